Source: an optimization exercise on an open RTL-to-GDS flow (aim: small area). Production flows keep margins and buffers that such runs may drop.
RTL that was checked went through simulation tests only; none was proved equivalent to the original.
The runs stand in the order in which they began. Some may have run side by side, so a run need not build on the results above it, and the first need not be the original design.
Some runs may be left out. An edit can pass the tests and still lose a function that they never use.
The RTL of runs 3 and 4 was laid out without a check of its function.
No activity file was given, so power comes from the tool's default toggle rates.

<file path="design/flow/run.sh">
#!/bin/bash
# synth_recipe.tcl (not shown) runs the flow's synth.tcl, then flattens the netlist and writes it again
# the make line also repeats each setting of config.mk as NAME=value (left out here)
make -C /OpenROAD-flow-scripts/flow DESIGN_CONFIG=/design/flow/config.mk WORK_HOME=/design/flow/orfs CLKGATE_MAP_FILE= SYNTH_SCRIPT=/design/flow/synth_recipe.tcl finish
</file>
<file path="design/flow/config.mk">
export PLATFORM = sky130hd
export DESIGN_NAME = exp_shifter_gen2
export DESIGN_NICKNAME = exp_shifter_gen2
export VERILOG_FILES = /design/flow/design.v
export SDC_FILE = /design/flow/constraint.sdc
export NUM_CORES = 4
export LEC_CHECK = 0
export CAP_MARGIN = 20
export CORE_MARGIN = 2
export CORE_UTILIZATION = 40
export SLEW_MARGIN = 20
</file>
<file path="design/flow/design.v">
module exp_shifter_gen2_lane #(
   parameter int DATA_W = 16,
   parameter int SH_W   = 4,
   parameter int WW     = 24
) (
   input  logic [DATA_W-1:0]      din,
   input  logic signed [SH_W-1:0] sh,
   output logic [DATA_W-1:0]      dout,
   output logic                   sat
);
   localparam logic signed [WW-1:0] POS_MAX = {{(WW-DATA_W+1){1'b0}}, {(DATA_W-1){1'b1}}};
   localparam logic signed [WW-1:0] NEG_MIN = {{(WW-DATA_W+1){1'b1}}, {(DATA_W-1){1'b0}}};
   logic [SH_W-1:0]      mag;
   logic signed [WW-1:0] xw, rnd, r;
   always_comb begin
      mag  = sh[SH_W-1] ? $unsigned(-sh) : $unsigned(sh);
      xw   = {{(WW-DATA_W){din[DATA_W-1]}}, din};
      rnd  = '0;
      if (sh[SH_W-1]) begin
         rnd = WW'(1) <<< (mag - SH_W'(1));
         r   = (xw + rnd) >>> mag;
      end else begin
         r   = xw <<< mag;
      end
      sat  = 1'b0;
      dout = r[DATA_W-1:0];
      if ($signed(r) > $signed(POS_MAX)) begin
         dout = POS_MAX[DATA_W-1:0];
         sat  = 1'b1;
      end else if ($signed(r) < $signed(NEG_MIN)) begin
         dout = NEG_MIN[DATA_W-1:0];
         sat  = 1'b1;
      end
   end
endmodule
module exp_shifter_gen2 #(
   parameter int DATA_W      = 16,
   parameter int TUSER_W     = 24,
   parameter int BIN_W       = 11,
   parameter int EXP_LSB     = 16,
   parameter int EXP_W       = 5,
   parameter int HEAD_ROOM   = 2,
   parameter int MAX_SHIFT   = 7,
   parameter int FIFO_ADDR_W = 6,
   parameter int AF_THRESH   = 16
) (
   input  logic                     clk,
   input  logic                     sync_reset,
   input  logic                     s_axis_tvalid,
   input  logic [2*DATA_W-1:0]      s_axis_tdata,
   input  logic [TUSER_W-1:0]       s_axis_tuser,
   input  logic                     s_axis_tlast,
   output logic                     s_axis_tready,
   input  logic [3:0]               avg_shift,
   input  logic                     bypass,
   input  logic                     sat_clear,
   output logic                     sat_flag,
   output logic                     eob_tag,
   output logic                     m_axis_tvalid,
   output logic [2*DATA_W-1:0]      m_axis_tdata,
   output logic [TUSER_W-1:0]       m_axis_tuser,
   output logic                     m_axis_tlast,
   input  logic                     m_axis_tready
);
   localparam int NUM_LANES = 2;
   localparam int STAGES    = 3;
   localparam int SH_W      = $clog2(MAX_SHIFT+1) + 1;
   localparam int WW        = DATA_W + MAX_SHIFT + 1;
   localparam int BEAT_W    = 2*DATA_W + TUSER_W + 1;
   localparam int AVG_W     = EXP_W + 8;
   localparam int SR_W      = EXP_W + 3;
   localparam logic signed [SR_W-1:0] SR_HI = SR_W'(MAX_SHIFT);
   localparam logic signed [SR_W-1:0] SR_LO = SR_W'(-MAX_SHIFT);
   localparam logic signed [SH_W-1:0] SH_HI = SH_W'(MAX_SHIFT);
   localparam logic signed [SH_W-1:0] SH_LO = SH_W'(-MAX_SHIFT);
   localparam int DEPTH     = 1 << FIFO_ADDR_W;
   localparam int FC_W      = FIFO_ADDR_W + 2;
   typedef struct packed {
      logic [2*DATA_W-1:0] data;
      logic [TUSER_W-1:0]  user;
      logic                last;
   } beat_t;
   typedef struct packed {
      beat_t            b;
      logic             start;
      logic [EXP_W-1:0] e;
      logic [3:0]       ash;
      logic             byp;
   } st1_t;
   typedef struct packed {
      beat_t                 b;
      logic signed [SH_W-1:0] sh;
   } st2_t;
   logic [STAGES:1]        vld_pipe_q, vld_pipe_d;
   st1_t                   st1_q, st1_d;
   st2_t                   st2_q, st2_d;
   beat_t                  st3_q, st3_d;
   logic [AVG_W-1:0]       avg_q, avg_d;
   logic                   first_q, first_d;
   logic signed [SH_W-1:0] blk_s_q, blk_s_d;
   logic                   sat_flag_q, sat_flag_d;
   logic [FIFO_ADDR_W-1:0] wr_ptr_q, wr_ptr_d, rd_ptr_q, rd_ptr_d;
   logic [FIFO_ADDR_W:0]   cnt_q, cnt_d;
   logic [BEAT_W-1:0]      mem_q [DEPTH];
   logic                   ready, take, blk_start, wr_en, rd_en, out_vld;
   logic [FC_W-1:0]        in_flight, free_ent;
   logic [EXP_W-1:0]       avg_floor;
   logic signed [SR_W-1:0] s_raw;
   logic signed [SH_W-1:0] s_new, sh2;
   logic [3:0]             ash_c;
   logic signed [AVG_W+1:0] diff, delta, sum;
   logic [1:0]             unused_sum_hi;
   beat_t                  head;
   logic [NUM_LANES-1:0][DATA_W-1:0] lane_in, lane_out;
   logic [NUM_LANES-1:0]             lane_sat;
   always_comb begin
      in_flight = '0;
      for (int i = 1; i <= STAGES; i++) in_flight = in_flight + FC_W'(vld_pipe_q[i]);
      free_ent  = FC_W'(DEPTH) - FC_W'(cnt_q) - in_flight;
      ready     = free_ent > FC_W'(AF_THRESH);
      take      = s_axis_tvalid & ready;
      vld_pipe_d = {vld_pipe_q[STAGES-1:1], take};
   end
   assign s_axis_tready = ready;
   always_comb begin
      st1_d = st1_q;
      if (take) begin
         st1_d.b.data = s_axis_tdata;
         st1_d.b.user = s_axis_tuser;
         st1_d.b.last = s_axis_tlast;
         st1_d.start  = (s_axis_tuser[BIN_W-1:0] == '0);
         st1_d.e      = s_axis_tuser[EXP_LSB +: EXP_W];
         st1_d.ash    = avg_shift;
         st1_d.byp    = bypass;
      end
   end
   always_comb begin
      blk_start = vld_pipe_q[1] & st1_q.start;
      avg_floor = first_q ? st1_q.e : avg_q[AVG_W-1:8];
      s_raw     = $signed({3'b000, st1_q.e}) - $signed({3'b000, avg_floor}) - SR_W'(HEAD_ROOM);
      if (s_raw > SR_HI)      s_new = SH_HI;
      else if (s_raw < SR_LO) s_new = SH_LO;
      else                    s_new = s_raw[SH_W-1:0];
      if (st1_q.byp) s_new = '0;
      sh2     = blk_start ? s_new : blk_s_q;
      blk_s_d = sh2;
      ash_c = (st1_q.ash > 4'd8) ? 4'd8 : st1_q.ash;
      diff  = $signed({2'b00, st1_q.e, 8'h00}) - $signed({2'b00, avg_q});
      delta = diff >>> ash_c;
      sum   = $signed({2'b00, avg_q}) + delta;
      unused_sum_hi = sum[AVG_W+1:AVG_W];
      avg_d   = avg_q;
      first_d = first_q;
      if (blk_start) begin
         avg_d   = first_q ? {st1_q.e, 8'h00} : sum[AVG_W-1:0];
         first_d = 1'b0;
      end
      st2_d = st2_q;
      if (vld_pipe_q[1]) begin
         st2_d.b  = st1_q.b;
         st2_d.sh = sh2;
      end
   end
   assign lane_in = st2_q.b.data;
   for (genvar g = 0; g < NUM_LANES; g++) begin : g_lane
      exp_shifter_gen2_lane #(.DATA_W(DATA_W), .SH_W(SH_W), .WW(WW)) u_lane (
         .din  (lane_in[g]),
         .sh   (st2_q.sh),
         .dout (lane_out[g]),
         .sat  (lane_sat[g])
      );
   end
   always_comb begin
      st3_d      = st3_q;
      sat_flag_d = sat_flag_q;
      if (vld_pipe_q[2]) begin
         st3_d      = st2_q.b;
         st3_d.data = lane_out;
      end
      if (sat_clear) sat_flag_d = 1'b0;
      if (vld_pipe_q[2] && |lane_sat) sat_flag_d = 1'b1;
   end
   always_comb begin
      out_vld  = (cnt_q != '0);
      wr_en    = vld_pipe_q[STAGES];
      rd_en    = out_vld & m_axis_tready;
      wr_ptr_d = wr_ptr_q + FIFO_ADDR_W'(wr_en);
      rd_ptr_d = rd_ptr_q + FIFO_ADDR_W'(rd_en);
      cnt_d    = cnt_q + (FIFO_ADDR_W+1)'(wr_en) - (FIFO_ADDR_W+1)'(rd_en);
      head     = out_vld ? beat_t'(mem_q[rd_ptr_q]) : '0;
   end
   assign m_axis_tvalid = out_vld;
   assign m_axis_tdata  = head.data;
   assign m_axis_tuser  = head.user;
   assign m_axis_tlast  = head.last;
   assign eob_tag       = head.user[TUSER_W-1];
   assign sat_flag      = sat_flag_q;
   always_ff @(posedge clk) begin
      if (wr_en) mem_q[wr_ptr_q] <= st3_q;
   end
   always_ff @(posedge clk or posedge sync_reset) begin
      if (sync_reset) begin
         vld_pipe_q <= '0;
         st1_q      <= '0;
         st2_q      <= '0;
         st3_q      <= '0;
         avg_q      <= '0;
         first_q    <= 1'b1;
         blk_s_q    <= '0;
         sat_flag_q <= 1'b0;
         wr_ptr_q   <= '0;
         rd_ptr_q   <= '0;
         cnt_q      <= '0;
      end else begin
         vld_pipe_q <= vld_pipe_d;
         st1_q      <= st1_d;
         st2_q      <= st2_d;
         st3_q      <= st3_d;
         avg_q      <= avg_d;
         first_q    <= first_d;
         blk_s_q    <= blk_s_d;
         sat_flag_q <= sat_flag_d;
         wr_ptr_q   <= wr_ptr_d;
         rd_ptr_q   <= rd_ptr_d;
         cnt_q      <= cnt_d;
      end
   end
endmodule
</file>
<file path="design/flow/constraint.sdc">
create_clock -name core_clock -period 7.0 [get_ports {clk}]
set_input_delay 1.4000 -clock core_clock [delete_from_list [all_inputs] [get_ports {clk}]]
set_output_delay 1.4000 -clock core_clock [all_outputs]
set_load 0.01 [all_outputs]
</file>
==> reports/results.ini, run 1 <==
[worst_setup_path]
worstPathRequired_ns=5.60
reg2reg_from=st2_q[0]
reg2reg_to=st3_q[47]
critPathMaxFanout=44
worstRegToRegCells=19
reg2reg_slack_ns=0.60
crit_start=rd_ptr_q[0]
arrival_ns=5.14
crit_end=m_axis_tdata[27]
critPathKind=reg2out
end_kind=primary output
cp-start-kind=flip-flop

[timing]
worst_pin_slew_ns=1.20
whs_ns=0.476
final_hold_viol_count=0
period_minus_slack_ns=6.54
fmax_mhz=153
setup_ws_ns=0.457
finalSetupViolCount=0
slew_headroom_pct=19.7
drv_slew=0
clock_skew_ns=0.0679
post-route-period-util_pct=93.5
rsz0062_at_grt=false

[logic_synthesis]
avgSynthCellArea_um2=20.9
synth_edf_count=3648
yosysWarnings=2
ys_seq_elements=3870
post_synth_num_cell_types=104
ys_async_sr_fraction_pct=5.74
yosysTopAreaCellShare_pct=70.2
netlist_area_mm2=0.156
synthTopCellsByArea=edfxtp_1, mux4_2, dfrtp_1
synth-main-ff-cell=edfxtp_1
syn_inst=7450
seq_area_frac_synth_pct=73.8
yosys.area.top_type=edfxtp_1

[pwr]
switching_power_mw=24.1
clockPowerShare_pct=26.7
power_frac_comb_pct=32.3
vdd_ir_drop_max_mv=0.355
internal-power_mw=52.0
leakage_nw=56.6
pwr-share-seq_pct=41.0
swShare_pct=31.7
powerDensity_mw_per_mm2=426

[placed_design]
dp_slack_ns=0.763
dpl.cell_count=12692
placed_cell_area_mm2=0.166
port_buffers=127
dpl.hpwl_um=260000
routabilityCongestion=0.869

[finish]
stdcell_area_mm2=0.179
fillerInstances=32401
synthToLayoutAreaGrowth_pct=14.6
final_common_cell=edfxtp_1
layout_common_cells=edfxtp_1, mux4_2, clkbuf_16
fin_cells=13421
drive_gt1_share_pct=28.4
layout.nets=8027

[floorplan]
fp.dieH_um=628
coreArea_mm2=0.389
pin_count=128
row_count=229
dieArea_mm2=0.395
initial_core_util_pct=40.1
die_w_um=628

[global_routing]
grt_max_degree=113
overflow=0
grt_pass1_wl_um=643000
antenna_found_initial=20
grt_pass1_vias=81496
grt.total_usage_pct=23.0

[detailed_routing]
vias=80767
post_drt_wl_per_cell_um=34.2
via_per_inst=6.02
drt_first_pass_iters=6
drt-initial-drc-count=11139
remaining_drc_errors=0
ant_nets=0
wl_um=459000

[clock_network]
path_clk_slew_ns=0.06
root_buffer=clkbuf_16
post-cts-setup-buffers=0
cts_inserted_buffers=392
cts-resized-gates=0
cts.sinks=3870
insertion_delay_ns=0.98
cts_buffer_depth=4
h-tree-depth=5
cts_tree=built
hold_buffers=0

[status]
outcome=complete, no violations

[run]
drv_cap=0

[worst_hold_path]
hold_path.class=reg2reg
min_from=st1_q[56]

==> power groups by stage <==
| stage | combinational, mW | sequential (mW) | clock [mW] |
|---|---|---|---|
| after global routing | 26.1 | 31.4 | 21.5 |
| after detailed placement | 24.9 | 31.7 | 0 |
| after CTS | 24.9 | 31.2 | 20.7 |
| after floorplan | 15.1 | 31.6 | 0 |
| final | 24.6 | 31.2 | 20.4 |
| after global placement | 24.5 | 31.5 | 0 |
==> flip-flops by register name, indices dropped and copies added (netlist names) <==
name / flops
st2_q: 61
st1_q: 63
rd_ptr_q: 6
mem_q: 3648
avg_q: 13
wr_ptr_q: 6
st3_q: 57
sat_flag_q: 1
blk_s_q: 4
cnt_q: 7
vld_pipe_q: 3
first_q: 1
==> routing by layer <==
layer	share of wire (%)	global-route usage, %	up-vias
met3	8.1	3.45	697
li1	-	-	32088
met2	50	38.3	3796
met4	2.8	6.11	6
met1	40	31.6	44180
met5	0.0089	0	-
==> Yosys cell counts, types with 10 or more instances <==
| cell type | instances |
|---|---|
| or3_1 | 10 |
| inv_1 | 78 |
| xnor2_1 | 61 |
| mux4_2 | 1199 |
| nor2_1 | 258 |
| a211o_1 | 18 |
| mux2i_1 | 70 |
| a211oi_1 | 36 |
| nor3_1 | 39 |
| nand3_1 | 44 |
| nor2b_1 | 15 |
| a2111oi_0 | 11 |
| xor2_1 | 19 |
| buf_2 | 15 |
| o32ai_1 | 18 |
| and3_1 | 16 |
| nor4_1 | 10 |
| o2111ai_1 | 11 |
| o31ai_1 | 11 |
| o21ai_0 | 125 |
| mux2_2 | 81 |
| ha_1 | 66 |
| edfxtp_1 | 3648 |
| or2_2 | 15 |
| o21bai_1 | 10 |
| clkbuf_1 | 319 |
| a31oi_1 | 24 |
| o22ai_1 | 29 |
| dfrtp_1 | 221 |
| buf_1 | 99 |
| a21oi_1 | 149 |
| a21o_1 | 27 |
| o221ai_1 | 17 |
| and2_1 | 76 |
| nand2b_1 | 13 |
| nand2_1 | 361 |
| o211ai_1 | 35 |
==> cells by family (layout without fill, tap and decap cells) <==
| logic type | after synthesis | in the layout | share of synthesized area (%) |
|---|---|---|---|
| muxes | 1350 | 1350 | 18.3 |
| and+or+nand+nor | 901 | 901 | 2.62 |
| other | 1 | 12 | 0.00240 |
| xor gates and xnor gates | 81 | 81 | 0.460 |
| AOI/OAI and AO/OA | 653 | 653 | 2.88 |
| DFF | 3870 | 3870 | 73.8 |
| buffers and inverters | 518 | 1281 | 1.27 |
| adders and majority gates | 76 | 76 | 0.626 |
==> critical path, cell delays in order (launching register included) <==
cell and delay, ns:
dfrtp_4 1.16, buf_4 0.33, buf_12 0.31, mux4_2 0.58, mux4_2 0.49, mux4_2 0.47, and2_1 0.27, clkdlybuf4s50_1 0.54
==> stage by stage <==
step	TNS [ns]	power [mW]	utilization, %
floorplan	-0.0366	46.7	-
detailed placement	0	56.6	42.8
global placement	0	56.0	42.7
finish	0	76.2	46.0
global route	0	79.0	46.0
CTS	0	76.8	46.0
==> area by class of cell <==
class / instances / area [µm²] / area share, %
Antenna cell: 8 / 20.0 / 0.0112
Clock buffer: 516 / 10600 / 5.91
Clock inverter: 205 / 1800 / 1.01
Inverter: 81 / 312 / 0.174
Multi-Input combinational cell: 3065 / 39400 / 22.1
Sequential cell: 3870 / 115000 / 64.4
Tap cell: 5197 / 6500 / 3.64
Timing Repair Buffer: 479 / 4960 / 2.77
==> worst min path at each step <==
stage	slack [ns]	cells after the start	to
2_1_floorplan	0.35	0	vld_pipe_q[2]
3_3_place_gp	0.46	2	st1_q[14]
3_5_place_dp	0.46	2	st1_q[56]
4_1_cts	0.47	2	st1_q[56]
5_1_grt	0.49	2	st1_q[20]
6_report	0.48	2	st1_q[56]
==> run 2: changes to the inputs <==
==> design/flow/design.v (replaced) <==
module exp_shifter_gen2 (
   input  logic        clk,
   input  logic        sync_reset,
   input  logic        s_axis_tvalid,
   input  logic [31:0] s_axis_tdata,
   input  logic [23:0] s_axis_tuser,
   input  logic        s_axis_tlast,
   output logic        s_axis_tready,
   input  logic [3:0]  avg_shift,
   input  logic        bypass,
   input  logic        sat_clear,
   output logic        sat_flag,
   output logic        eob_tag,
   output logic        m_axis_tvalid,
   output logic [31:0] m_axis_tdata,
   output logic [23:0] m_axis_tuser,
   output logic        m_axis_tlast,
   input  logic        m_axis_tready
);
   localparam int DEPTH  = 48;
   localparam int BEAT_W = 57;
   logic [DEPTH-1:0][BEAT_W-1:0] q_mem;
   logic [5:0]  held_q;         
   logic [2:0]  fly_q;          
   logic [12:0] avg_q;
   logic        first_q;
   logic [3:0]  amt_q;          
   logic [1:0]  sat_q;
   logic        sat_flag_q;
   logic        take, rd, out_vld, blk_start;
   logic [1:0]  n_fly;
   logic [4:0]  e, afl;
   logic [6:0]  t;
   logic [3:0]  amt_new, amt;
   logic [3:0]  ash;
   logic signed [14:0] diff, delta;
   logic [12:0] avg_new;
   logic [1:0]  lsat;
   logic [31:0] sdata;
   logic [BEAT_W-1:0] head;
   assign s_axis_tready = (held_q < 6'd48);
   assign take      = s_axis_tvalid & s_axis_tready;
   assign n_fly     = {1'b0, fly_q[0]} + {1'b0, fly_q[1]} + {1'b0, fly_q[2]};
   assign out_vld   = (held_q > {4'b0, n_fly});
   assign rd        = out_vld & m_axis_tready;
   assign blk_start = (s_axis_tuser[10:0] == 11'd0);
   assign e         = s_axis_tuser[20:16];
   assign afl       = avg_q[12:8];
   always_comb begin
      t = 7'd9 + {2'b0, afl} - {2'b0, e};
      if (t[6])              amt_new = 4'd0;
      else if (t > 7'd14)    amt_new = 4'd14;
      else                   amt_new = t[3:0];
      if (first_q)           amt_new = 4'd9;
      if (bypass)            amt_new = 4'd7;
      amt = blk_start ? amt_new : amt_q;
   end
   always_comb begin
      ash     = (avg_shift > 4'd8) ? 4'd8 : avg_shift;
      diff    = $signed({2'b00, e, 8'h00}) - $signed({2'b00, avg_q});
      delta   = diff >>> ash;
      avg_new = first_q ? {e, 8'h00} : 13'(avg_q + delta);
   end
   for (genvar g = 0; g < 2; g++) begin : g_lane
      logic signed [23:0] w;
      logic [16:0]        r;
      assign w = $signed({s_axis_tdata[16*g +: 16], 8'h00}) >>> amt;
      assign r = w[16:0] + {16'b0, amt[3]};
      assign lsat[g] = ~((&w[23:16]) | ~(|w[23:16]));
      assign sdata[16*g +: 16] = lsat[g] ? {w[23], {15{~w[23]}}} : r[16:1];
   end
   logic [DEPTH-1:0] rsel;
   always_comb begin
      for (int i = 0; i < DEPTH; i++) rsel[i] = out_vld & (held_q == 6'(i + 1));
      head = '0;
      for (int i = 0; i < DEPTH; i++) head = head | ({BEAT_W{rsel[i]}} & q_mem[i]);
   end
   assign m_axis_tvalid = out_vld;
   assign m_axis_tdata  = head[56:25];
   assign m_axis_tuser  = head[24:1];
   assign m_axis_tlast  = head[0];
   assign eob_tag       = head[24];
   assign sat_flag      = sat_flag_q;
   always_ff @(posedge clk) begin
      if (take) q_mem <= {q_mem[DEPTH-2:0], {sdata, s_axis_tuser, s_axis_tlast}};
   end
   always_ff @(posedge clk or posedge sync_reset) begin
      if (sync_reset) begin
         held_q     <= '0;
         fly_q      <= '0;
         avg_q      <= '0;
         first_q    <= 1'b1;
         amt_q      <= 4'd7;
         sat_q      <= '0;
         sat_flag_q <= 1'b0;
      end else begin
         held_q     <= held_q + 6'(take) - 6'(rd);
         fly_q      <= {fly_q[1:0], take};
         sat_q      <= {sat_q[0], take & (|lsat)};
         sat_flag_q <= (sat_flag_q & ~sat_clear) | sat_q[1];
         if (take & blk_start) begin
            avg_q   <= avg_new;
            first_q <= 1'b0;
            amt_q   <= amt_new;
         end
      end
   end
endmodule
==> reports/results.ini, run 2 <==
[status]
outcome=complete, no violations

[logic_synthesis]
yosysTopAreaCellShare_pct=79.5  ; +9.3 points
synth-main-ff-cell=edfxtp_1
ys_top_cells_by_count=edfxtp_1, a22oi_1, nand4_1
post_synth_num_cell_types=92  ; -12%
seq_area_frac_synth_pct=80.2  ; +6.4 points
yosysWarnings=1  ; -1
synth_edf_count=2736  ; -25%
syn_inst=5716  ; -23%
netlist_area_mm2=0.103  ; -34%
synth.most_common_cell=edfxtp_1
ys_async_sr_fraction_pct=1.08  ; -4.7 points
synthTopCellsByArea=edfxtp_1, a22oi_1, a221oi_1
avgSynthCellArea_um2=18.1  ; -14%
yosys.area.top_type=edfxtp_1
ys_seq_elements=2766  ; -29%

[detailed_routing]
via_per_inst=6.51  ; +8.2%
vias=62941  ; -22%
remaining_drc_errors=0  ; unchanged
drt_first_pass_iters=6  ; unchanged
drt-initial-drc-count=10815  ; -2.9%
ant_nets=0  ; unchanged
post_drt_wl_per_cell_um=33.1  ; -3.2%
wl_um=320000  ; -30%

[worst_setup_path]
end_kind=primary output
reg2reg_from=avg_q[1]
critPathMaxFanout=10  ; -77%
crit_start=fly_q[0]
critPathMaxStageDelay_ns=0.53  ; -0.63 ns
worstPathRequired_ns=5.60  ; about the same
cp_slowest_cell=nand4_1
cp-start-kind=flip-flop
arrival_ns=5.44  ; +0.30 ns
critPathKind=reg2out
crit_chain=fa_1 -> inv_1 -> ha_1 -> nor2b_1 -> o21ai_1 -> a32oi_1 -> nand2b_1 -> buf_4 -> nand2_2 -> buf_12 -> nor2_4 -> buf_4 -> a221oi_1 -> nand4_1 -> nor4_1 -> nand4_1 -> dlygate4sd2_1

[global_routing]
grt_pass1_wl_um=447000  ; -30%
grt_pass1_vias=59705  ; -27%
antenna_found_initial=14  ; -30%
overflow=0  ; unchanged
grt.total_usage_pct=23.6  ; +0.60 points
grt_max_degree=197  ; +74%

[worst_hold_path]
hold_path.class=reg2reg
min_from=sat_q[0]

[timing]
fmax_mhz=146  ; -4.3%
clock_skew_ns=0.0505  ; -0.0174 ns
post-route-period-util_pct=97.7  ; +4.2 points
slew_headroom_pct=20.9  ; +1.2 points
drv_slew=0  ; unchanged
worst_pin_slew_ns=1.19  ; -0.0156 ns
final_hold_viol_count=0  ; unchanged
period_minus_slack_ns=6.84  ; +0.295 ns
finalSetupViolCount=0  ; unchanged

[finish]
synthToLayoutAreaGrowth_pct=16.2
largest_reg_flops=2736  ; -25%
fillerInstances=21676  ; -33%
regMostFlops=q_mem
drive_gt1_share_pct=12.8  ; -16 points
reg_top3=q_mem (2736), avg_q (13), held_q (6)
layout_common_cells=edfxtp_1, a22oi_1, clkbuf_16
final_common_cell=edfxtp_1
layout.nets=6194  ; -23%
fin_cells=9667  ; -28%

[run]
drv_cap=0  ; unchanged

[floorplan]
coreArea_mm2=0.257  ; -34%
dieArea_mm2=0.262  ; -34%
fp.dieH_um=512  ; -18%
die_w_um=512  ; -18%
pin_count=128  ; unchanged
row_count=186  ; -19%
initial_core_util_pct=40.2  ; +0.073 points

[clock_network]
h-tree-depth=5  ; unchanged
cts_buffer_depth=4  ; unchanged
insertion_delay_ns=0.94  ; -0.04 ns
cts.sinks=2766  ; -29%
hold_buffers=0  ; unchanged
cts_inserted_buffers=297  ; -24%
cts_tree=built
path_clk_slew_ns=0.08  ; +0.02 ns
root_buffer=clkbuf_16

[placed_design]
dpl.hpwl_um=192000  ; -26%
port_buffers=127  ; unchanged
routabilityCongestion=0.887  ; +2.0%
dpl.cell_count=9127  ; -28%

[pwr]
power.total_mw=50.5  ; -34%
vdd_ir_drop_max_mv=0.318  ; -10%
powerDensity_mw_per_mm2=421  ; -1.2%
leakage_nw=39.2  ; -31%

run 2: cell count changes after synthesis, sizes merged, moves of 71 or more:
cell and delta:
a21oi -73, a221oi +282, a22o +279, a22oi +810, dfrtp -195, edfxtp -912, mux2 -71, mux4 -1199
nand2 -265, nand4 +296, nor2 -149
run 2: cells by family (layout without fill, tap and decap cells):
family / count (synthesis) / after routing / share of synthesized area, %
buffers and inverters: 400 / 961 / 1.54
and+or+nand+nor: 719 / 719 / 3.96
xor gates and xnor gates: 31 / 31 / 0.263
adders and majority gates: 50 / 50 / 0.642
DFF: 2766 / 2766 / 80.2
muxes: 62 / 62 / 0.620
AOI/OAI and AO/OA: 1688 / 1688 / 12.7
other: 0 / 6 / 0
run 2: power breakdown:
part | switching, mW | internal, mW | leakage, nW
sequential | 2.63 | 24.4 | 26.6
combinational | 5.98 | 2.58 | 8.21
clock | 6.34 | 8.56 | 4.40
total | 15.0 | 35.6 | 39.2
run 2: final timing paths:
| path | end | slack [ns] | cells after the start |
|---|---|---|---|
| max | m_axis_tdata[5] | 0.16 | 17 |
| min in group asynchronous | avg_q[6] | 0.88 | 3 |
| max in group asynchronous | first_q | 5.73 | 3 |
| max reg2reg | avg_q[12] | 1.29 | 24 |
| min | sat_q[1] | 0.39 | 0 |
| min reg2reg | sat_q[1] | 0.39 | 0 |
run 2: layout make-up:
type | count | area [µm²] | share of cell area, %
sequential | 2766 | 82900 | 69.0
clock inverter | 138 | 1120 | 0.930
clock buffer | 361 | 7840 | 6.53
antenna | 6 | 15.0 | 0.0125
multi-input combinational | 2550 | 19400 | 16.2
inverter | 55 | 210 | 0.175
timing repair buffer | 407 | 4330 | 3.61
tap | 3384 | 4230 | 3.53
run 2: per-stage QoR:
stage	utilization (%)	setup TNS (ns)	hold slack (ns)	worst slack [ns]	cell area [µm²]
floorplan	-	-	0.331	-36.76	103000
global placement	43.0	0	0.394	0.133	110000
detailed placement	43.0	0	0.409	0.150	110000
CTS	46.6	0	0.392	0.00358	120000
global route	46.7	-0.0179	0.386	-0.00797	120000
finish	46.7	0	0.392	0.162	120000
run 2: worst max-delay path: cells and delay by family, from the launching register on:
family	cells	cell delay [ns]
AO/OA/AOI/OAI	3	0.59
adder cells (fa/ha/maj)	2	0.67
buffers and inverters	5	1.23
flip-flops	1	0.40
AND/OR/NAND/NOR	7	1.57
run 2: what timing repair did:
item                                    4_1_cts  5_1_grt
setup buffers                                30        4
gates cloned                                  0        1
pin swaps                                    24       28
resized for setup                            32       60
endpoints found under the setup margin       53       58
run 2: routing by layer:
metal | vias to the layer above | global-route usage [%] | share of wire (%)
met1 | 32852 | 34.5 | 41
met3 | 533 | 5.30 | 12
met4 | 4 | 6.65 | 2.7
met5 | - | 0 | 0.0094
li1 | 25138 | - | -
met2 | 4414 | 35.2 | 45
==> run 3: changes to the inputs <==
--- a/design/flow/design.v
+++ b/design/flow/design.v
@@ -28,5 +28,8 @@
    logic [1:0]  sat_q;
+   logic        vld_q;          
    logic        sat_flag_q;
    logic        take, rd, out_vld, blk_start;
-   logic [1:0]  n_fly;
+   logic [5:0]  held_d;
+   logic [2:0]  fly_d;
+   logic [1:0]  n_fly_d;
    logic [4:0]  e, afl;
@@ -42,5 +45,7 @@
    assign take      = s_axis_tvalid & s_axis_tready;
-   assign n_fly     = {1'b0, fly_q[0]} + {1'b0, fly_q[1]} + {1'b0, fly_q[2]};
-   assign out_vld   = (held_q > {4'b0, n_fly});
+   assign out_vld   = vld_q;
    assign rd        = out_vld & m_axis_tready;
+   assign held_d    = held_q + 6'(take) - 6'(rd);
+   assign fly_d     = {fly_q[1:0], take};
+   assign n_fly_d   = {1'b0, fly_d[0]} + {1'b0, fly_d[1]} + {1'b0, fly_d[2]};
    assign blk_start = (s_axis_tuser[10:0] == 11'd0);
@@ -89,2 +94,3 @@
          held_q     <= '0;
+         vld_q      <= 1'b0;
          fly_q      <= '0;
@@ -96,4 +102,5 @@
       end else begin
-         held_q     <= held_q + 6'(take) - 6'(rd);
-         fly_q      <= {fly_q[1:0], take};
+         held_q     <= held_d;
+         vld_q      <= (held_d != {4'b0, n_fly_d});
+         fly_q      <= fly_d;
          sat_q      <= {sat_q[0], take & (|lsat)};
==> reports/results.ini, run 3 <==
[worst_setup_path]
reg2reg_to=q_mem[40]
critPathMaxFanout=20  ; +10
crit_start=held_q[4]
worstRegToRegCells=18  ; -25%
end_kind=primary output
reg2reg_slack_ns=1.42  ; +0.13 ns
crit_end=m_axis_tdata[15]
critPathKind=reg2out
cp-start-kind=flip-flop
worstPathRequired_ns=5.60  ; about the same
reg2reg_from=avg_q[9]
arrival_ns=5.18  ; -0.26 ns

[logic_synthesis]
netlist_area_mm2=0.103  ; -0.13%
synthTopCellsByArea=edfxtp_1, a221oi_1, a22o_1
syn_inst=5630  ; -1.5%
yosysTopAreaCellShare_pct=79.6  ; +0.10 points
ys_seq_elements=2766  ; unchanged
synth.most_common_cell=edfxtp_1
ys_top_cells_by_count=edfxtp_1, a221oi_1, a22o_1
ys_async_sr_fraction_pct=1.08  ; unchanged
synth-main-ff-cell=edfxtp_1
yosys.area.top_type=edfxtp_1
yosysWarnings=1  ; unchanged
seq_area_frac_synth_pct=80.3  ; +0.10 points
post_synth_num_cell_types=82  ; -11%
avgSynthCellArea_um2=18.3  ; +1.4%
synth_edf_count=2736  ; unchanged

[timing]
clock_skew_ns=0.0533  ; +0.00282 ns
slew_headroom_pct=19.9  ; -0.99 points
finalSetupViolCount=0  ; unchanged
post-route-period-util_pct=94.0  ; -3.7 points
final.setup.tns_ns=0  ; unchanged
worst_pin_slew_ns=1.20  ; +0.0119 ns
rsz0062_at_grt=false
fmax_mhz=152  ; +3.9%
drv_slew=0  ; unchanged
period_minus_slack_ns=6.58  ; -0.259 ns
final_hold_viol_count=0  ; unchanged

[detailed_routing]
wl_um=334000  ; +4.2%
remaining_drc_errors=0  ; unchanged
via_per_inst=6.57  ; +0.83%
ant_nets=0  ; unchanged
post_drt_wl_per_cell_um=35.1  ; +5.8%
vias=62475  ; -0.74%
drt_first_pass_iters=8  ; +2
drt-initial-drc-count=10994  ; +1.7%

[global_routing]
grt_pass1_vias=59288  ; -0.70%
overflow=0  ; unchanged
grt_pass1_wl_um=458000  ; +2.4%
grt.total_usage_pct=24.5  ; +0.97 points
antenna_found_initial=12  ; -2
grt_max_degree=200  ; +1.5%

[clock_network]
path_clk_slew_ns=0.06  ; -0.02 ns
cts_inserted_buffers=291  ; -2.0%
cts_tree=built
cts.sinks=2766  ; unchanged
h-tree-depth=5  ; unchanged
cts_buffer_depth=4  ; unchanged
hold_buffers=0  ; unchanged
post-cts-setup-buffers=0  ; -100%
insertion_delay_ns=0.96  ; +0.02 ns
root_buffer=clkbuf_16
cts-resized-gates=0  ; -100%

[placed_design]
routabilityCongestion=0.860  ; -3.1%
port_buffers=127  ; unchanged
dpl.hpwl_um=189000  ; -1.5%
placed_cell_area_mm2=0.110  ; -0.22%

[run]
drv_cap=0  ; unchanged

[floorplan]
initial_core_util_pct=40.2  ; about the same
die_w_um=512  ; about the same
dieArea_mm2=0.262  ; -0.13%
fp.dieH_um=512  ; about the same
coreArea_mm2=0.257  ; about the same
pin_count=128  ; unchanged
row_count=186  ; unchanged

[pwr]
powerDensity_mw_per_mm2=424  ; +0.80%
leakage_nw=39.0  ; -0.47%
power.total_mw=50.5  ; about the same
vdd_ir_drop_max_mv=0.315  ; -0.84%

[finish]
layout.nets=6049  ; -2.3%
largest_reg_flops=2736  ; unchanged
stdcell_area_mm2=0.119  ; -0.84%
final-seq-area_mm2=0.0829  ; unchanged
final_common_cell=edfxtp_1
multiInputGateArea_mm2=0.0192  ; -1.3%
layout_common_cells=edfxtp_1, a221oi_1, a22o_1
regMostFlops=q_mem
fillerInstances=21463  ; -0.98%
drive_gt1_share_pct=11.4  ; -1.4 points
synthToLayoutAreaGrowth_pct=15.4
reg_top3=q_mem (2736), avg_q (13), held_q (6)

[status]
outcome=complete, no violations

[worst_hold_path]
hold_path.class=reg2reg

-- run 3: changes by cell type after synthesis, moves of 12 or more --
cell	before	now
a221oi_1	290	507
a22o_1	287	503
a22oi_1	814	373
buf_1	72	47
clkbuf_1	249	277
mux2i_1	50	69
nand2_1	96	110
nand3_1	51	63
nand4_1	301	190
nor2_1	108	128
nor4_1	63	5
or4_1	7	61
xor2_1	10	24
-- run 3: final cells by class --
class / count / area share [%]
multi-input combinational: 2469 / 16.1
clock inverter: 130 / 0.965
inverter: 47 / 0.151
tap: 3384 / 3.56
timing repair buffer: 360 / 3.16
clock buffer: 350 / 6.43
sequential: 2766 / 69.6
antenna: 10 / 0.0210
-- run 3: critical path: stages, from the launching register on --
cell and delay (ns):
dfrtp_1 0.40, inv_1 0.12, ha_1 0.16, nand2_1 0.37
buf_4 0.37, nor2_4 0.75, buf_4 0.68, a221oi_1 0.21
nand4_1 0.12, or4_1 0.41, clkdlybuf4s50_1 0.65
-- run 3: logic make-up after synthesis --
| kind of cell | Yosys count | synth area share (%) |
|---|---|---|
| fa+ha+maj | 47 | 0.606 |
| mux | 84 | 0.876 |
| simple gates | 626 | 3.23 |
| flops | 2766 | 80.3 |
| buf+inv | 395 | 1.50 |
| xor+xnor | 51 | 0.433 |
| compound gates | 1661 | 13.0 |
-- run 3: power by group --
group          total (mW)  switching, mW  internal [mW]
Combinational        8.69           5.95           2.75
Clock                14.8           6.29           8.49
Sequential           27.0           2.63           24.4
Total                50.5           14.9           35.6
-- run 3: worst min-delay path by stage --
stage,startpoint,endpoint,slack [ns],depth (start not counted)
2_1_floorplan,sat_q[0],sat_q[1],0.33,0
3_3_place_gp,fly_q[0],fly_q[1],0.40,0
3_5_place_dp,fly_q[0],fly_q[1],0.41,0
4_1_cts,q_mem[2548],q_mem[2605],0.42,0
5_1_grt,q_mem[1586],q_mem[1643],0.43,0
6_report,q_mem[2548],q_mem[2605],0.42,0
-- run 3: metal layers --
layer / GRT usage [%] / vias up / part of all wire [%]
met2: 37.3 / 4700 / 45
met4: 10.0 / 10 / 4.3
li1: - / 24666 / -
met1: 34.3 / 32329 / 39
met3: 5.23 / 770 / 12
met5: 0 / - / 0.021
-- run 3: per-stage QoR --
step	instances	setup WS, ns	hold WS (ns)	utilization, %
6_report	9516	0.421	0.421	46.4
5_1_grt	9512	0.355	0.431	46.4
4_1_cts	9506	0.424	0.423	46.4
3_5_place_dp	9026	0.0253	0.412	42.9
3_3_place_gp	9020	0.182	0.396	42.9
2_1_floorplan	5630	-37.99	0.331	-
==> run 4: changes to the inputs <==
--- a/design/flow/config.mk
+++ b/design/flow/config.mk
@@ -10,2 +10,3 @@
 export CORE_UTILIZATION = 40
+export CTS_BUF_LIST = sky130_fd_sc_hd__clkbuf_4 sky130_fd_sc_hd__clkbuf_8
 export SLEW_MARGIN = 20
==> reports/results.ini, run 4 <==
[status]
outcome=complete, no violations

[timing]
worst_pin_slew_ns=1.19  ; -0.00865 ns
final_hold_viol_count=0  ; unchanged
fmax_mhz=148  ; -2.6%
post-route-period-util_pct=96.5  ; +2.5 points
final.setup.tns_ns=0  ; unchanged
period_minus_slack_ns=6.76  ; +0.177 ns
clock_skew_ns=0.0796  ; +0.0264 ns
slew_headroom_pct=20.5  ; +0.58 points
finalSetupViolCount=0  ; unchanged
rsz0062_at_grt=false
whs_ns=0.405  ; -0.0166 ns
drv_slew=0  ; unchanged

[logic_synthesis]
seq_area_frac_synth_pct=80.3  ; unchanged
yosysTopAreaCellShare_pct=79.6  ; unchanged
ys_seq_elements=2766  ; unchanged
ys_async_sr_fraction_pct=1.08  ; unchanged
yosysWarnings=1  ; unchanged
netlist_area_mm2=0.103  ; unchanged
avgSynthCellArea_um2=18.3  ; unchanged
syn_inst=5630  ; unchanged
yosys.area.top_type=edfxtp_1
post_synth_num_cell_types=82  ; unchanged
synth_edf_count=2736  ; unchanged
synth-main-ff-cell=edfxtp_1
synth.most_common_cell=edfxtp_1
synthTopCellsByArea=edfxtp_1, a221oi_1, a22o_1
ys_top_cells_by_count=edfxtp_1, a221oi_1, a22o_1

[detailed_routing]
drt_first_pass_iters=6  ; -2
ant_nets=0  ; unchanged
drt-initial-drc-count=11464  ; +4.3%
via_per_inst=6.49  ; -1.1%
remaining_drc_errors=0  ; unchanged
wl_um=336000  ; +0.71%
vias=63625  ; +1.8%
post_drt_wl_per_cell_um=34.3  ; -2.2%

[finish]
synthToLayoutAreaGrowth_pct=14.8
layout.nets=6189  ; +2.3%
reg_top3=q_mem (2736), avg_q (13), held_q (6)
layout_common_cells=edfxtp_1, a221oi_1, a22o_1
largest_reg_flops=2736  ; unchanged
fin_cells=9799  ; +3.0%
drive_gt1_share_pct=15.1  ; +3.8 points
fillerInstances=21662  ; +0.93%
regMostFlops=q_mem
final-seq-area_mm2=0.0829  ; unchanged
final_common_cell=edfxtp_1
multiInputGateArea_mm2=0.0192  ; unchanged

[clock_network]
post-cts-setup-buffers=0  ; unchanged
root_buffer=clkbuf_8
hold_buffers=0  ; unchanged
cts_tree=built
cts-resized-gates=0  ; unchanged
h-tree-depth=5  ; unchanged
path_clk_slew_ns=0.07  ; about the same
insertion_delay_ns=1.15  ; +0.19 ns
cts_buffer_depth=4  ; unchanged
cts.sinks=2766  ; unchanged
cts_inserted_buffers=431  ; +48%

[placed_design]
routabilityCongestion=0.860  ; unchanged
dpl.cell_count=9026  ; unchanged
dpl.hpwl_um=189000  ; unchanged
port_buffers=127  ; unchanged

[pwr]
powerDensity_mw_per_mm2=415  ; -2.2%
power.total_mw=49.2  ; -2.7%
vdd_ir_drop_max_mv=0.240  ; -24%
leakage_nw=39.0  ; +0.15%

[worst_setup_path]
cp-start-kind=flip-flop
critical-path-top-delay-family=simple AND/OR/NAND/NOR gates
critPathKind=reg2out
end_kind=primary output
cp_slowest_cell=nor2_4
critPathMaxStageDelay_ns=1.01  ; +0.26 ns
critPathMaxFanout=24  ; +20%
worstPathRequired_ns=5.60  ; about the same
cpMostUsedCell=nand3_1
crit_chain=inv_1 -> ha_1 -> nand3_1 -> nor2_4 -> buf_4 -> a22o_1 -> a221oi_1 -> nand3_1 -> or4_1 -> clkdlybuf4s50_1
arrival_ns=5.36  ; +0.18 ns
path_buf_inv=3  ; -1

[global_routing]
grt_max_degree=200  ; unchanged
grt_pass1_vias=60426  ; +1.9%
antenna_found_initial=14  ; +2
grt.total_usage_pct=24.7  ; +0.15 points
grt_pass1_wl_um=461000  ; +0.74%
overflow=0  ; unchanged

[floorplan]
pin_count=128  ; unchanged
dieArea_mm2=0.262  ; unchanged
die_w_um=512  ; unchanged
fp.dieH_um=512  ; unchanged
initial_core_util_pct=40.2  ; unchanged
row_count=186  ; unchanged
coreArea_mm2=0.257  ; unchanged

[run]
drv_cap=0  ; unchanged

[worst_hold_path]
hold_path.class=reg2reg

[run 4: cell types whose count changed in the layout (fill, tap and decap cells not counted), moves of 6 or more]
cell / before / now
bufinv_16: 20 / 14
clkbuf_8: 0 / 438
clkbuf_1: 52 / 0
clkbuf_4: 0 / 131
clkbuf_16: 298 / 0
clkinv_1: 55 / 117
clkinv_2: 40 / 51
[run 4: area by class of cell]
cell class                      instances  share of cell area [%]
Clock buffer                          569                    5.92
Sequential cell                      2766                    70.0
Tap cell                             3384                    3.57
Multi-Input combinational cell       2469                    16.2
Clock inverter                        194                    1.03
Antenna cell                           10                  0.0211
Inverter                               47                   0.152
Timing Repair Buffer                  360                    3.17
[run 4: worst reg2reg max path: cells and delay by family, from the launching register on]
family | cells | cell delay [ns]
compound gates | 6 | 1.99
fa+ha+maj | 3 | 1.09
buf+inv | 4 | 0.66
flops | 1 | 0.38
mux | 3 | 0.64
simple gates | 3 | 0.65
[run 4: path summary, 6_finish.rpt]
path | startpoint | to | slack (ns) | cells past startpoint
max | held_q[2] | m_axis_tdata[31] | 0.24 | 10
min | q_mem[683] | q_mem[740] | 0.40 | 0
max reg2reg | avg_q[9] | q_mem[40] | 1.42 | 19
min reg2reg | q_mem[683] | q_mem[740] | 0.40 | 0
max in group asynchronous | sync_reset | held_q[4] | 5.42 | 2
min in group asynchronous | sync_reset | amt_q[3] | 0.91 | 2
[run 4: routing by layer]
layer	GRT usage [%]	part of all wire, %
met5	0	0.018
met2	37.5	45
met1	34.4	39
met3	5.66	12
met4	9.67	4.0
[run 4: kinds of logic (layout without fill, tap and decap cells)]
group | Yosys count | count (layout) | synth area share (%)
AO/OA/AOI/OAI | 1661 | 1661 | 13.0
XOR/XNOR | 51 | 51 | 0.433
adder cells (fa/ha/maj) | 47 | 47 | 0.606
buffers and inverters | 395 | 1170 | 1.50
flip-flops | 2766 | 2766 | 80.3
multiplexers | 84 | 84 | 0.876
other | 0 | 10 | 0
AND/OR/NAND/NOR | 626 | 626 | 3.23
[run 4: power by group]
group | switching (mW) | internal, mW | total (mW) | leakage [nW]
clock | 6.40 | 7.01 | 13.4 | 4.37
combinational | 5.95 | 2.75 | 8.70 | 8.09
sequential | 2.64 | 24.4 | 27.0 | 26.6
[run 4: through the flow]
step / area (µm²) / util, % / setup slack, ns
detailed placement: 110000 / 42.9 / 0.0253
global placement: 110000 / 42.9 / 0.182
CTS: 118000 / 46.2 / 0.223
global route: 118000 / 46.2 / 0.131
finish: 119000 / 46.2 / 0.244
floorplan: 103000 / - / -37.99
==> run 5: changes to the inputs <==
--- a/design/flow/design.v
+++ b/design/flow/design.v
@@ -28,3 +28,4 @@
    logic [1:0]  sat_q;
-   logic        vld_q;          
+   logic        vld_q;
+   logic        full_q, full_h_q;   
    logic        sat_flag_q;
@@ -43,3 +44,3 @@
    logic [BEAT_W-1:0] head;
-   assign s_axis_tready = (held_q < 6'd48);
+   assign s_axis_tready = ~full_q;
    assign take      = s_axis_tvalid & s_axis_tready;
@@ -88,4 +89,8 @@
    assign sat_flag      = sat_flag_q;
+   logic hold;
+   logic [DEPTH-1:0][BEAT_W-1:0] q_shift;
+   assign hold    = ~s_axis_tvalid | full_h_q;
+   assign q_shift = {q_mem[DEPTH-2:0], {sdata, s_axis_tuser, s_axis_tlast}};
    always_ff @(posedge clk) begin
-      if (take) q_mem <= {q_mem[DEPTH-2:0], {sdata, s_axis_tuser, s_axis_tlast}};
+      q_mem <= ({(DEPTH*BEAT_W){take}} & q_shift) | ({(DEPTH*BEAT_W){hold}} & q_mem);
    end
@@ -95,2 +100,4 @@
          vld_q      <= 1'b0;
+         full_q     <= 1'b0;
+         full_h_q   <= 1'b0;
          fly_q      <= '0;
@@ -103,2 +110,4 @@
          held_q     <= held_d;
+         full_q     <= (held_d == 6'd48);
+         full_h_q   <= held_d[5] & held_d[4];
          vld_q      <= (held_d != {4'b0, n_fly_d});
--- a/design/flow/config.mk
+++ b/design/flow/config.mk
@@ -9,4 +9,5 @@
 export CORE_MARGIN = 2
-export CORE_UTILIZATION = 40
-export CTS_BUF_LIST = sky130_fd_sc_hd__clkbuf_4 sky130_fd_sc_hd__clkbuf_8
+export CORE_UTILIZATION = 60
+export CTS_CLUSTER_DIAMETER = 60
+export CTS_CLUSTER_SIZE = 30
 export SLEW_MARGIN = 20
==> reports/results.ini, run 5 <==
[status]
outcome=complete, no violations

[worst_setup_path]
crit_start=held_q[5]
reg2reg_from=avg_q[9]
arrival_ns=5.37  ; about the same
critPathKind=reg2out
end_kind=primary output
cp-start-kind=flip-flop
worstPathRequired_ns=5.60  ; about the same
critical-path-top-delay-family=buffers and inverters
critPathMaxStageDelay_ns=0.76  ; -0.25 ns
crit_chain=inv_1 -> ha_1 -> nand2_1 -> buf_4 -> nor2_4 -> buf_4 -> a221oi_1 -> nand4_1 -> or4_1 -> clkdlybuf4s50_1
cp_slowest_cell=buf_4
path_buf_inv=4  ; +1
critPathMaxFanout=25  ; +4.2%
cpMostUsedCell=buf_4

[floorplan]
dieArea_mm2=0.174  ; -34%
fp.dieH_um=417  ; -19%
coreArea_mm2=0.169  ; -34%
row_count=151  ; -19%
die_w_um=417  ; -19%
pin_count=128  ; unchanged
initial_core_util_pct=60.4  ; +20 points

[timing]
slew_headroom_pct=14.9  ; -5.6 points
final_hold_viol_count=0  ; unchanged
fmax_mhz=148  ; -0.17%
worst_pin_slew_ns=1.27  ; +0.0838 ns
finalSetupViolCount=0  ; unchanged
rsz0062_at_grt=false
final.setup.tns_ns=0  ; unchanged
drv_slew=0  ; unchanged
whs_ns=0.404  ; -0.000391 ns
clock_skew_ns=0.0665  ; -0.0131 ns
period_minus_slack_ns=6.77  ; +0.0117 ns
post-route-period-util_pct=96.7  ; +0.17 points

[run]
drv_cap=0  ; unchanged

[pwr]
leakage_nw=44.5  ; +14%
powerDensity_mw_per_mm2=448  ; +8.1%
vdd_ir_drop_max_mv=0.304  ; +27%
power.total_mw=50.2  ; +2.2%

[global_routing]
grt_pass1_vias=77459  ; +28%
met1_usage_pct=56.5  ; +22 points
antenna_found_initial=13  ; -1
use_met2_pct=59.7  ; +22 points
grt_max_degree=243  ; +22%
grt.total_usage_pct=40.5  ; +16 points
overflow=0  ; unchanged
grt_pass1_wl_um=535000  ; +16%
top_usage_layer=met2
grt_use_met3_pct=8.56  ; +2.9 points

[detailed_routing]
via_per_inst=7.75  ; +19%
drt_first_pass_iters=7  ; +1
ant_nets=0  ; unchanged
drt-initial-drc-count=14181  ; +24%
wl_um=368000  ; +9.4%
remaining_drc_errors=0  ; unchanged
vias=85527  ; +34%
post_drt_wl_per_cell_um=33.3  ; -2.8%

[finish]
layout.nets=8787  ; +42%
largest_reg_flops=2736  ; unchanged
fin_cells=11032  ; +13%
synthToLayoutAreaGrowth_pct=9.34
reg_top3=q_mem (2736), avg_q (13), held_q (6)
layout_common_cells=a22o_1, dfxtp_1, a221oi_1
regMostFlops=q_mem
final_common_cell=a22o_1
drive_gt1_share_pct=7.72  ; -7.4 points

[logic_synthesis]
avgSynthCellArea_um2=11.3  ; -38%
synth.most_common_cell=a22o_1
netlist_area_mm2=0.102  ; -0.74%
ys_top_cells_by_count=a22o_1, dfxtp_1, clkbuf_1
synthTopCellsByArea=dfxtp_1, a22o_1, a221oi_1
post_synth_num_cell_types=88  ; +7.3%
yosysTopAreaCellShare_pct=53.5  ; -26 points
syn_inst=9044  ; +61%
seq_area_frac_synth_pct=54.3  ; -26 points
ys_async_sr_fraction_pct=1.16  ; +0.071 points
synth-main-ff-cell=dfxtp_1
yosysWarnings=1  ; unchanged
yosys.area.top_type=dfxtp_1
ys_seq_elements=2768  ; +0.072%
synth_edf_count=0  ; -100%

[clock_network]
h-tree-depth=4  ; -1
post-cts-setup-buffers=0  ; unchanged
path_clk_slew_ns=0.06  ; about the same
cts.sinks=2768  ; +0.072%
hold_buffers=0  ; unchanged
cts_inserted_buffers=157  ; -64%
cts-resized-gates=0  ; unchanged
root_buffer=clkbuf_16
insertion_delay_ns=0.90  ; -0.25 ns
cts_tree=built
cts_buffer_depth=3  ; -1

[worst_hold_path]
min_from=fly_q[0]
hold_path.class=reg2reg

[placed_design]
dpl.hpwl_um=215000  ; +14%
port_buffers=127  ; unchanged
routabilityCongestion=0.908  ; +5.6%
dpl.cell_count=10731  ; +19%

==> run 5: final timing paths <==
kind | slack [ns] | to | depth (start not counted)
worst max-delay path | 0.23 | m_axis_tdata[22] | 10
worst min-delay path | 0.40 | fly_q[1] | 0
worst max register to register | 1.31 | q_mem[39] | 18
worst min register to register | 0.40 | fly_q[1] | 0
max in group asynchronous | 5.25 | first_q | 3
min in group asynchronous | 0.91 | full_q | 2
==> run 5: power by group <==
part,internal (mW),switching [mW],leakage (nW),total (mW)
Combinational,6.25,6.76,18.8,13.0
Clock,4.88,5.99,2.70,10.9
Sequential,21.2,5.11,23.0,26.4
==> run 5: per-layer routing <==
layer	part of all wire [%]	wire length [µm]
met5	0.025	92
met2	43	159000
met1	40	147000
met4	5.3	19500
met3	11	42200
==> run 5: through the flow <==
stage | setup slack, ns | area, µm² | util (%)
detailed placement | -0.0655 | 106000 | 62.8
global route | 0.196 | 112000 | 66.1
global placement | 0.0110 | 106000 | 62.7
finish | 0.232 | 112000 | 66.1
CTS | 0.295 | 112000 | 66.1
floorplan | 0.754 | 102000 | -
==> run 5: worst register-to-register path: cells and delay by family (launching register included) <==
kind,cells,cell delay (ns)
buffers and inverters,3,0.36
muxes,3,0.97
adders and majority gates,3,1.00
DFF,1,0.36
AOI/OAI and AO/OA,6,1.41
and+or+nand+nor,3,1.54
==> run 5: cell type report <==
cell class	count	area, µm²
antenna	9	22.5
clock buffer	179	4230
clock inverter	112	1390
fill	13071	57500
inverter	57	221
multi-input combinational	5261	43400
sequential	2768	55600
tap	2218	2780
timing repair buffer	428	4400
==> run 5: logic make-up after synthesis <==
group                      after synthesis  share of synthesized area (%)
and+or+nand+nor                        674                           3.56
xor gates and xnor gates                45                          0.385
DFF                                   2768                           54.3
muxes                                   52                          0.536
adders and majority gates               47                          0.611
AOI/OAI and AO/OA                     4443                           36.9
buffers and inverters                 1015                           3.76
==> run 6: changes to the inputs <==
--- a/design/flow/config.mk
+++ b/design/flow/config.mk
@@ -10,4 +10,4 @@
 export CORE_UTILIZATION = 60
-export CTS_CLUSTER_DIAMETER = 60
-export CTS_CLUSTER_SIZE = 30
+export CTS_CLUSTER_DIAMETER = 80
+export CTS_CLUSTER_SIZE = 24
 export SLEW_MARGIN = 20
==> reports/results.ini, run 6 <==
[status]
outcome=complete, no violations

[placed_design]
port_buffers=127  ; unchanged
routabilityCongestion=0.908  ; unchanged
dpl.hpwl_um=215000  ; unchanged
dp_slack_ns=-0.0655  ; unchanged

[global_routing]
grt_pass1_vias=77178  ; -0.36%
grt_max_degree=243  ; unchanged
grt.total_usage_pct=40.3  ; -0.14 points
overflow=0  ; unchanged
grt_pass1_wl_um=533000  ; -0.35%
antenna_found_initial=15  ; +2

[finish]
fillerInstances=13198  ; +0.97%
drive_gt1_share_pct=6.45  ; -1.3 points
regMostFlops=q_mem
largest_reg_flops=2736  ; unchanged
layout.nets=8766  ; -0.24%
synthToLayoutAreaGrowth_pct=7.61
reg_top3=q_mem (2736), avg_q (13), held_q (6)
fin_util_pct=65.0  ; -1.1 points
layout_common_cells=a22o_1, dfxtp_1, a221oi_1
final_common_cell=a22o_1

[logic_synthesis]
syn_inst=9044  ; unchanged
synth-main-ff-cell=dfxtp_1
post_synth_num_cell_types=88  ; unchanged
avgSynthCellArea_um2=11.3  ; unchanged
seq_area_frac_synth_pct=54.3  ; unchanged
ys_top_cells_by_count=a22o_1, dfxtp_1, clkbuf_1
synth.most_common_cell=a22o_1
synth_edf_count=0  ; unchanged
ys_async_sr_fraction_pct=1.16  ; unchanged
yosysWarnings=1  ; unchanged
yosysTopAreaCellShare_pct=53.5  ; unchanged
yosys.area.top_type=dfxtp_1
ys_seq_elements=2768  ; unchanged
synthTopCellsByArea=dfxtp_1, a22o_1, a221oi_1
netlist_area_mm2=0.102  ; unchanged

[timing]
worst_pin_slew_ns=1.32  ; +0.0493 ns
period_minus_slack_ns=6.69  ; -0.0775 ns
slew_headroom_pct=11.6  ; -3.3 points
clock_skew_ns=0.0496  ; -0.0169 ns
post-route-period-util_pct=95.6  ; -1.1 points
drv_slew=0  ; unchanged
finalSetupViolCount=0  ; unchanged
rsz0062_at_grt=false
final_hold_viol_count=0  ; unchanged
final.setup.tns_ns=0  ; unchanged
setup_ws_ns=0.310  ; +0.0775 ns
fmax_mhz=149  ; +1.2%

[detailed_routing]
via_per_inst=7.77  ; +0.29%
drt-initial-drc-count=14164  ; -0.12%
remaining_drc_errors=0  ; unchanged
vias=84769  ; -0.89%
wl_um=367000  ; -0.19%
post_drt_wl_per_cell_um=33.7  ; +0.99%
drt_first_pass_iters=8  ; +1
ant_nets=0  ; unchanged

[run]
drv_cap=0  ; unchanged

[worst_hold_path]
hold_path_end=fly_q[1]
hold_path.class=reg2reg
whs_path_depth=0  ; unchanged
min_from=fly_q[0]

[worst_setup_path]
end_kind=primary output
worstRegToRegCells=18  ; unchanged
critPathKind=reg2out
arrival_ns=5.29  ; -0.08 ns
reg2reg_slack_ns=1.32  ; about the same
reg2reg_to=q_mem[39]
worstPathRequired_ns=5.60  ; about the same
reg2reg_from=avg_q[9]
critPathMaxFanout=25  ; unchanged
cp-start-kind=flip-flop

[pwr]
leakage_nw=43.7  ; -1.8%
power_frac_comb_pct=26.9  ; +1.0 points
power.total_mw=48.3  ; -3.8%
internal-power_mw=31.3  ; -3.3%
swShare_pct=35.2  ; -0.37 points
vdd_ir_drop_max_mv=0.290  ; -4.4%
pwr-share-seq_pct=54.6  ; +2.1 points
clockPowerShare_pct=18.5  ; -3.1 points
switching_power_mw=17.0  ; -4.8%
powerDensity_mw_per_mm2=438  ; -2.3%

[clock_network]
root_buffer=clkbuf_16
cts-resized-gates=0  ; unchanged
cts_tree=built
hold_buffers=0  ; unchanged
path_clk_slew_ns=0.08  ; +0.02 ns
insertion_delay_ns=0.85  ; -0.05 ns
post-cts-setup-buffers=0  ; unchanged
cts.sinks=2768  ; unchanged
cts_buffer_depth=3  ; unchanged
cts_inserted_buffers=137  ; -13%
h-tree-depth=4  ; unchanged

[floorplan]
pin_count=128  ; unchanged
die_w_um=417  ; unchanged
fp.dieH_um=417  ; unchanged
row_count=151  ; unchanged
dieArea_mm2=0.174  ; unchanged
initial_core_util_pct=60.4  ; unchanged
coreArea_mm2=0.169  ; unchanged

[run 6: cell counts after synthesis]
Identical to the previous run, type by type.
[run 6: power by group through the flow]
stage                     logic (mW)  clock network (mW)  registers, mW
after global routing            13.8                9.51           26.8
after floorplan                 8.78                   0           24.6
after global placement          12.4                   0           26.2
final                           13.0                8.96           26.4
after detailed placement        12.7                   0           26.3
after CTS                       12.8                8.98           26.0
[run 6: metrics by stage]
stage,instances,instance area (µm²),hold WS (ns)
floorplan,9044,102000,0.331
global placement,10725,106000,0.397
detailed placement,10731,106000,0.397
CTS,10901,110000,0.398
global route,10903,110000,0.426
finish,10903,110000,0.396
[run 6: kinds of logic (layout without fill, tap and decap cells)]
logic type / Yosys count / after routing / share of synthesized area, %
AOI/OAI and AO/OA: 4443 / 4443 / 36.9
DFF: 2768 / 2768 / 54.3
buffers and inverters: 1015 / 654 / 3.76
and+or+nand+nor: 674 / 674 / 3.56
muxes: 52 / 52 / 0.536
adders and majority gates: 47 / 47 / 0.611
xor gates and xnor gates: 45 / 45 / 0.385
other: 0 / 2 / 0
[run 6: worst max path at each step]
stage / start / depth (start not counted) / endpoint
6_report: held_q[5] / 10 / m_axis_tdata[22]
3_5_place_dp: s_axis_tuser[17] / 20 / q_mem[40]
3_3_place_gp: s_axis_tuser[17] / 18 / q_mem[39]
5_1_grt: held_q[5] / 11 / m_axis_tdata[13]
4_1_cts: held_q[4] / 11 / m_axis_tdata[24]
2_1_floorplan: s_axis_tuser[17] / 20 / q_mem[50]
[run 6: layer usage]
| layer | global-route usage [%] | routed length (µm) | vias up |
|---|---|---|---|
| met1 | 56.4 | 147000 | 42409 |
| met4 | 18.3 | 18700 | 22 |
| met2 | 59.9 | 159000 | 5595 |
| li1 | - | - | 35741 |
| met5 | 0 | 146 | - |
| met3 | 8.46 | 42300 | 1002 |
[run 6: worst max-delay path, cell delays in order, from the launching register on]
cell and delay, ns:
dfrtp_1 0.41, inv_1 0.08, ha_1 0.16, nand2_1 0.58
buf_4 0.45, nor2_4 0.63, buf_4 0.75, a221oi_1 0.23
nand4_1 0.18, or4_1 0.34, clkdlybuf4s50_1 0.61
[run 6: final cells by class]
cell class | instances | area, µm² | share of cell area (%)
multi-input cells | 5261 | 43400 | 39.4
clock inverters | 20 | 255 | 0.232
diodes | 2 | 5.00 | 0.00454
repair buffers | 427 | 4380 | 3.97
clock buffers | 150 | 3620 | 3.29
flip-flops and latches | 2768 | 55600 | 50.4
inverters | 57 | 221 | 0.201
well taps | 2218 | 2780 | 2.52
==> run 7: changes to the inputs <==
--- a/design/flow/config.mk
+++ b/design/flow/config.mk
@@ -7,3 +7,3 @@
 export LEC_CHECK = 0
-export CAP_MARGIN = 20
+export CAP_MARGIN = 10
 export CORE_MARGIN = 2
@@ -12,2 +12,3 @@
 export CTS_CLUSTER_SIZE = 24
-export SLEW_MARGIN = 20
+export GPL_TIMING_DRIVEN = 0
+export SLEW_MARGIN = 10
==> reports/results.ini, run 7 <==
[logic_synthesis]
synth.most_common_cell=a22o_1
yosys.area.top_type=dfxtp_1
ys_async_sr_fraction_pct=1.16  ; unchanged
synth-main-ff-cell=dfxtp_1
synthTopCellsByArea=dfxtp_1, a22o_1, a221oi_1
ys_seq_elements=2768  ; unchanged
yosysTopAreaCellShare_pct=53.5  ; unchanged
post_synth_num_cell_types=88  ; unchanged
synth_edf_count=0  ; unchanged
ys_top_cells_by_count=a22o_1, dfxtp_1, clkbuf_1
syn_inst=9044  ; unchanged
yosysWarnings=1  ; unchanged
netlist_area_mm2=0.102  ; unchanged
avgSynthCellArea_um2=11.3  ; unchanged
seq_area_frac_synth_pct=54.3  ; unchanged

[global_routing]
grt_pass1_wl_um=1140000
overflow=2628
grt_max_degree=33
grt.total_usage_pct=93.1
grt_pass1_vias=115452

[placed_design]
dpl.hpwl_um=534000  ; +150%
routabilityCongestion=1.33  ; +47%
port_buffers=123  ; -3.1%

[floorplan]
fp.dieH_um=417  ; unchanged
row_count=151  ; unchanged
initial_core_util_pct=60.4  ; unchanged
pin_count=128  ; unchanged
die_w_um=417  ; unchanged

[status]
outcome=did not finish
stop_error=[ERROR GRT-0116] Global routing finished with congestion. Check the congestion regions in the DRC Viewer.
stop_stage=global routing

[clock_network]
cts.sinks=2768  ; unchanged
post-cts-setup-buffers=0  ; unchanged
h-tree-depth=4  ; unchanged
hold_buffers=0  ; unchanged
root_buffer=clkbuf_16
cts_buffer_depth=3  ; unchanged
cts_inserted_buffers=138  ; +0.73%

==> run 7: cell counts after synthesis <==
Identical to the previous run, type by type.
==> run 7: power by group through the flow <==
stage	clock network, mW	logic (mW)	registers (mW)
detailed placement	0	17.4	27.2
CTS	9.25	17.5	26.9
floorplan	0	8.78	24.6
global placement	0	16.3	27.0
==> run 7: through the flow <==
step | cell area (µm²) | instances | hold WS (ns) | TNS (ns) | setup slack (ns)
after floorplan | 102000 | 9044 | 0.331 | 0 | 0.754
after global placement | 106000 | 11385 | 0.344 | -129.89 | -2.48
after detailed placement | 112000 | 11615 | 0.340 | -37.51 | -1.56
after CTS | 117000 | 11798 | 0.362 | 0 | 0.00613
==> run 7: routing by layer <==
layer | GRT usage [%] | GRT overflow
met1 | 92.9 | 463
met2 | 98.5 | 970
met3 | 90.2 | 472
met4 | 89.7 | 665
met5 | 79.0 | 58
==> run 7: cell families after synthesis <==
group,count (synthesis),share of synthesized area [%]
buffers and inverters,1015,3.76
AND/OR/NAND/NOR,674,3.56
multiplexers,52,0.536
adder cells (fa/ha/maj),47,0.611
flip-flops,2768,54.3
XOR/XNOR,45,0.385
AO/OA/AOI/OAI,4443,36.9
==> run 7: how the worst min path moves through the flow <==
stage                    end  cells after the start  startpoint  slack, ns
floorplan           sat_q[1]                      0    sat_q[0]       0.33
global placement    sat_q[1]                      0    sat_q[0]       0.34
detailed placement  sat_q[1]                      0    sat_q[0]       0.34
CTS                 sat_q[1]                      0    sat_q[0]       0.36
==> run 7: what timing repair did <==
action / in CTS
resized for setup: 17
endpoints found under the setup margin: 78
endpoints found under the hold margin: 0
==> run 8: changes to the inputs <==
--- a/design/flow/config.mk
+++ b/design/flow/config.mk
@@ -7,3 +7,3 @@
 export LEC_CHECK = 0
-export CAP_MARGIN = 10
+export CAP_MARGIN = 0
 export CORE_MARGIN = 2
@@ -12,3 +12,2 @@
 export CTS_CLUSTER_SIZE = 24
-export GPL_TIMING_DRIVEN = 0
-export SLEW_MARGIN = 10
+export SLEW_MARGIN = 0
==> reports/results.ini, run 8 <==
[status]
outcome=complete, no violations

[logic_synthesis]
avgSynthCellArea_um2=11.3  ; unchanged
syn_inst=9044  ; unchanged
synthTopCellsByArea=dfxtp_1, a22o_1, a221oi_1
yosys.area.top_type=dfxtp_1
post_synth_num_cell_types=88  ; unchanged
ys_top_cells_by_count=a22o_1, dfxtp_1, clkbuf_1
ys_async_sr_fraction_pct=1.16  ; unchanged
synth_edf_count=0  ; unchanged
yosysWarnings=1  ; unchanged
synth-main-ff-cell=dfxtp_1
yosysTopAreaCellShare_pct=53.5  ; unchanged
seq_area_frac_synth_pct=54.3  ; unchanged
synth.most_common_cell=a22o_1
netlist_area_mm2=0.102  ; unchanged
ys_seq_elements=2768  ; unchanged

[finish]
final_common_cell=a22o_1
layout.nets=8760
drive_gt1_share_pct=6.34
largest_reg_flops=2736
fin_cells=10901
synthToLayoutAreaGrowth_pct=7.46
reg_top3=q_mem (2736), avg_q (13), held_q (6)
regMostFlops=q_mem
layout_common_cells=a22o_1, dfxtp_1, a221oi_1
fin_util_pct=65.0

[floorplan]
dieArea_mm2=0.174
fp.dieH_um=417  ; unchanged
initial_core_util_pct=60.4  ; unchanged
die_w_um=417  ; unchanged
row_count=151  ; unchanged
pin_count=128  ; unchanged
coreArea_mm2=0.169

[clock_network]
cts-resized-gates=0  ; -17
cts_buffer_depth=3  ; unchanged
cts.sinks=2768  ; unchanged
path_clk_slew_ns=0.08
h-tree-depth=4  ; unchanged
cts_tree=built
post-cts-setup-buffers=0  ; unchanged
hold_buffers=0  ; unchanged
cts_inserted_buffers=137  ; -0.72%
insertion_delay_ns=0.86
root_buffer=clkbuf_16

[worst_hold_path]
hold_path.class=reg2reg

[worst_setup_path]
critPathKind=reg2out
cp-start-kind=flip-flop
arrival_ns=5.38
end_kind=primary output
critPathMaxFanout=17
worstPathRequired_ns=5.60

[global_routing]
grt_max_degree=243
antenna_found_initial=11
grt_pass1_vias=77124
overflow=0
grt.total_usage_pct=40.2
grt_pass1_wl_um=532000

[detailed_routing]
drt_first_pass_iters=8
post_drt_wl_per_cell_um=33.6
via_per_inst=7.80
remaining_drc_errors=0
ant_nets=0
vias=85052
drt-initial-drc-count=14366
wl_um=366000

[timing]
fmax_mhz=147
final_hold_viol_count=0
clock_skew_ns=0.0540
rsz0062_at_grt=false
whs_ns=0.399
slew_headroom_pct=3.59
finalSetupViolCount=0
drv_slew=0
post-route-period-util_pct=96.9
period_minus_slack_ns=6.78
worst_pin_slew_ns=1.44

[placed_design]
port_buffers=127  ; +3.3%
routabilityCongestion=0.908  ; -32%
dpl.hpwl_um=214000  ; -60%
dpl.cell_count=10725  ; -7.7%

[pwr]
powerDensity_mw_per_mm2=438
vdd_ir_drop_max_mv=0.321
leakage_nw=43.7

[run]
drv_cap=0

## run 8: kinds of logic after synthesis
kind of cell | after synthesis | synth area share [%]
buffers and inverters | 1015 | 3.76
muxes | 52 | 0.536
adders and majority gates | 47 | 0.611
DFF | 2768 | 54.3
xor gates and xnor gates | 45 | 0.385
AOI/OAI and AO/OA | 4443 | 36.9
and+or+nand+nor | 674 | 3.56
## run 8: layout make-up
class | instances | area (µm²)
Antenna cell | 6 | 15.0
Clock buffer | 154 | 3650
Clock inverter | 16 | 201
Fill cell | 13227 | 59400
Inverter | 57 | 221
Multi-Input combinational cell | 5261 | 43400
Sequential cell | 2768 | 55600
Tap cell | 2218 | 2780
Timing Repair Buffer | 421 | 4240
## run 8: layer usage
metal / global-route usage [%] / vias to the layer above / share of wire (%)
li1: - / 35751 / -
met1: 56.5 / 42740 / 40
met2: 59.7 / 5538 / 43
met3: 7.92 / 1011 / 11
met4: 18.5 / 12 / 5.1
met5: 0 / - / 0.042
## run 8: final timing paths
path                            start          endpoint  slack, ns  depth (start not counted)
max                         held_q[4]  m_axis_tdata[29]       0.22                         10
min                          fly_q[0]          fly_q[1]       0.40                          0
max reg2reg                  avg_q[9]         q_mem[40]       1.35                         20
min reg2reg                  fly_q[0]          fly_q[1]       0.40                          0
max in group asynchronous  sync_reset           first_q       5.21                          3
min in group asynchronous  sync_reset          sat_q[0]       0.96                          2
## run 8: stage by stage
| stage | instance area, µm² | worst slack [ns] | total power [mW] | TNS (ns) |
|---|---|---|---|---|
| finish | 110000 | 0.215 | 48.2 | 0 |
| global route | 110000 | 0.252 | 50.0 | 0 |
| CTS | 110000 | 0.286 | 47.7 | 0 |
| detailed placement | 106000 | -0.0320 | 39.0 | -0.0529 |
| global placement | 106000 | 0.0110 | 38.6 | 0 |
| floorplan | 102000 | 0.754 | 33.4 | 0 |
## run 8: worst max-delay path: stages, from the launching register on
cell and delay, ns:
dfrtp_1 0.40, inv_1 0.11, ha_1 0.19, nand2_1 0.48, buf_4 0.38, nor2_4 0.99, buf_4 0.56, a22oi_1 0.20
nand4_1 0.20, or4_1 0.36, clkdlybuf4s50_1 0.63
## run 8: power by group
| group | leakage (nW) | internal (mW) | switching [mW] |
|---|---|---|---|
| sequential | 23.0 | 21.3 | 5.11 |
| combinational | 18.8 | 6.23 | 6.73 |
| clock | 1.89 | 3.77 | 5.13 |
==> run 9: changes to the inputs <==
==> design/flow/flow/run.sh (new file) <==
#!/bin/bash
# Layout flow: the standard flow (standard.sh), with two changes:
#  - synthesis is the standard flow's own script, except that ABC maps the logic with an
#    area-oriented script (flow/area.abc) instead of ORFS's speed script; the
#    flip-flops, their cells and names are untouched (ABC only maps logic);
#  - port buffers use the smallest buffer, and CTS settings come from CTS_ARGS.
set -euo pipefail
W=$(pwd)
F=$W/flow
{
cat <<EOT
proc abc {args} {
  set i [lsearch -exact \$args -script]
  if {\$i >= 0} { set args [lreplace \$args [expr {\$i+1}] [expr {\$i+1}] $F/area.abc] }
  yosys abc {*}\$args
}
EOT
cat "$W/synth_recipe.tcl"
} > "$W/area_synth.tcl"
sed "s|$W/synth_recipe.tcl|$W/area_synth.tcl|g" "$W/standard.sh" > "$W/area_standard.sh"
grep -q "area_synth.tcl" "$W/area_standard.sh"
if [[ -f "$F/env.sh" ]]; then source "$F/env.sh"; fi
bash "$W/area_standard.sh" > "$W/flow.log" 2>&1
==> design/flow/flow/area.abc (new file) <==
&get -n
&st
&syn2
&dch
&nf -a
&put
==> design/flow/flow/env.sh (new file) <==
export BUFFER_PORTS_ARGS="-buffer_cell sky130_fd_sc_hd__buf_1"
export CTS_ARGS="-sink_clustering_enable -repair_clock_nets -sink_clustering_size 24 -sink_clustering_max_diameter 80 -dont_use_dummy_load"
==> design/flow/standard.sh (new file) <==
#!/bin/bash
# synth_recipe.tcl (not shown) runs the flow's synth.tcl, then flattens the netlist and writes it again
# the make line also repeats each setting of config.mk as NAME=value (left out here)
make -C /OpenROAD-flow-scripts/flow DESIGN_CONFIG=/design/flow/config.mk WORK_HOME=/design/flow/orfs CLKGATE_MAP_FILE= SYNTH_SCRIPT=/design/flow/synth_recipe.tcl "${@:-finish}"
--- a/design/flow/config.mk
+++ b/design/flow/config.mk
@@ -7,7 +7,5 @@
 export LEC_CHECK = 0
-export CAP_MARGIN = 0
+export CAP_MARGIN = 20
 export CORE_MARGIN = 2
 export CORE_UTILIZATION = 60
-export CTS_CLUSTER_DIAMETER = 80
-export CTS_CLUSTER_SIZE = 24
-export SLEW_MARGIN = 0
+export SLEW_MARGIN = 20
removed: design/flow/run.sh
==> reports/results.ini, run 9 <==
[clock_network]
cts_tree=built
root_buffer=clkbuf_16
h-tree-depth=4  ; unchanged
insertion_delay_ns=0.82  ; -0.04 ns
cts.sinks=2768  ; unchanged
cts-resized-gates=0  ; unchanged
hold_buffers=0  ; unchanged
post-cts-setup-buffers=0  ; unchanged
path_clk_slew_ns=0.09  ; about the same
cts_inserted_buffers=137  ; unchanged
cts_buffer_depth=3  ; unchanged

[detailed_routing]
via_per_inst=7.71  ; -1.2%
drt-initial-drc-count=15986  ; +11%
post_drt_wl_per_cell_um=31.6  ; -6.0%
vias=81429  ; -4.3%
wl_um=334000  ; -8.9%
remaining_drc_errors=0  ; unchanged
drt_first_pass_iters=9  ; +1
ant_nets=0  ; unchanged

[placed_design]
placed_cell_area_mm2=0.103  ; -3.3%
dpl.hpwl_um=189000  ; -12%
dp_slack_ns=0.0798  ; +0.112 ns
port_buffers=127  ; unchanged
routabilityCongestion=0.886  ; -2.4%

[finish]
final_common_cell=a22o_1
fin_util_pct=66.2  ; +1.2 points
drive_gt1_share_pct=4.71  ; -1.6 points
synthToLayoutAreaGrowth_pct=9.61
regMostFlops=q_mem
layout.nets=8520  ; -2.7%
fillerInstances=12597  ; -4.8%
reg_top3=q_mem (2736), avg_q (13), held_q (6)
largest_reg_flops=2736  ; unchanged
stdcell_area_mm2=0.106  ; -3.5%
layout_common_cells=a22o_1, dfxtp_1, a222oi_1

[logic_synthesis]
yosysTopAreaCellShare_pct=56.5  ; +3.1 points
synth-main-ff-cell=dfxtp_1
synthTopCellsByArea=dfxtp_1, a22o_1, a222oi_1
syn_inst=7942  ; -12%
yosys.area.top_type=dfxtp_1
post_synth_num_cell_types=61  ; -31%
avgSynthCellArea_um2=12.2  ; +7.7%
ys_top_cells_by_count=a22o_1, dfxtp_1, a222oi_1
yosysWarnings=1  ; unchanged
synth.most_common_cell=a22o_1
synth_edf_count=0  ; unchanged
ys_async_sr_fraction_pct=1.16  ; unchanged
netlist_area_mm2=0.0969  ; -5.4%
ys_seq_elements=2768  ; unchanged
seq_area_frac_synth_pct=57.3  ; +3.1 points

[worst_setup_path]
end_kind=primary output
crit_chain=nand2_1 -> buf_4 -> nor2_4 -> buf_4 -> a222oi_1 -> and3_1 -> nand4_1 -> buf_1
critPathMaxFanout=23  ; +6
critPathMaxStageDelay_ns=0.98  ; about the same
worstPathRequired_ns=5.60  ; about the same
arrival_ns=4.88  ; -0.50 ns
cp-start-kind=flip-flop
cpMostUsedCell=buf_4
cp_slowest_cell=nor2_4
critPathKind=reg2out

[timing]
post-route-period-util_pct=89.7  ; -7.3 points
finalSetupViolCount=0  ; unchanged
slew_headroom_pct=14.7  ; +11 points
rsz0062_at_grt=false
final_hold_viol_count=0  ; unchanged
fmax_mhz=159  ; +8.1%
period_minus_slack_ns=6.28  ; -0.509 ns
final.setup.tns_ns=0  ; unchanged
clock_skew_ns=0.0620  ; +0.00795 ns
worst_pin_slew_ns=1.28  ; -0.164 ns
drv_slew=0  ; unchanged
setup_ws_ns=0.724  ; +0.509 ns

[pwr]
power.total_mw=46.6  ; -3.4%
powerDensity_mw_per_mm2=439  ; +0.11%
vdd_ir_drop_max_mv=0.427  ; +33%
leakage_nw=41.5  ; -4.8%

[floorplan]
die_w_um=406  ; -2.7%
coreArea_mm2=0.161  ; -5.3%
dieArea_mm2=0.165  ; -5.3%
initial_core_util_pct=60.4  ; -0.093 points
row_count=147  ; -2.6%
fp.dieH_um=406  ; -2.7%
pin_count=128  ; unchanged

[global_routing]
antenna_found_initial=7  ; -4
overflow=0  ; unchanged
grt.total_usage_pct=38.7  ; -1.5 points
grt_pass1_vias=73782  ; -4.3%
grt_pass1_wl_um=488000  ; -8.3%
grt_max_degree=310  ; +28%

[run]
drv_cap=0  ; unchanged

[status]
outcome=complete, no violations

[worst_hold_path]
hold_path.class=reg2reg

run 9: cell types whose count changed in the layout (fill, tap and decap cells not counted), moves of 50 or more:
cell,previous run,this run
a22o_1,3221,2863
nand3_1,88,164
nand2_1,108,304
a222oi_1,1,496
a221oi_1,513,105
a22oi_1,362,277
clkdlybuf4s50_1,127,0
or4_1,59,7
nand4_1,187,133
buf_4,233,139
buf_1,0,127
inv_1,56,0
nor4_1,10,60
run 9: layer usage:
layer  GRT usage [%]  up-vias  routed length (µm)
met5               0        -                  13
met3            7.51      856               37800
met1            55.2    40667              136000
met2            57.3     4970              145000
met4            16.4        2               15400
li1                -    34934                   -
run 9: worst paths after layout:
kind / startpoint / end / slack [ns] / cells after the start
max: vld_q / m_axis_tdata[18] / 0.72 / 8
max reg2reg: avg_q[9] / q_mem[41] / 1.11 / 22
min: sat_q[0] / sat_q[1] / 0.30 / 0
min in group asynchronous: sync_reset / sat_q[1] / 0.70 / 3
max in group asynchronous: sync_reset / first_q / 5.92 / 3
min reg2reg: sat_q[0] / sat_q[1] / 0.30 / 0
run 9: final cells by class:
cell class                 count  area (µm²)  area share, %
antenna                        2        5.00        0.00471
clock buffer                 137        3430           3.23
inverter                      36         161          0.152
multi-input combinational   5137       41600           39.2
sequential                  2768       55600           52.3
tap                         2160        2700           2.54
timing repair buffer         326        2740           2.58
run 9: metrics by stage:
stage / cells / hold slack [ns]
global placement: 10420 / 0.336
detailed placement: 10426 / 0.345
CTS: 10563 / 0.297
global route: 10564 / 0.310
floorplan: 7942 / 0.331
finish: 10566 / 0.301
run 9: logic make-up after synthesis:
| group | Yosys count | synth area share (%) |
|---|---|---|
| DFF | 2768 | 57.3 |
| buffers and inverters | 37 | 0.147 |
| xor gates and xnor gates | 43 | 0.389 |
| adders and majority gates | 47 | 0.646 |
| and+or+nand+nor | 938 | 4.85 |
| muxes | 27 | 0.283 |
| AOI/OAI and AO/OA | 4082 | 36.3 |
run 9: report_power, final:
part	internal (mW)	switching (mW)	leakage, nW	total, mW
clock network	3.51	4.90	1.69	8.41
logic	5.62	6.37	16.9	12.0
registers	21.2	4.95	23.0	26.2
total	30.4	16.2	41.5	46.6
run 9: critical path: cells and delay by family, from the launching register on:
family	cells	cell delay [ns]
simple gates	4	1.95
compound gates	1	0.17
flops	1	0.55
buf+inv	3	1.33
==> run 10: changes to the inputs <==
--- a/design/flow/design.v
+++ b/design/flow/design.v
@@ -78,6 +78,11 @@
    logic [DEPTH-1:0] rsel;
+   logic [15:0][BEAT_W-1:0] g3;
+   logic [3:0][BEAT_W-1:0]  g12;
    always_comb begin
       for (int i = 0; i < DEPTH; i++) rsel[i] = out_vld & (held_q == 6'(i + 1));
-      head = '0;
-      for (int i = 0; i < DEPTH; i++) head = head | ({BEAT_W{rsel[i]}} & q_mem[i]);
+      for (int g = 0; g < 16; g++)
+         g3[g] = ({BEAT_W{rsel[3*g]}} & q_mem[3*g]) | ({BEAT_W{rsel[3*g+1]}} & q_mem[3*g+1])
+               | ({BEAT_W{rsel[3*g+2]}} & q_mem[3*g+2]);
+      for (int g = 0; g < 4; g++) g12[g] = g3[4*g] | g3[4*g+1] | g3[4*g+2] | g3[4*g+3];
+      head = g12[0] | g12[1] | g12[2] | g12[3];
    end
==> design/flow/flow/area.abc (replaced) <==
&get -n
&st
&synch2
&nf -a
&put
--- a/design/flow/config.mk
+++ b/design/flow/config.mk
@@ -9,3 +9,3 @@
 export CORE_MARGIN = 2
-export CORE_UTILIZATION = 60
+export CORE_UTILIZATION = 66
 export SLEW_MARGIN = 20
==> reports/results.ini, run 10 <==
[detailed_routing]
drt-initial-drc-count=14661  ; -8.3%
vias=77606  ; -4.7%
wl_um=278000  ; -17%
via_per_inst=7.78  ; +0.93%
drt_first_pass_iters=10  ; +1
remaining_drc_errors=0  ; unchanged
post_drt_wl_per_cell_um=27.9  ; -12%
ant_nets=0  ; unchanged

[run]
drv_cap=0  ; unchanged

[global_routing]
grt_pass1_wl_um=422000  ; -13%
grt.total_usage_pct=35.7  ; -3.0 points
overflow=0  ; unchanged
antenna_found_initial=3  ; -4
grt_max_degree=260  ; -16%
grt_pass1_vias=69773  ; -5.4%

[logic_synthesis]
seq_area_frac_synth_pct=58.0  ; +0.64 points
synth_edf_count=0  ; unchanged
syn_inst=7652  ; -3.7%
netlist_area_mm2=0.0958  ; -1.1%
synthTopCellsByArea=dfxtp_1, a22o_1, a222oi_1
yosysWarnings=1  ; unchanged
yosys.area.top_type=dfxtp_1
post_synth_num_cell_types=56  ; -8.2%
yosysTopAreaCellShare_pct=57.1  ; +0.63 points
synth-main-ff-cell=dfxtp_1
ys_seq_elements=2768  ; unchanged
ys_async_sr_fraction_pct=1.16  ; unchanged
synth.most_common_cell=dfxtp_1
ys_top_cells_by_count=dfxtp_1, a22o_1, a222oi_1
avgSynthCellArea_um2=12.5  ; +2.7%

[timing]
drv_slew=0  ; unchanged
final.setup.tns_ns=0  ; unchanged
post-route-period-util_pct=91.0  ; +1.3 points
slew_headroom_pct=16.3  ; +1.6 points
final_hold_viol_count=0  ; unchanged
clock_skew_ns=0.0529  ; -0.00912 ns
period_minus_slack_ns=6.37  ; +0.0938 ns
rsz0062_at_grt=false
fmax_mhz=157  ; -1.5%
worst_pin_slew_ns=1.25  ; -0.0274 ns
finalSetupViolCount=0  ; unchanged

[pwr]
powerDensity_mw_per_mm2=440  ; +0.45%
power.total_mw=45.9  ; -1.4%
vdd_ir_drop_max_mv=0.325  ; -24%
leakage_nw=40.1  ; -3.4%

[clock_network]
h-tree-depth=4  ; unchanged
post-cts-setup-buffers=0  ; unchanged
cts.sinks=2768  ; unchanged
cts_buffer_depth=3  ; unchanged
cts_tree=built
path_clk_slew_ns=0.09  ; about the same
insertion_delay_ns=0.79  ; -0.03 ns
cts_inserted_buffers=137  ; unchanged
root_buffer=clkbuf_16
hold_buffers=0  ; unchanged
cts-resized-gates=0  ; unchanged

[worst_setup_path]
crit_start=held_q[4]
end_kind=primary output
reg2reg_slack_ns=1.48  ; +0.37 ns
crit_end=m_axis_tuser[22]
reg2reg_to=q_mem[33]
worstPathRequired_ns=5.60  ; about the same
critPathKind=reg2out
critPathMaxFanout=23  ; unchanged
worstRegToRegCells=20  ; -9.1%
cp-start-kind=flip-flop
arrival_ns=4.97  ; +0.09 ns
reg2reg_from=avg_q[9]

[status]
outcome=complete, no violations

[finish]
drive_gt1_share_pct=4.37  ; -0.34 points
fillerInstances=10155  ; -19%
reg_top3=q_mem (2736), avg_q (13), held_q (6)
largest_reg_flops=2736  ; unchanged
stdcell_area_mm2=0.104  ; -1.8%
layout.nets=8185  ; -3.9%
synthToLayoutAreaGrowth_pct=8.78
final_common_cell=dfxtp_1
layout_common_cells=dfxtp_1, a22o_1, a222oi_1
regMostFlops=q_mem

[placed_design]
routabilityCongestion=0.847  ; -4.4%
dpl.hpwl_um=165000  ; -13%
placed_cell_area_mm2=0.101  ; -1.9%
port_buffers=127  ; unchanged

[floorplan]
coreArea_mm2=0.144  ; -10%
dieArea_mm2=0.148  ; -10%
fp.dieH_um=385  ; -5.1%
pin_count=128  ; unchanged
row_count=139  ; -5.4%
initial_core_util_pct=66.6  ; +6.3 points
die_w_um=385  ; -5.1%

[worst_hold_path]
hold_path.class=reg2reg

-- run 10: cell count changes in the layout (fill, tap and decap cells not counted), sizes merged, moves of 44 or more --
cell / change
a222oi: +416
a22oi: -277
nand2: -193
a22o: -138
a221oi: -104
nor3: +75
nand3: -66
nor4: -49
o21ai: +47
buf: -45
nand4: +44
-- run 10: cell type report --
type	instances	area (µm²)	area share, %
flip-flops and latches	2768	55600	53.3
repair buffers	281	2160	2.07
clock buffers	137	3430	3.29
diodes	5	12.5	0.0120
well taps	1903	2380	2.28
inverters	42	184	0.176
multi-input cells	4841	40500	38.9
-- run 10: worst max-delay path: stages, from the launching register on --
cell	delay (ns)
dfrtp_1	0.41
clkinv_1	0.13
ha_1	0.21
nand2_1	0.54
buf_4	0.30
nor2_4	0.21
buf_4	0.31
a222oi_1	0.33
nand4_1	0.47
nor3_1	0.84
nand3_1	0.22
buf_1	0.18
-- run 10: through the flow --
stage	setup WS (ns)	utilization, %	cells	hold WS (ns)
6_report	0.631	72.5	9977	0.419
3_5_place_dp	0.472	70.1	9834	0.406
3_3_place_gp	0.488	70.1	9833	0.394
4_1_cts	0.681	72.5	9971	0.421
5_1_grt	0.427	72.5	9972	0.440
2_1_floorplan	-9.21	-	7652	0.331
-- run 10: per-layer routing --
metal  up-vias  routed length (µm)  track usage, %
met3       433               28100            6.00
met5         -                  27               0
met2      3906              124000            53.7
met4         4                7940            11.3
li1      34399                   -               -
met1     38864              118000            52.4
-- run 10: kinds of logic (layout without fill, tap and decap cells) --
group,Yosys count,count (layout),share of synthesized area (%)
mux,13,13,0.141
other cells,0,5,0
fa+ha+maj,47,47,0.653
xor+xnor,44,44,0.402
compound gates,4006,4006,36.7
flops,2768,2768,58.0
simple gates,731,731,3.93
buf+inv,43,460,0.172
-- run 10: how the worst min path moves through the flow --
stage / start / end / cells after the start
global route: fly_q[0] / fly_q[1] / 0
floorplan: sat_q[0] / sat_q[1] / 0
global placement: fly_q[0] / fly_q[1] / 0
finish: fly_q[0] / fly_q[1] / 0
detailed placement: fly_q[0] / fly_q[1] / 0
CTS: fly_q[0] / fly_q[1] / 0
-- run 10: where the power goes --
part | total [mW] | switching, mW | internal [mW]
clock | 8.29 | 4.78 | 3.51
sequential | 25.7 | 4.54 | 21.1
combinational | 12.0 | 6.49 | 5.47
==> run 11: changes to the inputs <==
==> design/flow/flow/env.sh (replaced) <==
export BUFFER_PORTS_ARGS="-buffer_cell sky130_fd_sc_hd__buf_1"
export CTS_ARGS="-sink_clustering_enable -repair_clock_nets -sink_clustering_size 32 -sink_clustering_max_diameter 60 -dont_use_dummy_load"
--- a/design/flow/config.mk
+++ b/design/flow/config.mk
@@ -9,3 +9,3 @@
 export CORE_MARGIN = 2
-export CORE_UTILIZATION = 66
+export CORE_UTILIZATION = 60
 export SLEW_MARGIN = 20
==> reports/results.ini, run 11 <==
[logic_synthesis]
synth-main-ff-cell=dfxtp_1
yosysWarnings=1  ; unchanged
synth.most_common_cell=dfxtp_1
post_synth_num_cell_types=56  ; unchanged
synthTopCellsByArea=dfxtp_1, a22o_1, a222oi_1
ys_top_cells_by_count=dfxtp_1, a22o_1, a222oi_1
ys_async_sr_fraction_pct=1.16  ; unchanged
ys_seq_elements=2768  ; unchanged
yosysTopAreaCellShare_pct=57.1  ; unchanged
avgSynthCellArea_um2=12.5  ; unchanged
yosys.area.top_type=dfxtp_1
netlist_area_mm2=0.0958  ; unchanged
seq_area_frac_synth_pct=58.0  ; unchanged
synth_edf_count=0  ; unchanged
syn_inst=7652  ; unchanged

[clock_network]
root_buffer=clkbuf_16
cts_buffer_depth=3  ; unchanged
cts_tree=built
hold_buffers=0  ; unchanged
path_clk_slew_ns=0.08  ; about the same
cts.sinks=2768  ; unchanged
h-tree-depth=4  ; unchanged
post-cts-setup-buffers=0  ; unchanged
cts_inserted_buffers=144  ; +5.1%
insertion_delay_ns=0.80  ; about the same
cts-resized-gates=0  ; unchanged

[worst_hold_path]
min_from=fly_q[0]
hold_path.class=reg2reg
whs_path_depth=0  ; unchanged
hold_path_end=fly_q[1]

[worst_setup_path]
critical-path-top-delay-family=simple AND/OR/NAND/NOR gates
reg2reg_slack_ns=1.63  ; +0.15 ns
cp_slowest_cell=nor2_4
critPathKind=reg2out
reg2reg_from=avg_q[9]
reg2reg_to=q_mem[54]
cp-start-kind=flip-flop
arrival_ns=4.94  ; -0.03 ns
worstRegToRegCells=21  ; +5.0%
crit_chain=clkinv_1 -> ha_1 -> nand2_1 -> buf_4 -> nor2_4 -> buf_4 -> a222oi_1 -> nand4_1 -> nor3_1 -> buf_4 -> nand3_1 -> buf_1
cpMostUsedCell=buf_4
worstPathRequired_ns=5.60  ; about the same
path_buf_inv=5  ; +1
end_kind=primary output
critPathMaxFanout=38  ; +65%
critPathMaxStageDelay_ns=0.86  ; +0.02 ns

[detailed_routing]
wl_um=284000  ; +1.9%
post_drt_wl_per_cell_um=27.9  ; about the same
ant_nets=0  ; unchanged
via_per_inst=7.65  ; -1.7%
remaining_drc_errors=0  ; unchanged
vias=77727  ; +0.16%
drt_first_pass_iters=10  ; unchanged
drt-initial-drc-count=14913  ; +1.7%

[finish]
fillerInstances=12320  ; +21%
layout_common_cells=dfxtp_1, a22o_1, a222oi_1
synthToLayoutAreaGrowth_pct=9.53
largest_reg_flops=2736  ; unchanged
multiInputGateArea_mm2=0.0405  ; unchanged
final_common_cell=dfxtp_1
reg_top3=q_mem (2736), avg_q (13), held_q (6)
layout.nets=8210  ; +0.31%
regMostFlops=q_mem
drive_gt1_share_pct=4.67  ; +0.30 points
final-seq-area_mm2=0.0556  ; unchanged
antenna_cells=0  ; -5

[status]
outcome=complete, no violations

[timing]
period_minus_slack_ns=6.34  ; -0.0310 ns
drv_slew=0  ; unchanged
finalSetupViolCount=0  ; unchanged
setup_ws_ns=0.661  ; +0.0310 ns
clock_skew_ns=0.112  ; +0.0595 ns
worst_pin_slew_ns=1.20  ; -0.0523 ns
post-route-period-util_pct=90.6  ; -0.44 points
final_hold_viol_count=0  ; unchanged
final.setup.tns_ns=0  ; unchanged
rsz0062_at_grt=false
whs_ns=0.409  ; -0.00947 ns
fmax_mhz=158  ; +0.49%
slew_headroom_pct=20.0  ; +3.7 points

[placed_design]
port_buffers=127  ; unchanged
dp_slack_ns=0.508  ; +0.0365 ns
dpl.hpwl_um=170000  ; +2.9%
routabilityCongestion=0.856  ; +1.1%

[floorplan]
initial_core_util_pct=60.4  ; -6.2 points
row_count=146  ; +5.0%
pin_count=128  ; unchanged
die_w_um=404  ; +4.8%
coreArea_mm2=0.159  ; +10%
dieArea_mm2=0.163  ; +9.9%
fp.dieH_um=404  ; +4.8%

[pwr]
powerDensity_mw_per_mm2=439  ; -0.33%
leakage_nw=40.3  ; +0.53%
vdd_ir_drop_max_mv=0.396  ; +22%

[global_routing]
grt_pass1_vias=69681  ; -0.13%
antenna_found_initial=6  ; +3
grt.total_usage_pct=33.1  ; -2.6 points
grt_pass1_wl_um=431000  ; +2.0%
grt_max_degree=255  ; -1.9%
overflow=0  ; unchanged

[run]
drv_cap=0  ; unchanged

-- run 11: cell counts after synthesis --
Identical to the previous run, type by type.
-- run 11: cell families after synthesis --
logic type                 Yosys count  share of synthesized area, %
AOI/OAI and AO/OA                 4006                          36.7
DFF                               2768                          58.0
adders and majority gates           47                         0.653
muxes                               13                         0.141
xor gates and xnor gates            44                         0.402
and+or+nand+nor                    731                          3.93
buffers and inverters               43                         0.172
-- run 11: worst register-to-register path, stage by stage, from the launching register on --
cell and delay [ns]:
dfrtp_1 0.38, clkinv_1 0.13, ha_1 0.39, clkinv_1 0.09, ha_1 0.17, clkinv_1 0.09, fa_1 0.47, nor3b_1 0.27
or4_1 0.16, nand4_1 0.12, buf_4 0.18, o21ai_2 0.17, buf_12 0.22, a21oi_1 0.14, o21ai_0 0.30, nand3_1 0.16
a32oi_1 0.52, nand4_1 0.21, or3_1 0.49, or4_1 0.54, nand3_1 0.10, a22o_1 0.12
-- run 11: how the worst max path moves through the flow --
stage | startpoint | endpoint | slack [ns] | cells after the start
2_1_floorplan | s_axis_tvalid | q_mem[26] | -9.21 | 2
3_3_place_gp | s_axis_tuser[17] | q_mem[37] | 0.48 | 21
3_5_place_dp | s_axis_tuser[17] | q_mem[54] | 0.51 | 21
4_1_cts | held_q[5] | m_axis_tuser[3] | 0.68 | 12
5_1_grt | held_q[5] | m_axis_tuser[22] | 0.48 | 12
6_report | held_q[5] | m_axis_tuser[3] | 0.66 | 12
-- run 11: per-stage QoR --
stage          utilization (%)  power, mW  instances  cell area [µm²]
3_3_place_gp              63.9       36.8      10020           101000
3_5_place_dp              63.9       37.5      10021           101000
2_1_floorplan                -       34.1       7652            95900
4_1_cts                   66.2       45.9      10165           105000
5_1_grt                   66.2       48.3      10166           105000
6_report                  66.2       46.1      10166           105000
-- run 11: report_power, final --
group	total, mW	switching, mW	internal (mW)
sequential	25.6	4.45	21.1
clock	8.48	4.81	3.67
combinational	12.0	6.50	5.51
-- run 11: layer usage --
metal | up-vias | track usage, % | share of wire [%]
met4 | 4 | 9.84 | 2.8
met5 | - | 0 | 0.0095
met1 | 39352 | 49.9 | 44
met3 | 368 | 5.08 | 9.1
met2 | 3532 | 48.9 | 44
li1 | 34471 | - | -
-- run 11: layout make-up --
type | instances | area share (%)
Clock buffer | 144 | 3.43
Inverter | 42 | 0.175
Multi-Input combinational cell | 4841 | 38.6
Sequential cell | 2768 | 52.9
Tap cell | 2072 | 2.47
Timing Repair Buffer | 299 | 2.39
==> run 12: changes to the inputs <==
==> design/flow/flow/env.sh (replaced) <==
export BUFFER_PORTS_ARGS="-buffer_cell sky130_fd_sc_hd__buf_1"
export CTS_ARGS="-sink_clustering_enable -repair_clock_nets -sink_clustering_size 24 -sink_clustering_max_diameter 80 -dont_use_dummy_load"
==> reports/results.ini, run 12 <==
[pwr]
leakage_nw=40.3  ; -0.18%
internal-power_mw=30.2  ; -0.47%
power_frac_comb_pct=26.1  ; about the same
vdd_ir_drop_max_mv=0.397  ; +0.14%
swShare_pct=34.3  ; +0.094 points
pwr-share-seq_pct=55.7  ; +0.2 points
clockPowerShare_pct=18.2  ; -0.2 points
switching_power_mw=15.8  ; about the same
powerDensity_mw_per_mm2=438  ; -0.19%

[worst_setup_path]
crit_chain=clkinv_1 -> ha_1 -> nand2_1 -> buf_4 -> nor2_4 -> buf_4 -> a222oi_1 -> nand4_1 -> nor3_1 -> buf_4 -> nand3_1 -> buf_1
cpMostUsedCell=buf_4
worstRegToRegCells=21  ; unchanged
critPathMaxStageDelay_ns=0.88  ; +0.02 ns
cp.depth=12  ; unchanged
critical-path-top-delay-family=simple AND/OR/NAND/NOR gates
end_kind=primary output
critPathKind=reg2out
cp_slowest_cell=nor2_4
path_buf_inv=5  ; unchanged
cp-start-kind=flip-flop
worstPathRequired_ns=5.60  ; about the same
arrival_ns=4.99  ; +0.05 ns
critPathMaxFanout=38  ; unchanged

[logic_synthesis]
ys_seq_elements=2768  ; unchanged
ys_async_sr_fraction_pct=1.16  ; unchanged
post_synth_num_cell_types=56  ; unchanged
synthTopCellsByArea=dfxtp_1, a22o_1, a222oi_1
synth_edf_count=0  ; unchanged
yosys.area.top_type=dfxtp_1
yosysTopAreaCellShare_pct=57.1  ; unchanged
synth-main-ff-cell=dfxtp_1
netlist_area_mm2=0.0958  ; unchanged
ys_top_cells_by_count=dfxtp_1, a22o_1, a222oi_1
seq_area_frac_synth_pct=58.0  ; unchanged
synth.most_common_cell=dfxtp_1
avgSynthCellArea_um2=12.5  ; unchanged
yosysWarnings=1  ; unchanged
syn_inst=7652  ; unchanged

[global_routing]
antenna_found_initial=8  ; +2
grt.total_usage_pct=33.1  ; about the same
grt_max_degree=255  ; unchanged
grt_pass1_wl_um=431000  ; about the same
grt_pass1_vias=69661  ; -0.029%
overflow=0  ; unchanged

[clock_network]
cts_buffer_depth=3  ; unchanged
cts-resized-gates=0  ; unchanged
cts.sinks=2768  ; unchanged
cts_tree=built
post-cts-setup-buffers=0  ; unchanged
h-tree-depth=4  ; unchanged
path_clk_slew_ns=0.09  ; about the same
insertion_delay_ns=0.78  ; -0.02 ns
cts_inserted_buffers=138  ; -4.2%
hold_buffers=0  ; unchanged
root_buffer=clkbuf_16

[finish]
final-seq-area_mm2=0.0556  ; unchanged
layout_common_cells=dfxtp_1, a22o_1, a222oi_1
regMostFlops=q_mem
drive_gt1_share_pct=4.60  ; -0.071 points
multiInputGateArea_mm2=0.0405  ; unchanged
final_common_cell=dfxtp_1
layout.nets=8204  ; -0.073%
reg_top3=q_mem (2736), avg_q (13), held_q (6)
synthToLayoutAreaGrowth_pct=9.38
largest_reg_flops=2736  ; unchanged
fillerInstances=12320  ; unchanged

[placed_design]
dp_slack_ns=0.508  ; unchanged
routabilityCongestion=0.856  ; unchanged
port_buffers=127  ; unchanged
dpl.hpwl_um=170000  ; unchanged

[timing]
fmax_mhz=156  ; -0.85%
slew_headroom_pct=19.4  ; -0.62 points
final_hold_viol_count=0  ; unchanged
finalSetupViolCount=0  ; unchanged
rsz0062_at_grt=false
setup_ws_ns=0.607  ; -0.0544 ns
clock_skew_ns=0.0921  ; -0.0203 ns
post-route-period-util_pct=91.3  ; +0.78 points
worst_pin_slew_ns=1.21  ; +0.00934 ns
final.setup.tns_ns=0  ; unchanged
period_minus_slack_ns=6.39  ; +0.0544 ns
drv_slew=0  ; unchanged

[worst_hold_path]
whs_path_depth=0  ; unchanged
hold_path.class=reg2reg

[floorplan]
dieArea_mm2=0.163  ; unchanged
coreArea_mm2=0.159  ; unchanged
fp.dieH_um=404  ; unchanged
pin_count=128  ; unchanged
die_w_um=404  ; unchanged
initial_core_util_pct=60.4  ; unchanged
row_count=146  ; unchanged

[detailed_routing]
ant_nets=0  ; unchanged
via_per_inst=7.64  ; about the same
drt-initial-drc-count=14984  ; +0.48%
vias=77681  ; -0.059%
drt_first_pass_iters=10  ; unchanged
remaining_drc_errors=0  ; unchanged
wl_um=284000  ; about the same
post_drt_wl_per_cell_um=27.9  ; about the same

[status]
outcome=complete, no violations

[run]
drv_cap=0  ; unchanged

==> run 12: cell count changes in the layout (fill, tap and decap cells not counted) <==
cell / delta
clkbuf_16: -6
diode_2: +4
==> run 12: worst paths after layout <==
| path | from | end | slack (ns) |
|---|---|---|---|
| setup / recovery | held_q[5] | m_axis_tuser[3] | 0.61 |
| hold / removal | fly_q[0] | fly_q[1] | 0.41 |
| setup reg to reg | avg_q[9] | q_mem[54] | 1.56 |
| hold reg to reg | fly_q[0] | fly_q[1] | 0.41 |
| max in group asynchronous | sync_reset | sat_q[1] | 5.80 |
| min in group asynchronous | sync_reset | fly_q[0] | 0.70 |
==> run 12: metal layers <==
layer	global-route usage [%]	vias to the layer above	routed length [µm]
li1	-	34484	-
met1	49.9	39296	126000
met2	48.7	3499	124000
met3	5.05	394	25800
met4	10.2	8	8040
met5	0	-	68
==> run 12: cell type report <==
class                   instances  share of cell area [%]
inverters                      42                   0.175
multi-input cells            4841                    38.6
well taps                    2072                    2.47
flip-flops and latches       2768                    53.0
diodes                          4                 0.00955
repair buffers                299                    2.39
clock buffers                 138                    3.29
==> run 12: cell families after synthesis <==
logic type,share of synthesized area (%)
multiplexers,0.141
AO/OA/AOI/OAI,36.7
AND/OR/NAND/NOR,3.93
flip-flops,58.0
adder cells (fa/ha/maj),0.653
XOR/XNOR,0.402
buffers and inverters,0.172
==> run 12: power groups by stage <==
stage / registers [mW] / logic [mW] / clock network (mW)
detailed placement: 25.6 / 11.8 / 0
global route: 26.2 / 12.9 / 9.03
finish: 25.6 / 12.0 / 8.35
floorplan: 24.4 / 9.68 / 0
CTS: 25.4 / 11.9 / 8.48
global placement: 25.4 / 11.5 / 0
==> run 12: metrics by stage <==
stage / area (µm²) / hold WS (ns) / total power [mW] / utilization, % / std cells
after detailed placement: 101000 / 0.397 / 37.5 / 63.9 / 10021
final: 105000 / 0.414 / 45.9 / 66.1 / 10164
after global routing: 105000 / 0.429 / 48.1 / 66.1 / 10160
after CTS: 105000 / 0.419 / 45.7 / 66.1 / 10159
after global placement: 101000 / 0.396 / 36.8 / 63.9 / 10020
after floorplan: 95900 / 0.331 / 34.1 / - / 7652
==> run 13: changes to the inputs <==
==> design/flow/flow/env.sh (replaced) <==
export BUFFER_PORTS_ARGS="-buffer_cell sky130_fd_sc_hd__buf_1"
export CTS_ARGS="-sink_clustering_enable -repair_clock_nets -sink_clustering_size 20 -sink_clustering_max_diameter 50 -sink_clustering_buffer sky130_fd_sc_hd__clkbuf_8 -dont_use_dummy_load"
==> reports/results.ini, run 13 <==
[worst_setup_path]
critPathKind=reg2out
worstPathRequired_ns=5.60  ; about the same
arrival_ns=4.99  ; about the same
end_kind=primary output
cp-start-kind=flip-flop
critPathMaxFanout=38  ; unchanged

[floorplan]
row_count=146  ; unchanged
die_w_um=404  ; unchanged
initial_core_util_pct=60.4  ; unchanged
coreArea_mm2=0.159  ; unchanged
pin_count=128  ; unchanged
dieArea_mm2=0.163  ; unchanged
fp.dieH_um=404  ; unchanged

[detailed_routing]
vias=77769  ; +0.11%
wl_met3_um=26000  ; +0.90%
top_layer_used=met5
via_per_inst=7.61  ; -0.42%
remaining_drc_errors=0  ; unchanged
drt-initial-drc-count=14092  ; -6.0%
wl_um=284000  ; about the same
m1WireLength_um=126000  ; about the same
drt_first_pass_iters=13  ; +3
post_drt_wl_per_cell_um=27.8  ; -0.43%
wl_met2_um=123000  ; -0.69%
ant_nets=0  ; unchanged

[global_routing]
overflow=0  ; unchanged
antenna_found_initial=6  ; -2
grt_pass1_wl_um=430000  ; about the same
grt_max_degree=255  ; unchanged
grt_pass1_vias=69984  ; +0.46%
grt.total_usage_pct=33.1  ; +0.037 points

[clock_network]
insertion_delay_ns=0.83  ; +0.05 ns
root_buffer=clkbuf_16
cts-resized-gates=0  ; unchanged
path_clk_slew_ns=0.08  ; about the same
h-tree-depth=4  ; unchanged
cts_buffer_depth=3  ; unchanged
post-cts-setup-buffers=0  ; unchanged
cts_inserted_buffers=191  ; +38%
cts_tree=built
hold_buffers=0  ; unchanged
cts.sinks=2768  ; unchanged

[logic_synthesis]
synth-main-ff-cell=dfxtp_1
synth.most_common_cell=dfxtp_1
yosys.area.top_type=dfxtp_1
ys_async_sr_fraction_pct=1.16  ; unchanged
ys_seq_elements=2768  ; unchanged
seq_area_frac_synth_pct=58.0  ; unchanged
post_synth_num_cell_types=56  ; unchanged
synthTopCellsByArea=dfxtp_1, a22o_1, a222oi_1
avgSynthCellArea_um2=12.5  ; unchanged
yosysWarnings=1  ; unchanged
synth_edf_count=0  ; unchanged
netlist_area_mm2=0.0958  ; unchanged
ys_top_cells_by_count=dfxtp_1, a22o_1, a222oi_1
yosysTopAreaCellShare_pct=57.1  ; unchanged
syn_inst=7652  ; unchanged

[finish]
fin_util_pct=65.7  ; -0.40 points
regMostFlops=q_mem
layout.nets=8257  ; +0.65%
largest_reg_flops=2736  ; unchanged
synthToLayoutAreaGrowth_pct=8.73
layout_common_cells=dfxtp_1, a22o_1, a222oi_1
drive_gt1_share_pct=5.22  ; +0.62 points
final_common_cell=dfxtp_1
fin_cells=10218  ; +0.53%
reg_top3=q_mem (2736), avg_q (13), held_q (6)

[timing]
fmax_mhz=156  ; about the same
clock_skew_ns=0.0923  ; +0.000134 ns
rsz0062_at_grt=false
worst_pin_slew_ns=1.28  ; +0.0752 ns
post-route-period-util_pct=91.3  ; about the same
whs_ns=0.412  ; -0.00133 ns
slew_headroom_pct=14.4  ; -5.0 points
drv_slew=0  ; unchanged
final.setup.tns_ns=0  ; unchanged
finalSetupViolCount=0  ; unchanged
final_hold_viol_count=0  ; unchanged
period_minus_slack_ns=6.39  ; -0.00108 ns

[run]
drv_cap=0  ; unchanged

[placed_design]
dpl.hpwl_um=170000  ; unchanged
port_buffers=127  ; unchanged
routabilityCongestion=0.856  ; unchanged
dpl.cell_count=10021  ; unchanged

[pwr]
powerDensity_mw_per_mm2=432  ; -1.4%
leakage_nw=40.0  ; -0.60%
vdd_ir_drop_max_mv=0.303  ; -24%

[worst_hold_path]
hold_path.class=reg2reg

[status]
outcome=complete, no violations

## run 13: cell count changes in the layout (fill, tap and decap cells not counted)
cell,before,now
clkbuf_8,0,174
clkbuf_16,138,17
diode_2,4,5
## run 13: power by group
group / switching, mW / internal, mW / leakage (nW)
clock: 4.77 / 2.68 / 1.46
sequential: 4.44 / 21.1 / 23.0
combinational: 6.49 / 5.51 / 15.5
total: 15.7 / 29.3 / 40.0
## run 13: final timing paths
kind / from / endpoint / slack (ns) / depth (start not counted)
max in group asynchronous: sync_reset / sat_q[0] / 5.84 / 3
min: fly_q[0] / fly_q[1] / 0.41 / 0
min reg2reg: fly_q[0] / fly_q[1] / 0.41 / 0
max reg2reg: avg_q[9] / q_mem[54] / 1.57 / 21
max: held_q[5] / m_axis_tuser[3] / 0.61 / 12
min in group asynchronous: sync_reset / avg_q[0] / 0.67 / 3
## run 13: metrics by stage
| step | power (mW) | cell area, µm² | worst slack [ns] |
|---|---|---|---|
| finish | 45.0 | 104000 | 0.608 |
| global route | 47.2 | 104000 | 0.443 |
| CTS | 44.8 | 104000 | 0.672 |
| detailed placement | 37.5 | 101000 | 0.508 |
| global placement | 36.8 | 101000 | 0.476 |
| floorplan | 34.1 | 95900 | -9.21 |
## run 13: worst max-delay path: stages, from the launching register on
cell,delay [ns]
dfrtp_1,0.41
clkinv_1,0.08
ha_1,0.14
nand2_1,0.55
buf_4,0.45
nor2_4,0.88
buf_4,0.73
a222oi_1,0.22
nand4_1,0.17
nor3_1,0.09
buf_4,0.17
nand3_1,0.12
buf_1,0.16
## run 13: logic make-up (layout without fill, tap and decap cells)
| group | count (synthesis) | in the layout | share of synthesized area [%] |
|---|---|---|---|
| flip-flops | 2768 | 2768 | 58.0 |
| buffers and inverters | 43 | 532 | 0.172 |
| other | 0 | 5 | 0 |
| multiplexers | 13 | 13 | 0.141 |
| XOR/XNOR | 44 | 44 | 0.402 |
| adder cells (fa/ha/maj) | 47 | 47 | 0.653 |
| AND/OR/NAND/NOR | 731 | 731 | 3.93 |
| AO/OA/AOI/OAI | 4006 | 4006 | 36.7 |
## run 13: cell type report
type	count	area, µm²
clock buffers	191	2820
well taps	2072	2590
repair buffers	299	2510
inverters	42	184
diodes	5	12.5
fillers	12429	54300
multi-input cells	4841	40500
flip-flops and latches	2768	55600
## run 13: metal layers
metal | up-vias | GRT usage [%]
met4 | 4 | 10.6
met2 | 3497 | 48.8
met5 | - | 0
li1 | 34538 | -
met3 | 456 | 5.44
met1 | 39274 | 49.6
==> run 14: changes to the inputs <==
--- a/design/flow/design.v
+++ b/design/flow/design.v
@@ -23,3 +23,3 @@
    logic [5:0]  held_q;         
-   logic [2:0]  fly_q;          
+   logic [1:0]  fly_q;          
    logic [12:0] avg_q;
@@ -28,3 +28,3 @@
    logic [1:0]  sat_q;
-   logic        vld_q;
+   logic        vld_q;          
    logic        full_q, full_h_q;   
@@ -49,3 +49,3 @@
    assign held_d    = held_q + 6'(take) - 6'(rd);
-   assign fly_d     = {fly_q[1:0], take};
+   assign fly_d     = {fly_q, take};      
    assign n_fly_d   = {1'b0, fly_d[0]} + {1'b0, fly_d[1]} + {1'b0, fly_d[2]};
@@ -70,8 +70,16 @@
    for (genvar g = 0; g < 2; g++) begin : g_lane
-      logic signed [23:0] w;
-      logic [16:0]        r;
-      assign w = $signed({s_axis_tdata[16*g +: 16], 8'h00}) >>> amt;
-      assign r = w[16:0] + {16'b0, amt[3]};
-      assign lsat[g] = ~((&w[23:16]) | ~(|w[23:16]));
-      assign sdata[16*g +: 16] = lsat[g] ? {w[23], {15{~w[23]}}} : r[16:1];
+      logic [15:0]        x;
+      logic [2:0]         ls, rs;
+      logic signed [22:0] lw;
+      logic signed [16:0] rw;
+      logic [16:0]        rr;
+      assign x  = s_axis_tdata[16*g +: 16];
+      assign ls = 3'(4'd7 - amt);
+      assign rs = 3'(amt - 4'd8);
+      assign lw = $signed({{7{x[15]}}, x}) <<< ls;
+      assign rw = $signed({x[15], x}) >>> rs;
+      assign rr = rw + 17'd1;
+      assign lsat[g] = ~amt[3] & ~((&lw[22:15]) | ~(|lw[22:15]));
+      assign sdata[16*g +: 16] = amt[3]  ? rr[16:1] :
+                                 lsat[g] ? {x[15], {15{~x[15]}}} : lw[15:0];
    end
@@ -118,3 +126,3 @@
          vld_q      <= (held_d != {4'b0, n_fly_d});
-         fly_q      <= fly_d;
+         fly_q      <= fly_d[1:0];
          sat_q      <= {sat_q[0], take & (|lsat)};
==> design/flow/flow/area.abc (replaced) <==
&get -n
&st
&synch2
&nf -a -R 1000
&put
==> design/flow/flow/env.sh (replaced) <==
export BUFFER_PORTS_ARGS="-buffer_cell sky130_fd_sc_hd__buf_1"
export CTS_ARGS="-sink_clustering_enable -repair_clock_nets -sink_clustering_size 24 -sink_clustering_max_diameter 80 -dont_use_dummy_load"
--- a/design/flow/config.mk
+++ b/design/flow/config.mk
@@ -9,3 +9,3 @@
 export CORE_MARGIN = 2
-export CORE_UTILIZATION = 60
+export CORE_UTILIZATION = 66
 export SLEW_MARGIN = 20
==> reports/results.ini, run 14 <==
[clock_network]
cts_buffer_depth=3  ; unchanged
cts_inserted_buffers=136  ; -29%
root_buffer=clkbuf_16
post-cts-setup-buffers=0  ; unchanged
cts.sinks=2768  ; unchanged
cts_tree=built
hold_buffers=0  ; unchanged
path_clk_slew_ns=0.10  ; +0.02 ns
insertion_delay_ns=0.79  ; -0.04 ns
cts-resized-gates=0  ; unchanged
h-tree-depth=4  ; unchanged

[worst_setup_path]
end_kind=primary output
cp-start-kind=flip-flop
worstPathRequired_ns=5.60  ; about the same
critPathKind=reg2out
arrival_ns=4.87  ; -0.12 ns
critPathMaxFanout=27  ; -29%

[placed_design]
placed_cell_area_mm2=0.100  ; -0.85%
routabilityCongestion=0.863  ; +0.79%
dp_slack_ns=0.285  ; -0.224 ns
port_buffers=127  ; unchanged
dpl.hpwl_um=162000  ; -4.7%

[finish]
drive_gt1_share_pct=4.62  ; -0.60 points
layout.nets=8084  ; -2.1%
largest_reg_flops=2736  ; unchanged
layout_common_cells=dfxtp_1, a22o_1, a222oi_1
final-seq-area_mm2=0.0556  ; unchanged
fillerInstances=10267  ; -17%
multiInputGateArea_mm2=0.0399  ; -1.4%
reg_top3=q_mem (2736), avg_q (13), held_q (6)
stdcell_area_mm2=0.104  ; -0.27%
synthToLayoutAreaGrowth_pct=9.07
regMostFlops=q_mem
final_common_cell=dfxtp_1

[global_routing]
grt_pass1_wl_um=417000  ; -3.0%
grt.total_usage_pct=35.5  ; +2.4 points
antenna_found_initial=6  ; unchanged
overflow=0  ; unchanged
grt_max_degree=281  ; +10%
grt_pass1_vias=68870  ; -1.6%

[logic_synthesis]
synthTopCellsByArea=dfxtp_1, a22o_1, a222oi_1
yosys.area.top_type=dfxtp_1
yosysWarnings=1  ; unchanged
ys_top_cells_by_count=dfxtp_1, a22o_1, a222oi_1
synth_edf_count=0  ; unchanged
ys_seq_elements=2768  ; unchanged
synth-main-ff-cell=dfxtp_1
ys_async_sr_fraction_pct=1.16  ; unchanged
synth.most_common_cell=dfxtp_1
netlist_area_mm2=0.0953  ; -0.58%
post_synth_num_cell_types=42  ; -25%
yosysTopAreaCellShare_pct=57.5  ; +0.34 points
avgSynthCellArea_um2=12.6  ; +0.96%
syn_inst=7535  ; -1.5%
seq_area_frac_synth_pct=58.3  ; +0.34 points

[floorplan]
pin_count=128  ; unchanged
coreArea_mm2=0.143  ; -9.5%
fp.dieH_um=384  ; -4.9%
dieArea_mm2=0.147  ; -9.5%
die_w_um=384  ; -4.9%
row_count=139  ; -4.8%
initial_core_util_pct=66.4  ; +6.0 points

[timing]
fmax_mhz=160  ; +2.0%
final_hold_viol_count=0  ; unchanged
rsz0062_at_grt=false
clock_skew_ns=0.0689  ; -0.0234 ns
slew_headroom_pct=17.5  ; +3.1 points
setup_ws_ns=0.732  ; +0.124 ns
worst_pin_slew_ns=1.24  ; -0.0470 ns
period_minus_slack_ns=6.27  ; -0.124 ns
post-route-period-util_pct=89.5  ; -1.8 points
drv_slew=0  ; unchanged
final.setup.tns_ns=0  ; unchanged
finalSetupViolCount=0  ; unchanged

[pwr]
leakage_nw=40.5  ; +1.1%
powerDensity_mw_per_mm2=443  ; +2.5%
vdd_ir_drop_max_mv=0.353  ; +17%

[worst_hold_path]
hold_path.class=reg2reg

[detailed_routing]
drt-initial-drc-count=13847  ; -1.7%
post_drt_wl_per_cell_um=27.8  ; about the same
via_per_inst=7.74  ; +1.7%
remaining_drc_errors=0  ; unchanged
vias=76418  ; -1.7%
ant_nets=0  ; unchanged
drt_first_pass_iters=10  ; -3
wl_um=274000  ; -3.5%

[run]
drv_cap=0  ; unchanged

[status]
outcome=complete, no violations

[run 14: logic make-up (layout without fill, tap and decap cells)]
group	after synthesis	after routing	synth area share, %
DFF	2768	2768	58.3
buffers and inverters	50	483	0.201
muxes	73	73	0.776
adders and majority gates	47	47	0.657
other	0	2	0
AOI/OAI and AO/OA	3857	3857	35.9
and+or+nand+nor	683	683	3.60
xor gates and xnor gates	57	57	0.524
[run 14: stage by stage]
step           power [mW]  hold WS [ns]  std cells  utilization, %
2_1_floorplan        34.2         0.331       7535               -
3_3_place_gp         36.9         0.395       9733            70.0
3_5_place_dp         37.6         0.403       9734            70.0
4_1_cts              45.7         0.424       9870            72.4
5_1_grt              48.2         0.437       9871            72.4
6_report             46.0         0.420       9873            72.4
[run 14: report_power, final]
group          leakage (nW)  total, mW  internal (mW)  switching [mW]
combinational          15.8       12.0           5.53            6.50
clock                  1.68       8.24           3.48            4.76
sequential             23.0       25.7           21.2            4.57
[run 14: worst paths after layout]
path | startpoint | endpoint | slack (ns) | depth (start not counted)
max in group asynchronous | sync_reset | amt_q[0] | 5.89 | 3
worst max register to register | avg_q[9] | q_mem[26] | 1.43 | 24
worst min-delay path | fly_q[0] | fly_q[1] | 0.42 | 0
worst max-delay path | held_q[4] | m_axis_tdata[24] | 0.73 | 10
min in group asynchronous | sync_reset | avg_q[0] | 0.69 | 3
worst min register to register | fly_q[0] | fly_q[1] | 0.42 | 0
[run 14: critical path, cell delays in order (launching register included)]
cell      delay (ns)
dfrtp_1         0.39
clkinv_1        0.13
ha_1            0.23
nand2_1         0.78
nor2_4          0.44
buf_4           0.44
a222oi_1        0.35
nand4_1         0.16
nor3_1          0.64
nand3_1         0.29
buf_1           0.20
[run 14: layout make-up]
cell class	instances	share of cell area, %
multi-input combinational	4717	38.4
clock buffer	136	3.27
tap	1903	2.29
antenna	2	0.00482
sequential	2768	53.5
inverter	49	0.202
timing repair buffer	298	2.31
[run 14: layer usage]
metal	GRT usage (%)	routed length [µm]	vias to the layer above
met2	52.4	121000	3651
li1	-	-	33799
met3	7.10	28400	451
met5	0	41	-
met1	52.2	117000	38511
met4	11.2	8470	6
==> run 15: changes to the inputs <==
--- a/design/flow/config.mk
+++ b/design/flow/config.mk
@@ -9,3 +9,3 @@
 export CORE_MARGIN = 2
-export CORE_UTILIZATION = 66
+export CORE_UTILIZATION = 72
 export SLEW_MARGIN = 20
==> reports/results.ini, run 15 <==
[detailed_routing]
vias=77381  ; +1.3%
m1WireLength_um=111000  ; -5.0%
remaining_drc_errors=0  ; unchanged
top_layer_used=met5
ant_nets=0  ; unchanged
drt-initial-drc-count=15479  ; +12%
wl_met3_um=30100  ; +5.8%
via_per_inst=7.96  ; +2.8%
wl_um=270000  ; -1.5%
wl_met2_um=118000  ; -1.9%
post_drt_wl_per_cell_um=27.8  ; about the same
drt_first_pass_iters=11  ; +1

[global_routing]
grt_max_degree=327  ; +16%
antenna_found_initial=8  ; +2
grt_pass1_vias=70230  ; +2.0%
grt.total_usage_pct=38.0  ; +2.5 points
overflow=0  ; unchanged
grt_pass1_wl_um=415000  ; -0.61%

[placed_design]
port_buffers=127  ; unchanged
dpl.hpwl_um=160000  ; -0.71%
dpl.cell_count=9577  ; -1.6%
routabilityCongestion=0.870  ; +0.79%

[logic_synthesis]
netlist_area_mm2=0.0953  ; unchanged
ys_top_cells_by_count=dfxtp_1, a22o_1, a222oi_1
synthTopCellsByArea=dfxtp_1, a22o_1, a222oi_1
synth-main-ff-cell=dfxtp_1
post_synth_num_cell_types=42  ; unchanged
avgSynthCellArea_um2=12.6  ; unchanged
synth.most_common_cell=dfxtp_1
synth_edf_count=0  ; unchanged
seq_area_frac_synth_pct=58.3  ; unchanged
yosys.area.top_type=dfxtp_1
ys_seq_elements=2768  ; unchanged
ys_async_sr_fraction_pct=1.16  ; unchanged
yosysWarnings=1  ; unchanged
syn_inst=7535  ; unchanged
yosysTopAreaCellShare_pct=57.5  ; unchanged

[worst_hold_path]
hold_path.class=reg2reg

[timing]
drv_slew=0  ; unchanged
rsz0062_at_grt=false
clock_skew_ns=0.0849  ; +0.0161 ns
worst_pin_slew_ns=1.13  ; -0.110 ns
slew_headroom_pct=24.8  ; +7.3 points
finalSetupViolCount=0  ; unchanged
period_minus_slack_ns=6.24  ; -0.0230 ns
final.setup.tns_ns=0  ; unchanged
post-route-period-util_pct=89.2  ; -0.33 points
whs_ns=0.414  ; -0.00586 ns
fmax_mhz=160  ; +0.37%
final_hold_viol_count=0  ; unchanged

[worst_setup_path]
worstPathRequired_ns=5.60  ; about the same
critPathMaxFanout=41  ; +52%
critPathKind=reg2out
end_kind=primary output
arrival_ns=4.84  ; -0.03 ns
cp-start-kind=flip-flop

[finish]
reg_top3=q_mem (2736), avg_q (13), held_q (6)
layout_common_cells=dfxtp_1, a22o_1, a222oi_1
synthToLayoutAreaGrowth_pct=8.72
multiInputGateArea_mm2=0.0399  ; unchanged
layout.nets=8077  ; -0.087%
fillerInstances=8375  ; -18%
final_common_cell=dfxtp_1
largest_reg_flops=2736  ; unchanged
drive_gt1_share_pct=4.53  ; -0.084 points
fin_cells=9721  ; -1.5%
regMostFlops=q_mem
final-seq-area_mm2=0.0556  ; unchanged

[clock_network]
h-tree-depth=4  ; unchanged
root_buffer=clkbuf_16
post-cts-setup-buffers=0  ; unchanged
cts.sinks=2768  ; unchanged
cts-resized-gates=0  ; unchanged
cts_tree=built
insertion_delay_ns=0.80  ; about the same
hold_buffers=0  ; unchanged
cts_buffer_depth=3  ; unchanged
cts_inserted_buffers=137  ; +0.74%
path_clk_slew_ns=0.09  ; about the same

[pwr]
vdd_ir_drop_max_mv=0.335  ; -5.0%
leakage_nw=40.4  ; -0.20%
powerDensity_mw_per_mm2=445  ; +0.61%

[floorplan]
pin_count=128  ; unchanged
coreArea_mm2=0.131  ; -8.4%
die_w_um=368  ; -4.2%
fp.dieH_um=368  ; -4.2%
initial_core_util_pct=72.5  ; +6.1 points
row_count=133  ; -4.3%
dieArea_mm2=0.135  ; -8.2%

[run]
drv_cap=0  ; unchanged

[status]
outcome=complete, no violations

[run 15: cell count changes in the layout (fill, tap and decap cells not counted)]
| cell | previous run | this run |
|---|---|---|
| buf_6 | 1 | 0 |
| buf_4 | 120 | 121 |
| buf_12 | 48 | 42 |
| clkbuf_16 | 136 | 137 |
| buf_16 | 2 | 0 |
| diode_2 | 2 | 5 |
[run 15: layout make-up]
class / instances / share of cell area (%)
tap: 1755 / 2.12
sequential: 2768 / 53.6
inverter: 49 / 0.203
timing repair buffer: 290 / 2.15
antenna: 5 / 0.0121
multi-input combinational: 4717 / 38.6
clock buffer: 137 / 3.31
[run 15: critical path: stages (launching register included)]
cell and delay [ns]:
dfrtp_1 0.40, clkinv_1 0.11, ha_1 0.19, nand2_1 0.74
buf_4 0.30, nor2_4 0.16, buf_4 0.40, a222oi_1 0.40
nand4_1 0.23, nor3_1 0.74, nand3_1 0.18, buf_1 0.17
[run 15: path summary, 6_finish.rpt]
check	start	to	slack [ns]	depth (start not counted)
max in group asynchronous	sync_reset	amt_q[2]	5.89	3
setup / recovery	held_q[5]	m_axis_tdata[25]	0.76	11
hold / removal	fly_q[0]	fly_q[1]	0.41	0
setup reg to reg	avg_q[9]	q_mem[49]	1.34	28
min in group asynchronous	sync_reset	avg_q[1]	0.69	3
hold reg to reg	fly_q[0]	fly_q[1]	0.41	0
[run 15: cell families (layout without fill, tap and decap cells)]
logic type      count (synthesis)  count (layout)  share of synthesized area, %
compound gates               3857            3857                          35.9
xor+xnor                       57              57                         0.524
fa+ha+maj                      47              47                         0.657
buf+inv                        50             476                         0.201
flops                        2768            2768                          58.3
mux                            73              73                         0.776
other cells                     0               5                             0
simple gates                  683             683                          3.60
[run 15: per-layer routing]
metal  track usage (%)  up-vias
li1                  -    33831
met1              54.7    38536
met2              56.0     4423
met3              7.05      585
met4              16.2        6
met5                 0        -
[run 15: per-stage QoR]
stage               setup slack, ns  cell area, µm²  utilization, %  power, mW
floorplan                     -9.21           95300               -       34.2
global placement              0.344          100000            76.2       36.7
detailed placement            0.296          100000            76.2       37.6
CTS                           0.890          104000            78.8       45.7
global route                  0.515          104000            78.8       48.1
finish                        0.755          104000            78.8       46.2
[run 15: where the power goes]
part	internal, mW	switching, mW	total, mW
logic	5.51	6.50	12.0
registers	21.2	4.70	25.9
clock network	3.50	4.76	8.26
==> run 16: changes to the inputs <==
==> design/flow/flow/env.sh (replaced) <==
export BUFFER_PORTS_ARGS="-buffer_cell sky130_fd_sc_hd__buf_1"
export CTS_ARGS="-sink_clustering_enable -repair_clock_nets -sink_clustering_size 14 -sink_clustering_max_diameter 40 -sink_clustering_buffer sky130_fd_sc_hd__clkbuf_8 -dont_use_dummy_load"
==> reports/results.ini, run 16 <==
[global_routing]
grt_pass1_wl_um=419000  ; +1.1%
grt_max_degree=327  ; unchanged
grt.total_usage_pct=38.5  ; +0.51 points
overflow=0  ; unchanged
grt_pass1_vias=71408  ; +1.7%
antenna_found_initial=7  ; -1

[timing]
period_minus_slack_ns=6.38  ; +0.133 ns
drv_slew=0  ; unchanged
worst_pin_slew_ns=1.19  ; +0.0635 ns
final.setup.tns_ns=0  ; unchanged
clock_skew_ns=0.0581  ; -0.0268 ns
whs_ns=0.418  ; +0.00333 ns
finalSetupViolCount=0  ; unchanged
slew_headroom_pct=20.4  ; -4.4 points
rsz0062_at_grt=false
fmax_mhz=157  ; -2.1%
final_hold_viol_count=0  ; unchanged
post-route-period-util_pct=91.1  ; +1.9 points

[worst_setup_path]
reg2reg_to=q_mem[50]
cp-start-kind=flip-flop
end_kind=primary output
critPathKind=reg2out
arrival_ns=4.98  ; +0.14 ns
reg2reg_slack_ns=1.35  ; about the same
worstRegToRegCells=28  ; unchanged
critPathMaxFanout=30  ; -27%
worstPathRequired_ns=5.60  ; about the same
reg2reg_from=avg_q[9]

[detailed_routing]
drt-initial-drc-count=15431  ; -0.31%
ant_nets=0  ; unchanged
remaining_drc_errors=0  ; unchanged
wl_um=274000  ; +1.4%
post_drt_wl_per_cell_um=27.7  ; -0.17%
drt_first_pass_iters=13  ; +2
via_per_inst=7.93  ; -0.32%
vias=78308  ; +1.2%

[pwr]
internal-power_mw=31.0  ; +2.7%
powerDensity_mw_per_mm2=452  ; +1.5%
swShare_pct=34.5  ; -0.052 points
vdd_ir_drop_max_mv=0.335  ; about the same
power_frac_comb_pct=25.4  ; -0.6 points
pwr-share-seq_pct=54.7  ; -1.4 points
leakage_nw=41.0  ; +1.5%
clockPowerShare_pct=19.9  ; +2.0 points
switching_power_mw=16.3  ; +2.4%

[placed_design]
routabilityCongestion=0.870  ; unchanged
port_buffers=127  ; unchanged
dpl.hpwl_um=160000  ; unchanged

[logic_synthesis]
ys_seq_elements=2768  ; unchanged
seq_area_frac_synth_pct=58.3  ; unchanged
avgSynthCellArea_um2=12.6  ; unchanged
synthTopCellsByArea=dfxtp_1, a22o_1, a222oi_1
synth-main-ff-cell=dfxtp_1
netlist_area_mm2=0.0953  ; unchanged
yosys.area.top_type=dfxtp_1
ys_top_cells_by_count=dfxtp_1, a22o_1, a222oi_1
synth.most_common_cell=dfxtp_1
synth_edf_count=0  ; unchanged
yosysTopAreaCellShare_pct=57.5  ; unchanged
ys_async_sr_fraction_pct=1.16  ; unchanged
yosysWarnings=1  ; unchanged
post_synth_num_cell_types=42  ; unchanged
syn_inst=7535  ; unchanged

[floorplan]
dieArea_mm2=0.135  ; unchanged
coreArea_mm2=0.131  ; unchanged
die_w_um=368  ; unchanged
initial_core_util_pct=72.5  ; unchanged
fp.dieH_um=368  ; unchanged
pin_count=128  ; unchanged
row_count=133  ; unchanged

[status]
outcome=complete, no violations

[finish]
final_common_cell=dfxtp_1
layout.nets=8227  ; +1.9%
regMostFlops=q_mem
layout_common_cells=dfxtp_1, a22o_1, a222oi_1
reg_top3=q_mem (2736), avg_q (13), held_q (6)
largest_reg_flops=2736  ; unchanged
synthToLayoutAreaGrowth_pct=9.84
drive_gt1_share_pct=6.30  ; +1.8 points

[worst_hold_path]
hold_path.class=reg2reg
hold_path_end=fly_q[1]
min_from=fly_q[0]
whs_path_depth=0  ; unchanged

[clock_network]
hold_buffers=0  ; unchanged
cts-resized-gates=0  ; unchanged
cts_buffer_depth=4  ; +1
post-cts-setup-buffers=0  ; unchanged
insertion_delay_ns=0.87  ; +0.07 ns
cts_inserted_buffers=288  ; +110%
h-tree-depth=5  ; +1
cts_tree=built
cts.sinks=2768  ; unchanged
root_buffer=clkbuf_16
path_clk_slew_ns=0.09  ; about the same

[run]
drv_cap=0  ; unchanged

==> run 16: critical path, cell delays in order, from the launching register on <==
cell and delay [ns]:
dfrtp_1 0.51, clkinv_1 0.20, nor2_1 0.31, nand2_1 0.28, nor2_4 0.95, buf_4 0.50
a222oi_1 0.18, nand4_1 0.61, nor3_1 0.24, nand3_1 0.14, buf_1 0.16
==> run 16: metal layers <==
metal,up-vias,GRT usage [%],wire length (µm)
li1,34090,-,-
met1,38947,54.7,111000
met2,4573,56.4,120000
met3,692,8.09,30900
met4,6,17.7,11900
met5,-,0,34
==> run 16: worst max-delay path by stage <==
stage,start,endpoint,slack (ns)
6_report,held_q[1],m_axis_tuser[4],0.62
5_1_grt,held_q[1],m_axis_tuser[4],0.54
4_1_cts,held_q[5],m_axis_tuser[2],0.79
3_5_place_dp,s_axis_tuser[17],q_mem[51],0.30
3_3_place_gp,s_axis_tuser[17],q_mem[50],0.34
2_1_floorplan,s_axis_tvalid,q_mem[34],-9.21
==> run 16: logic make-up after synthesis <==
logic type,synth area share [%]
buffers and inverters,0.201
and+or+nand+nor,3.60
adders and majority gates,0.657
muxes,0.776
xor gates and xnor gates,0.524
AOI/OAI and AO/OA,35.9
DFF,58.3
==> run 16: per-stage QoR <==
stage	std cells	power (mW)	setup slack, ns	instance area (µm²)	utilization, %
finish	9869	47.3	0.622	105000	79.6
floorplan	7535	34.2	-9.21	95300	-
global placement	9577	36.7	0.344	100000	76.2
CTS	9865	46.9	0.791	105000	79.6
global route	9866	49.3	0.542	105000	79.6
detailed placement	9577	37.6	0.296	100000	76.2
==> run 16: layout make-up <==
cell class                 count  area, µm²
antenna                        3       7.51
fill                        8296      26800
multi-input combinational   4717      39900
tap                         1755       2200
inverter                      49        210
clock buffer                 288       4520
timing repair buffer         289       2210
sequential                  2768      55600
==> run 16: power by group through the flow <==
stage               Sequential (mW)  Clock [mW]  Combinational (mW)
floorplan                      24.5           0                9.72
global placement               25.4           0                11.3
detailed placement             25.8           0                11.7
CTS                            25.6        9.46                11.8
global route                   26.4        10.0                12.9
finish                         25.9        9.42                12.0

==> re-timing with driven ports <==
In the flow no input, the clock included, has a driving cell. The finished layouts below were timed again as built, in two steps. Step 1 (the two cells are an assumption about what drives the block):
set clk [get_ports {clk}]
set_driving_cell -lib_cell sky130_fd_sc_hd__clkbuf_16 $clk
set_driving_cell -lib_cell sky130_fd_sc_hd__buf_2 [delete_from_list [all_inputs] $clk]
Step 2, shift: input delay + t, output delay - t, t = (earliest + latest rising clock arrival at the registers) / 2. This alone moves slack from input paths to output paths. a / b / c = no drivers / after step 1 / after step 2; a / b = the first two.
run	t, ns	setup slack, ns	hold slack, ns	worst setup path at the end	worst data-port slew with drivers (ns)
run 1	1.046	0.457 / 0.355 / 0.601	0.476 / 0.476 / 0.476	register to register	0.09
run 2	1.020	0.162 / 0.061 / 0.056	0.392 / 0.392 / 0.392	input to register	0.11
run 3	1.030	0.421 / 0.318 / -0.010	0.421 / 0.421 / 0.421	input to register	0.18
run 4	1.203	0.244 / 0.143 / -0.007	0.405 / 0.405 / 0.405	input to register	0.19
run 5	0.955	0.232 / 0.143 / -0.217	0.404 / 0.404 / 0.404	input to register	0.17
run 6	0.919	0.310 / 0.217 / -0.186	0.396 / 0.396 / 0.396	input to register	0.19
run 8	0.932	0.215 / 0.116 / -0.153	0.399 / 0.399 / 0.399	input to register	0.17
run 9	0.867	0.724 / 0.636 / -0.069	0.301 / 0.301 / 0.301	input to register	0.13
run 10	0.851	0.631 / 0.543 / 0.387	0.419 / 0.419 / 0.419	input to register	0.10
run 11	0.841	0.661 / 0.577 / 0.438	0.409 / 0.409 / 0.409	input to register	0.08
run 12	0.831	0.607 / 0.523 / 0.411	0.414 / 0.414 / 0.414	input to register	0.08
run 13	0.863	0.608 / 0.522 / 0.415	0.412 / 0.412 / 0.412	input to register	0.08
run 14	0.850	0.732 / 0.646 / 0.282	0.420 / 0.420 / 0.420	input to register	0.07
run 15	0.850	0.755 / 0.665 / 0.228	0.414 / 0.414 / 0.414	input to register	0.08
run 16	0.934	0.622 / 0.534 / 0.225	0.418 / 0.418 / 0.418	input to register	0.08
With both steps, setup timing fails in 6 of these runs, where it was met with ideal ports. For run 9, which loses most, drivers alone change the setup slack by -0.088 ns; drivers and shift together by -0.793 ns.
